This is an optimization exercise on Yosys and OpenROAD, whose aim is small area, not a production implementation. Only simulation tests tie the RTL to the original design; equivalence was not proved. The runs stand in the order in which they began. Some may have run side by side, so a run need not build on the results above it, and the first need not be the original design. Some runs may be left out. An edit can pass the tests and still lose a function that they never use. Power and IR drop assume default switching activity. The clock port is modelled as an ideal driver; clocking choices that lean on that would not hold on a real chip.

## design.v

```verilog
package sd_wb_pkg;
	typedef logic [127:0] wb_data_t;
	typedef logic [4:0] wb_adr_t;
	typedef logic [3:0] reg_idx_t;
	localparam wb_adr_t ADR_CMD_EXEC   = 5'd16;
	localparam wb_adr_t ADR_FIFO_WRITE = 5'd17;
	localparam wb_adr_t ADR_FIFO_READ  = 5'd18;
	localparam wb_adr_t ADR_DATA_EXEC  = 5'd19;
	localparam int REG_COUNT = 16;
	typedef enum logic [1:0] {
		IDLE,
		WAIT_FIFO,
		WAIT_EXEC,
		RESPOND
	} dec_state_e;
endpackage
`timescale 1ns/1ps
module sd_wb_fifo #(
	parameter int FIFO_DEPTH = 4
) (
	input  logic                wb_clock_i,
	input  logic                rst_n_i,
	input  logic                push_i,
	input  logic                pop_i,
	input  sd_wb_pkg::wb_data_t wdata_i,
	output sd_wb_pkg::wb_data_t rdata_o,
	output logic                full_o,
	output logic                empty_o
);
	localparam int PTR_W = $clog2(FIFO_DEPTH);
	localparam int CNT_W = PTR_W + 1;
	sd_wb_pkg::wb_data_t mem_q [FIFO_DEPTH];
	logic [PTR_W-1:0] wr_ptr_q;
	logic [PTR_W-1:0] rd_ptr_q;
	logic [CNT_W-1:0] count_q;
	logic do_push;
	logic do_pop;
	assign do_push = push_i && !full_o;
	assign do_pop  = pop_i && !empty_o;
	assign full_o  = (count_q == CNT_W'(FIFO_DEPTH));
	assign empty_o = (count_q == '0);
	assign rdata_o = mem_q[rd_ptr_q];
	always_ff @(posedge wb_clock_i or negedge rst_n_i)
	begin
		if (!rst_n_i)
		begin
			wr_ptr_q <= '0;
			rd_ptr_q <= '0;
			count_q  <= '0;
		end
		else
		begin
			if (do_push)
				wr_ptr_q <= wr_ptr_q + 1'b1;
			if (do_pop)
				rd_ptr_q <= rd_ptr_q + 1'b1;
			case ({do_push, do_pop})
				2'b10: count_q <= count_q + 1'b1;
				2'b01: count_q <= count_q - 1'b1;
				default: count_q <= count_q;
			endcase
		end
	end
	always_ff @(posedge wb_clock_i)
	begin
		if (do_push)
			mem_q[wr_ptr_q] <= wdata_i;
	end
endmodule
`timescale 1ns/1ps
module sd_reg_bank (
	input  logic                wb_clock_i,
	input  logic                rst_n_i,
	input  logic                wr_i,
	input  sd_wb_pkg::reg_idx_t idx_i,
	input  sd_wb_pkg::wb_data_t wdata_i,
	output sd_wb_pkg::wb_data_t rdata_o
);
	sd_wb_pkg::wb_data_t regs_q [sd_wb_pkg::REG_COUNT];
	always_ff @(posedge wb_clock_i or negedge rst_n_i)
	begin
		if (!rst_n_i)
		begin
			for (int i = 0; i < sd_wb_pkg::REG_COUNT; i++)
				regs_q[i] <= '0;
		end
		else if (wr_i)
		begin
			regs_q[idx_i] <= wdata_i;
		end
	end
	assign rdata_o = regs_q[idx_i];
endmodule
`timescale 1ns/1ps
module sd_exec_ctrl (
	input  logic                wb_clock_i,
	input  logic                rst_n_i,
	input  logic                cmd_go_i,
	input  logic                data_go_i,
	input  sd_wb_pkg::wb_data_t arg_i,
	input  logic                cmd_done_i,
	input  logic                data_done_i,
	output logic                cmd_start_o,
	output logic                data_start_o,
	output sd_wb_pkg::wb_data_t cmd_arg_o,
	output logic                exec_done_o
);
	typedef enum logic [1:0] {
		IDLE,
		CMD_BUSY,
		DATA_BUSY
	} exec_state_e;
	exec_state_e state_q;
	always_ff @(posedge wb_clock_i or negedge rst_n_i)
	begin
		if (!rst_n_i)
		begin
			state_q      <= IDLE;
			cmd_start_o  <= 1'b0;
			data_start_o <= 1'b0;
		end
		else
		begin
			cmd_start_o  <= 1'b0;
			data_start_o <= 1'b0;
			case (state_q)
				IDLE:
				begin
					if (cmd_go_i)
					begin
						cmd_start_o <= 1'b1;
						state_q     <= CMD_BUSY;
					end
					else if (data_go_i)
					begin
						data_start_o <= 1'b1;
						state_q      <= DATA_BUSY;
					end
				end
				CMD_BUSY:
					if (cmd_done_i)
						state_q <= IDLE;
				DATA_BUSY:
					if (data_done_i)
						state_q <= IDLE;
				default:
					state_q <= IDLE;
			endcase
		end
	end
	always_ff @(posedge wb_clock_i)
	begin
		if ((state_q == IDLE) && (cmd_go_i || data_go_i))
			cmd_arg_o <= arg_i;
	end
	assign exec_done_o = ((state_q == CMD_BUSY) && cmd_done_i) ||
		((state_q == DATA_BUSY) && data_done_i);
endmodule
`timescale 1ns/1ps
module sd_wb_decode (
	input  logic               wb_clock_i,
	input  logic               rst_n_i,
	input  logic               strobe_i,
	input  logic               we_i,
	input  sd_wb_pkg::wb_adr_t adr_i,
	input  logic               tx_full_i,
	input  logic               rx_empty_i,
	input  logic               exec_done_i,
	output logic               reg_wr_o,
	output logic               fifo_push_o,
	output logic               fifo_pop_o,
	output logic               cmd_go_o,
	output logic               data_go_o,
	output logic               resp_ok_o,
	output logic               resp_err_o,
	output logic               rd_from_fifo_o
);
	sd_wb_pkg::dec_state_e state_q;
	logic accept;
	logic is_reg;
	logic is_cmd;
	logic is_data;
	logic is_fwr;
	logic is_frd;
	assign accept = (state_q == sd_wb_pkg::IDLE) && strobe_i;
	assign is_reg  = (adr_i < sd_wb_pkg::wb_adr_t'(sd_wb_pkg::REG_COUNT));
	assign is_cmd  = we_i && (adr_i == sd_wb_pkg::ADR_CMD_EXEC);
	assign is_data = we_i && (adr_i == sd_wb_pkg::ADR_DATA_EXEC);
	assign is_fwr  = we_i && (adr_i == sd_wb_pkg::ADR_FIFO_WRITE);
	assign is_frd  = !we_i && (adr_i == sd_wb_pkg::ADR_FIFO_READ);
	assign cmd_go_o  = accept && is_cmd;
	assign data_go_o = accept && is_data;
	always_ff @(posedge wb_clock_i or negedge rst_n_i)
	begin
		if (!rst_n_i)
		begin
			state_q        <= sd_wb_pkg::IDLE;
			reg_wr_o       <= 1'b0;
			fifo_push_o    <= 1'b0;
			fifo_pop_o     <= 1'b0;
			resp_ok_o      <= 1'b0;
			resp_err_o     <= 1'b0;
			rd_from_fifo_o <= 1'b0;
		end
		else
		begin
			reg_wr_o       <= 1'b0;
			fifo_push_o    <= 1'b0;
			fifo_pop_o     <= 1'b0;
			resp_ok_o      <= 1'b0;
			resp_err_o     <= 1'b0;
			rd_from_fifo_o <= 1'b0;
			case (state_q)
				sd_wb_pkg::IDLE:
				begin
					if (strobe_i)
					begin
						if (is_reg)
						begin
							reg_wr_o  <= we_i;
							resp_ok_o <= 1'b1;
							state_q   <= sd_wb_pkg::RESPOND;
						end
						else if (is_cmd || is_data)
							state_q <= sd_wb_pkg::WAIT_EXEC;
						else if (is_fwr || is_frd)
							state_q <= sd_wb_pkg::WAIT_FIFO;
						else
						begin
							resp_err_o <= 1'b1;
							state_q    <= sd_wb_pkg::RESPOND;
						end
					end
				end
				sd_wb_pkg::WAIT_FIFO:
				begin
					if (we_i && !tx_full_i)
					begin
						fifo_push_o <= 1'b1;
						resp_ok_o   <= 1'b1;
						state_q     <= sd_wb_pkg::RESPOND;
					end
					else if (!we_i && !rx_empty_i)
					begin
						fifo_pop_o     <= 1'b1;
						rd_from_fifo_o <= 1'b1;
						resp_ok_o      <= 1'b1;
						state_q        <= sd_wb_pkg::RESPOND;
					end
				end
				sd_wb_pkg::WAIT_EXEC:
				begin
					if (exec_done_i)
					begin
						resp_ok_o <= 1'b1;
						state_q   <= sd_wb_pkg::RESPOND;
					end
				end
				sd_wb_pkg::RESPOND:
				begin
					if (!strobe_i)
						state_q <= sd_wb_pkg::IDLE;
				end
				default:
					state_q <= sd_wb_pkg::IDLE;
			endcase
		end
	end
endmodule
`timescale 1ns/1ps
module sd_wb_resp (
	input  logic                wb_clock_i,
	input  logic                rst_n_i,
	input  logic                resp_ok_i,
	input  logic                resp_err_i,
	input  logic                rd_from_fifo_i,
	input  sd_wb_pkg::wb_data_t reg_rdata_i,
	input  sd_wb_pkg::wb_data_t fifo_rdata_i,
	output logic                ack_o,
	output logic                error_o,
	output sd_wb_pkg::wb_data_t wb_data_o
);
	always_ff @(posedge wb_clock_i or negedge rst_n_i)
	begin
		if (!rst_n_i)
		begin
			ack_o   <= 1'b0;
			error_o <= 1'b0;
		end
		else
		begin
			ack_o   <= resp_ok_i;
			error_o <= resp_err_i;
		end
	end
	always_ff @(posedge wb_clock_i)
	begin
		if (resp_ok_i)
			wb_data_o <= rd_from_fifo_i ? fifo_rdata_i : reg_rdata_i;
	end
endmodule
`timescale 1ns/1ps
module sd_wb_top #(
	parameter int FIFO_DEPTH = 4
) (
	input  logic                wb_clock_i,
	input  logic                rst_n_i,
	input  logic                strobe_i,
	input  logic                we_i,
	input  sd_wb_pkg::wb_adr_t  adr_i,
	input  sd_wb_pkg::wb_data_t wb_data_i,
	output logic                ack_o,
	output logic                error_o,
	output sd_wb_pkg::wb_data_t wb_data_o,
	output logic                fifo_write_wait_o,
	output logic                fifo_read_wait_o,
	input  logic                cmd_done_i,
	input  logic                data_done_i,
	input  logic                sd_tx_pop_i,
	input  logic                host_data_valid_i,
	input  sd_wb_pkg::wb_data_t host_data_i,
	output logic                cmd_start_o,
	output logic                data_start_o,
	output sd_wb_pkg::wb_data_t cmd_arg_o,
	output sd_wb_pkg::wb_data_t sd_tx_data_o
);
	logic reg_wr;
	logic fifo_push;
	logic fifo_pop;
	logic cmd_go;
	logic data_go;
	logic resp_ok;
	logic resp_err;
	logic rd_from_fifo;
	logic exec_done;
	sd_wb_pkg::wb_data_t reg_rdata;
	sd_wb_pkg::wb_data_t rx_rdata;
	sd_wb_decode decode_i (
		.wb_clock_i     (wb_clock_i),
		.rst_n_i        (rst_n_i),
		.strobe_i       (strobe_i),
		.we_i           (we_i),
		.adr_i          (adr_i),
		.tx_full_i      (fifo_write_wait_o),
		.rx_empty_i     (fifo_read_wait_o),
		.exec_done_i    (exec_done),
		.reg_wr_o       (reg_wr),
		.fifo_push_o    (fifo_push),
		.fifo_pop_o     (fifo_pop),
		.cmd_go_o       (cmd_go),
		.data_go_o      (data_go),
		.resp_ok_o      (resp_ok),
		.resp_err_o     (resp_err),
		.rd_from_fifo_o (rd_from_fifo)
	);
	sd_reg_bank reg_bank_i (
		.wb_clock_i (wb_clock_i),
		.rst_n_i    (rst_n_i),
		.wr_i       (reg_wr),
		.idx_i      (adr_i[3:0]),
		.wdata_i    (wb_data_i),
		.rdata_o    (reg_rdata)
	);
	sd_exec_ctrl exec_ctrl_i (
		.wb_clock_i   (wb_clock_i),
		.rst_n_i      (rst_n_i),
		.cmd_go_i     (cmd_go),
		.data_go_i    (data_go),
		.arg_i        (wb_data_i),
		.cmd_done_i   (cmd_done_i),
		.data_done_i  (data_done_i),
		.cmd_start_o  (cmd_start_o),
		.data_start_o (data_start_o),
		.cmd_arg_o    (cmd_arg_o),
		.exec_done_o  (exec_done)
	);
	sd_wb_fifo #(.FIFO_DEPTH(FIFO_DEPTH)) tx_fifo (
		.wb_clock_i (wb_clock_i),
		.rst_n_i    (rst_n_i),
		.push_i     (fifo_push),
		.pop_i      (sd_tx_pop_i),
		.wdata_i    (wb_data_i),
		.rdata_o    (sd_tx_data_o),
		.full_o     (fifo_write_wait_o),
		.empty_o    ()
	);
	sd_wb_fifo #(.FIFO_DEPTH(FIFO_DEPTH)) rx_fifo (
		.wb_clock_i (wb_clock_i),
		.rst_n_i    (rst_n_i),
		.push_i     (host_data_valid_i),
		.pop_i      (fifo_pop),
		.wdata_i    (host_data_i),
		.rdata_o    (rx_rdata),
		.full_o     (),
		.empty_o    (fifo_read_wait_o)
	);
	sd_wb_resp resp_i (
		.wb_clock_i     (wb_clock_i),
		.rst_n_i        (rst_n_i),
		.resp_ok_i      (resp_ok),
		.resp_err_i     (resp_err),
		.rd_from_fifo_i (rd_from_fifo),
		.reg_rdata_i    (reg_rdata),
		.fifo_rdata_i   (rx_rdata),
		.ack_o          (ack_o),
		.error_o        (error_o),
		.wb_data_o      (wb_data_o)
	);
endmodule
```

## run.sh

```bash
#!/bin/bash
# synth_recipe.tcl (not shown) runs the flow's synth.tcl, then flattens the netlist and writes it again
# the make line also repeats each setting of config.mk as NAME=value (left out here)
make -C /OpenROAD-flow-scripts/flow DESIGN_CONFIG=/design/flow/config.mk WORK_HOME=/design/flow/orfs CLKGATE_MAP_FILE= SYNTH_SCRIPT=/design/flow/synth_recipe.tcl finish
```

## constraint.sdc

```tcl
create_clock -name core_clock -period 10.0 [get_ports {wb_clock_i}]
set_input_delay 2.0000 -clock core_clock [delete_from_list [all_inputs] [get_ports {wb_clock_i}]]
set_output_delay 2.0000 -clock core_clock [all_outputs]
set_load 0.01 [all_outputs]
```

## config.mk

```make
export PLATFORM = sky130hd
export DESIGN_NAME = sd_wb_top
export DESIGN_NICKNAME = sd_wb_top
export VERILOG_FILES = /design/flow/design.v
export SDC_FILE = /design/flow/constraint.sdc
export NUM_CORES = 4
export LEC_CHECK = 0
export CAP_MARGIN = 20
export CORE_MARGIN = 2
export CORE_UTILIZATION = 40
export SLEW_MARGIN = 20
```

==> key figures, run 1 <==
Worst setup path
  – Worst path required time: 10740 ps
  – CP Max Fanout: 95
  – Bufs and invs on worst path: 4
  – CP delay by family, top: buffers and inverters
  – Largest stage delay, worst path: 930 ps
  – Crit path cell chain: buf_8 > buf_4 > inv_2 > nand2_4 > buf_4 > o22ai_1 > o31a_1
  – Arr. time, crit path: around 6300 ps
  – Crit path kind: in2reg
  – Setup crit start kind: input pin
  – Most used cell, CP: buf_4
  – Crit. End Element: flip-flop
  – R2R setup slack: about 6200 ps
  – CP max-delay cell: buf_4

GRT
  – GRT met1 Usage: between 30% and 40%
  – Global route total overflow: 0
  – Initial antenna violation count: 35
  – Gr usage total: 23.2%
  – GR Layer Usage met2: between 30 and 40%
  – Met3 GRT Util: 4.40%
  – Vias in the first global route: 86800
  – Gr busiest metal: met2
  – Largest net degree at the start of global routing: 193
  – First-pass GRT wire length: 607 mm

Power and ir drop
  – Worst VDD drop: 177 uV
  – Leak pwr: 0.0666 uW
  – P per Cell Area: about 230 nW/um2

Logic synthesis
  – Mux contribution to synthesized area: 21.8%
  – Adder-cell share of the synthesized area: less than 1%
  – Post-synthesis compound-gate area fraction: 7.73%
  – Largest family of logic cells by synthesized area: multiplexers
  – Seq/Total Area, Yosys: around two thirds
  – Number of synthesized flops with an enable pin: 1280
  – Async S/R FF share, synth: 61.8%
  – Synth Flop Type: dfrtp_1
  – XOR/XNOR Fraction of Synth Area: 0.0755%
  – Simple-Gate Fraction of Synth Area: 2.36%
  – Net Count, Synth: 9056
  – Syn_area_per_cell: 15.9 um2
  – Mapped Area: 139000 um2
  – Synthesized flop and latch total: 3355
  – Synth cell types: 69
  – Ys Warns: 6
  – Syn Inst Count: 8770

Floorplanning
  – Core ar.: 346000 um2
  – DIE AREA: 353000 um2
  – Die X: between 500 and 600 um
  – Top Ports: roughly 660
  – Initial Utilization: 40.2%
  – Chip height: 594 um
  – Row cnt: 216

CTS
  – Post-CTS setup buffers: 0
  – Root Buffer: clkbuf_16
  – Total CTS buffers: 363
  – Num Clock Sinks: between 3000 and 4000
  – Worst skew pair latency: slightly below 1000 ps
  – Worst-case clock buffer depth: 4
  – Clock transition at path regs: approximately 60 ps
  – CTS H-tree depth: 5
  – Number of hold buffers added after cts: 0
  – Post-cts resize count: 0
  – CTS tree: done

Timing
  – Setup slack after layout: 4410 ps
  – Fmax: 0.179 GHz
  – Setup TNS Final: 0 ps
  – Fin. Hold Viols: 0
  – Hold slack final: 491 ps
  – Fin crit period: 5590 ps
  – Final slew viol count: 0
  – Fin crit share: a little under three fifths
  – Setup Viol. Count Final: 0
  – RSZ-0062 raised after global routing: false
  – Max_slew headroom: 17.4%
  – Worst Skew: 90.0 ps
  – Worst Max-Slew Pin Slew: about 1200 ps

Detailed routing
  – Post-route DRC: 0
  – Pre-antenna DRT Iters: 8
  – Drt total wl: 416 mm
  – Antenna Nets Post-Route: 0
  – Drt via density: 5.85
  – Vias after detailed routing: 82500
  – Number of DRC markers in iteration 0: 6619
  – WL/cell: 29.5 um

Placed design
  – Final HPWL DP: 245 mm
  – Pre-CTS setup slack: about 3500 ps
  – GP Congestion: 0.781
  – DP Area: 150000 um2
  – Port Buf Inserts: 658

Layout
  – Post-route cell area: 162000 um2
  – Nets: 9475
  – Area delta synth->final: 16.3%
  – Layout cell share with drive strength beyond 1: 32.5%
  – Commonest non-fill, non-tap cell in the layout: dfrtp_1
  – Core Util, Final: between 40% and 50%
  – Most frequent cells in the layout: dfrtp_1, mux2_2, edfxtp_1
  – Fillers: 29800

Status
  – Status: finished clean

Min path
  – HP Class: reg2reg

Run
  – Max Cap Violations: 0
worst reg2reg max path, cell delays in order (launching register included):
cell     delay [ps]
dfrtp_1         620
nand3_1         400
nor2_4          740
buf_4           650
buf_4           740
mux2_2          500
state kept, by name, indices dropped and copies added (netlist names), 2 cells and up:
name                   count
exec_ctrl_i.cmd_arg_o    128
tx_fifo.wr_ptr_q           2
resp_i.wb_data_o         128
reg_bank_i.regs_q       2048
rx_fifo.mem_q            512
rx_fifo.rd_ptr_q           2
tx_fifo.mem_q            512
exec_ctrl_i.state_q        2
rx_fifo.count_q            3
tx_fifo.count_q            3
tx_fifo.rd_ptr_q           2
decode_i.state_q           2
rx_fifo.wr_ptr_q           2
layer usage:
metal / share of wire (%) / wire length, um / up-vias
met5: 0.042 / 176 / -
met4: 3.5 / 14400 / 28
met1: 43 / 179000 / 44400
li1: - / - / 34500
met3: 6.4 / 26700 / 726
met2: 47 / 196000 / 2847
cell type report:
cell class	count	area, um2	area share (%)
Clock inverter	144	1490	0.919
Antenna cell	13	32.5	0.0201
Timing Repair Buffer	826	8340	5.15
Tap cell	4578	5730	3.54
Inverter	38	143	0.0881
Clock buffer	536	10700	6.60
Multi-Input combinational cell	4605	45000	27.8
Sequential cell	3355	90400	55.9
kinds of logic (layout without fill, tap and decap cells):
group / after synthesis / after routing
other: 0 / 13
AND/OR/NAND/NOR: 706 / 706
AO/OA/AOI/OAI: 1425 / 1425
buffers and inverters: 810 / 1544
multiplexers: 2445 / 2445
XOR/XNOR: 12 / 12
flip-flops: 3355 / 3355
adder cells (fa/ha/maj): 17 / 17
synthesized netlist by cell type (all sizes together) (7+ instances only):
cell        n  area share, %
a2111oi    18           0.15
a21oi     119           0.43
a221o      18           0.13
a221oi     21           0.14
a222oi     13          0.094
a22o       95           0.60
a22oi     634            3.4
a31oi      98           0.44
and2        7          0.031
and3       10          0.045
buf       480            2.0
clkbuf    292           0.79
dfrtp    2075             37
edfxtp   1280             28
ha         15           0.13
inv        38           0.10
mux2     2084             17
mux2i     105           0.76
mux4      256            4.1
nand2     140           0.38
nand2b    111           0.50
nand3       8          0.029
nor2      287           0.79
nor2b      10          0.050
nor3      113           0.41
o21ai      23          0.083
o221a      93           0.75
o221ai     31           0.20
o22ai     145           0.65
o31ai     108           0.58
metrics by stage:
stage          std cells  power [uW]
2_1_floorplan       8770       20600
3_3_place_gp       13400       23400
3_5_place_dp       13400       23600
4_1_cts            14100       37200
5_1_grt            14100       38200
6_report           14100       36800
where the power goes:
part	switching (uW)	internal (uW)	total (uW)
Combinational	3340	3000	6340
Sequential	857	16000	16900
Clock	5660	7910	13600
path summary, 6_finish.rpt:
path / startpoint / end / cells after the start
worst max-delay path: adr_i[3] / resp_i.wb_data_o[125] / 7
worst min-delay path: reg_bank_i.regs_q[0][29] / reg_bank_i.regs_q[0][29] / 1
worst max register to register: decode_i.reg_wr_o / reg_bank_i.regs_q[15][76] / 5
worst min register to register: reg_bank_i.regs_q[0][29] / reg_bank_i.regs_q[0][29] / 1
max in group asynchronous: rst_n_i / reg_bank_i.regs_q[12][60] / 4
min in group asynchronous: rst_n_i / reg_bank_i.regs_q[0][123] / 1
==> run 2, diff against run 1 <==
--- a/design.v
+++ b/design.v
@@ -22,8 +22,10 @@
 	input  logic                rst_n_i,
 	input  logic                push_i,
 	input  logic                pop_i,
+	input  logic                prev_en_i,
 	input  sd_wb_pkg::wb_data_t wdata_i,
 	output sd_wb_pkg::wb_data_t rdata_o,
+	output sd_wb_pkg::wb_data_t prev_o,
 	output logic                full_o,
 	output logic                empty_o
 );
@@ -39,7 +41,6 @@
 	assign do_pop  = pop_i && !empty_o;
 	assign full_o  = (count_q == CNT_W'(FIFO_DEPTH));
 	assign empty_o = (count_q == '0);
-	assign rdata_o = mem_q[rd_ptr_q];
 	always_ff @(posedge wb_clock_i or negedge rst_n_i)
 	begin
 		if (!rst_n_i)
@@ -61,10 +62,23 @@
 			endcase
 		end
 	end
-	always_ff @(posedge wb_clock_i)
+	for (genvar j = 0; j < FIFO_DEPTH; j++)
+	begin : g_slot
+		always_ff @(posedge wb_clock_i)
+		begin
+			if (do_push && (wr_ptr_q == PTR_W'(j)))
+				mem_q[j] <= wdata_i;
+		end
+	end
+	always_comb
 	begin
-		if (do_push)
-			mem_q[wr_ptr_q] <= wdata_i;
+		rdata_o = '0;
+		prev_o  = '0;
+		for (int j = 0; j < FIFO_DEPTH; j++)
+		begin
+			rdata_o = rdata_o | (mem_q[j] & {128{rd_ptr_q == PTR_W'(j)}});
+			prev_o  = prev_o | (mem_q[j] & {128{prev_en_i && (rd_ptr_q == PTR_W'(j + 1))}});
+		end
 	end
 endmodule
 `timescale 1ns/1ps
@@ -72,24 +86,36 @@
 	input  logic                wb_clock_i,
 	input  logic                rst_n_i,
 	input  logic                wr_i,
+	input  logic                rd_en_i,
 	input  sd_wb_pkg::reg_idx_t idx_i,
 	input  sd_wb_pkg::wb_data_t wdata_i,
 	output sd_wb_pkg::wb_data_t rdata_o
 );
 	sd_wb_pkg::wb_data_t regs_q [sd_wb_pkg::REG_COUNT];
+	logic [sd_wb_pkg::REG_COUNT-1:0] valid_q;
+	logic [sd_wb_pkg::REG_COUNT-1:0] sel;
 	always_ff @(posedge wb_clock_i or negedge rst_n_i)
 	begin
 		if (!rst_n_i)
-		begin
-			for (int i = 0; i < sd_wb_pkg::REG_COUNT; i++)
-				regs_q[i] <= '0;
-		end
+			valid_q <= '0;
 		else if (wr_i)
+			valid_q[idx_i] <= 1'b1;
+	end
+	for (genvar i = 0; i < sd_wb_pkg::REG_COUNT; i++)
+	begin : g_reg
+		always_ff @(posedge wb_clock_i)
 		begin
-			regs_q[idx_i] <= wdata_i;
+			if (wr_i && (idx_i == sd_wb_pkg::reg_idx_t'(i)))
+				regs_q[i] <= wdata_i;
 		end
+		assign sel[i] = rd_en_i && valid_q[i] && (idx_i == sd_wb_pkg::reg_idx_t'(i));
+	end
+	always_comb
+	begin
+		rdata_o = '0;
+		for (int i = 0; i < sd_wb_pkg::REG_COUNT; i++)
+			rdata_o = rdata_o | (regs_q[i] & {128{sel[i]}});
 	end
-	assign rdata_o = regs_q[idx_i];
 endmodule
 `timescale 1ns/1ps
 module sd_exec_ctrl (
@@ -172,8 +198,7 @@
 	output logic               cmd_go_o,
 	output logic               data_go_o,
 	output logic               resp_ok_o,
-	output logic               resp_err_o,
-	output logic               rd_from_fifo_o
+	output logic               resp_err_o
 );
 	sd_wb_pkg::dec_state_e state_q;
 	logic accept;
@@ -200,7 +225,6 @@
 			fifo_pop_o     <= 1'b0;
 			resp_ok_o      <= 1'b0;
 			resp_err_o     <= 1'b0;
-			rd_from_fifo_o <= 1'b0;
 		end
 		else
 		begin
@@ -209,7 +233,6 @@
 			fifo_pop_o     <= 1'b0;
 			resp_ok_o      <= 1'b0;
 			resp_err_o     <= 1'b0;
-			rd_from_fifo_o <= 1'b0;
 			case (state_q)
 				sd_wb_pkg::IDLE:
 				begin
@@ -243,7 +266,6 @@
 					else if (!we_i && !rx_empty_i)
 					begin
 						fifo_pop_o     <= 1'b1;
-						rd_from_fifo_o <= 1'b1;
 						resp_ok_o      <= 1'b1;
 						state_q        <= sd_wb_pkg::RESPOND;
 					end
@@ -273,7 +295,6 @@
 	input  logic                rst_n_i,
 	input  logic                resp_ok_i,
 	input  logic                resp_err_i,
-	input  logic                rd_from_fifo_i,
 	input  sd_wb_pkg::wb_data_t reg_rdata_i,
 	input  sd_wb_pkg::wb_data_t fifo_rdata_i,
 	output logic                ack_o,
@@ -293,11 +314,7 @@
 			error_o <= resp_err_i;
 		end
 	end
-	always_ff @(posedge wb_clock_i)
-	begin
-		if (resp_ok_i)
-			wb_data_o <= rd_from_fifo_i ? fifo_rdata_i : reg_rdata_i;
-	end
+	assign wb_data_o = reg_rdata_i | fifo_rdata_i;
 endmodule
 `timescale 1ns/1ps
 module sd_wb_top #(
@@ -331,7 +348,6 @@
 	logic data_go;
 	logic resp_ok;
 	logic resp_err;
-	logic rd_from_fifo;
 	logic exec_done;
 	sd_wb_pkg::wb_data_t reg_rdata;
 	sd_wb_pkg::wb_data_t rx_rdata;
@@ -350,13 +366,13 @@
 		.cmd_go_o       (cmd_go),
 		.data_go_o      (data_go),
 		.resp_ok_o      (resp_ok),
-		.resp_err_o     (resp_err),
-		.rd_from_fifo_o (rd_from_fifo)
+		.resp_err_o     (resp_err)
 	);
 	sd_reg_bank reg_bank_i (
 		.wb_clock_i (wb_clock_i),
 		.rst_n_i    (rst_n_i),
 		.wr_i       (reg_wr),
+		.rd_en_i    (!adr_i[4]),
 		.idx_i      (adr_i[3:0]),
 		.wdata_i    (wb_data_i),
 		.rdata_o    (reg_rdata)
@@ -379,8 +395,10 @@
 		.rst_n_i    (rst_n_i),
 		.push_i     (fifo_push),
 		.pop_i      (sd_tx_pop_i),
+		.prev_en_i  (1'b0),
 		.wdata_i    (wb_data_i),
 		.rdata_o    (sd_tx_data_o),
+		.prev_o     (),
 		.full_o     (fifo_write_wait_o),
 		.empty_o    ()
 	);
@@ -389,8 +407,10 @@
 		.rst_n_i    (rst_n_i),
 		.push_i     (host_data_valid_i),
 		.pop_i      (fifo_pop),
+		.prev_en_i  (adr_i[4]),
 		.wdata_i    (host_data_i),
-		.rdata_o    (rx_rdata),
+		.rdata_o    (),
+		.prev_o     (rx_rdata),
 		.full_o     (),
 		.empty_o    (fifo_read_wait_o)
 	);
@@ -399,7 +419,6 @@
 		.rst_n_i        (rst_n_i),
 		.resp_ok_i      (resp_ok),
 		.resp_err_i     (resp_err),
-		.rd_from_fifo_i (rd_from_fifo),
 		.reg_rdata_i    (reg_rdata),
 		.fifo_rdata_i   (rx_rdata),
 		.ack_o          (ack_o),
==> run 2 against run 1 <==
Net effect: fmax is 34% lower; final area is 15% lower; hold slack worse by 140 ps; non-clock buffer count is 38 lower; area after synthesis is 17% lower; critical path type is now in2out.
==> key figures, run 2 <==
CTS
  – Post-CTS setup buffers: 0
  – CTS H-tree depth: 5
  – Number of hold buffers added after cts: 0
  – CTS tree: done
  – Num Clock Sinks: between 3000 and 4000
  – Root Buffer: clkbuf_16
  – Worst skew pair latency: 950 ps
  – Clock transition at path regs: 60 ps
  – Worst-case clock buffer depth: 4
  – Post-cts resize count: 0
  – Total CTS buffers: 340

GRT
  – Gr usage total: approximately a quarter
  – Largest net degree at the start of global routing: 120
  – Global route total overflow: 0
  – Vias in the first global route: 63700
  – Initial antenna violation count: 53
  – First-pass GRT wire length: between 500 and 600 mm

Worst setup path
  – R2R setup slack: 6090 ps
  – Setup crit start kind: input pin
  – Register-to-Register Path Depth: 5
  – CP Max Fanout: around 50
  – Crit path launch: adr_i[0]
  – Worst path required time: 8000 ps
  – Crit path cell chain: clkdlybuf4s50_1 > inv_1 > ha_1 > nor2b_1 > and4_4 > buf_4 > a22oi_1 > and4_1 > nand4_1 > clkdlybuf4s50_1
  – Crit. End Element: output port
  – CP max-delay cell: and4_4
  – FF-to-FF Start: rx_fifo.count_q[0]
  – Largest stage delay, worst path: 1010 ps
  – Arr. time, crit path: 6490 ps
  – RR Endpoint: rx_fifo.mem_q[2][41]
  – Most used cell, CP: clkdlybuf4s50_1
  – Crit path kind: in2out

Logic synthesis
  – Post-synth top area cell: edfxtp_1
  – Syn Inst Count: 5910
  – Number of synthesized flops with an enable pin: 3200
  – Mapped Area: 115000 um2
  – Synth cell types: 50
  – Net Count, Synth: 6209
  – Post-synth top cells: edfxtp_1, a22oi_1, nand2_1
  – Post-synth top area share: 83.4%
  – Synthesized flop and latch total: 3243
  – Ys Warns: 7
  – Async S/R FF share, synth: under 10%
  – Synth Flop Type: edfxtp_1
  – Cell with the most instances after synthesis: edfxtp_1
  – Top cells by area, synth: edfxtp_1, a22oi_1, a222oi_1
  – Syn_area_per_cell: slightly below 20 um2
  – Seq/Total Area, Yosys: 84.3%

Placed design
  – GP Congestion: 0.798
  – DP Area: between 100000 and 150000 um2
  – Final HPWL DP: 208 mm
  – Port Buf Inserts: 658

Timing
  – Setup TNS Final: 0 ps
  – Fin crit period: 8490 ps
  – Final slew viol count: 0
  – RSZ-0062 raised after global routing: false
  – Fin. Hold Viols: 0
  – Worst Max-Slew Pin Slew: 1360 ps
  – Setup Viol. Count Final: 0
  – Fmax: ~0.12 GHz
  – Fin crit share: a little over four fifths
  – Max_slew headroom: under 10%
  – Worst Skew: 74.5 ps

Min path
  – WHS Path Cells: 0
  – Hold path start: decode_i.resp_ok_o
  – Worst hold path endpoint: resp_i.ack_o
  – HP Class: reg2reg

Power and ir drop
  – Power Total: 34600 uW
  – P per Cell Area: 252 nW/um2
  – Worst VDD drop: ~230 uV
  – Leak pwr: ~0.043 uW

Floorplanning
  – DIE AREA: between 200000 and 300000 um2
  – Row cnt: roughly 200
  – Chip height: 541 um
  – Top Ports: 659
  – Core ar.: 287000 um2
  – Initial Utilization: 40.1%
  – Die X: 541 um

Status
  – Status: finished clean

Layout
  – Largest regs: reg_bank_i.regs_q (2048), rx_fifo.mem_q (512), tx_fifo.mem_q (512)
  – Largest register by flop count: reg_bank_i.regs_q
  – Nets: 6983
  – Most frequent cells in the layout: edfxtp_1, a22oi_1, clkdlybuf4s50_1
  – Post-route cell area: 137000 um2
  – Largest register FFs: 2048
  – Commonest non-fill, non-tap cell in the layout: edfxtp_1
  – Core Util, Final: a little under half
  – Layout cell share with drive strength beyond 1: 9.41%
  – Fillers: 23600
  – Area delta synth->final: 19.2%

Detailed routing
  – Pre-antenna DRT Iters: 7
  – Post-route DRC: 0
  – Vias after detailed routing: 65000
  – Number of DRC markers in iteration 0: 9259
  – Drt via density: 6.05
  – Antenna Nets Post-Route: 0
  – Drt total wl: 371 mm
  – WL/cell: 34.5 um

Run
  – Max Cap Violations: 0
[run 2: power breakdown]
part / total (uW) / switching [uW] / internal (uW)
clock: 12200 / 5290 / 6860
combinational: 6600 / 4450 / 2160
sequential: 15900 / 180 / 15700
total: 34600 / 9920 / 24700
[run 2: cell type report]
class,instances,area (um2),share of cell area [%]
Sequential cell,3243,97200,70.7
Multi-Input combinational cell,2284,16800,12.2
Clock buffer,420,8890,6.47
Timing Repair Buffer,788,7840,5.70
Tap cell,3781,4730,3.44
Clock inverter,186,1800,1.31
Inverter,27,101,0.0738
Antenna cell,16,40.0,0.0291
[run 2: through the flow]
stage	cells	hold WS [ps]	setup WS, ps
3_3_place_gp	10100	336	1640
4_1_cts	10700	351	1610
6_report	10700	349	1510
2_1_floorplan	5910	331	1330
3_5_place_dp	10100	337	1610
5_1_grt	10700	356	1490
[run 2: how the worst max path moves through the flow]
stage / to / depth (start not counted)
detailed placement: wb_data_o[90] / 10
global placement: wb_data_o[90] / 10
floorplan: reg_bank_i.valid_q[0] / 5
CTS: wb_data_o[90] / 10
finish: wb_data_o[90] / 10
global route: wb_data_o[90] / 10
[run 2: routing by layer]
metal / GRT usage (%) / vias up / wire [um] / share of wire [%]
met5: 0 / - / 115 / 0.031
met1: 31.1 / 34100 / 136000 / 37
met3: 4.16 / 626 / 33000 / 8.9
met4: 10.2 / 18 / 17200 / 4.6
met2: 42.0 / 3601 / 185000 / 50
li1: - / 26600 / - / -
[run 2: cells by family after synthesis]
| group | after synthesis | synth area share (%) |
|---|---|---|
| flops | 3243 | 84.3 |
| compound gates | 1570 | 10.7 |
| simple gates | 662 | 3.06 |
| buf+inv | 383 | 1.38 |
| fa+ha+maj | 30 | 0.339 |
| xor+xnor | 14 | 0.106 |
| mux | 8 | 0.0727 |
[run 2: worst max-delay path: cells and delay by family]
| family | cells | cell delay, ps |
|---|---|---|
| compound gates | 1 | 150 |
| fa+ha+maj | 1 | 410 |
| buf+inv | 4 | 2040 |
| simple gates | 4 | 1830 |
==> run 3, diff against run 2 <==
==> flow/run.sh (new file) <==
#!/bin/bash
# Standard ORFS layout (standard.sh) with three changes to how the
# layout is made:
#  - ports are buffered with the smallest buffer, sky130_fd_sc_hd__buf_1, which
#    the resizer may still resize where a net needs more drive;
#  - clock tree built from clkbuf_16 with larger sink clusters and no dummy loads;
#  - placement utilization from config.mk.
# Each tool's full output goes to its own log under orfs/logs; make's output to
# flow_make.log in this folder.
set -euo pipefail
cd "$(dirname "$0")/.."
export BUFFER_PORTS_ARGS="-buffer_cell sky130_fd_sc_hd__buf_1"
export CTS_ARGS="-sink_clustering_enable -repair_clock_nets -dont_use_dummy_load -buf_list sky130_fd_sc_hd__clkbuf_16 -sink_clustering_size 30 -sink_clustering_max_diameter 100"
bash standard.sh finish > flow_make.log 2>&1
==> standard.sh (new file) <==
#!/bin/bash
# synth_recipe.tcl (not shown) runs the flow's synth.tcl, then flattens the netlist and writes it again
# the make line also repeats each setting of config.mk as NAME=value (left out here)
make -C /OpenROAD-flow-scripts/flow DESIGN_CONFIG=/design/flow/config.mk WORK_HOME=/design/flow/orfs CLKGATE_MAP_FILE= SYNTH_SCRIPT=/design/flow/synth_recipe.tcl "${@:-finish}"
--- a/config.mk
+++ b/config.mk
@@ -7,5 +7,5 @@
 export LEC_CHECK = 0
 export CAP_MARGIN = 20
 export CORE_MARGIN = 2
-export CORE_UTILIZATION = 40
+export CORE_UTILIZATION = 65
 export SLEW_MARGIN = 20
removed: run.sh
==> run 3 against run 2 <==
Net effect: sequential power about the same; hold slack better by 12 ps; clock skew down 22 ps; total power down 21%; critical path type unchanged; clock power down 52%; highest routed layer unchanged; register-to-register slack better by 270 ps; largest power group unchanged; via count down 2.6%; non-clock buffer count up 4.
==> key figures, run 3 <==
Worst setup path
  – Setup crit start kind: input pin
  – Register-to-Register Path Depth: 5
  – R2R setup slack: roughly 6400 ps
  – Arr. time, crit path: 5570 ps
  – RR Endpoint: tx_fifo.mem_q[0][102]
  – CP Max Fanout: between 50 and 60
  – CP max-delay cell: and4_4
  – Crit. End Element: output port
  – FF-to-FF Start: tx_fifo.count_q[1]
  – Crit path cell chain: clkbuf_4 > nor2b_1 > and4_4 > buf_4 > a22oi_1 > and4_1 > nand4_1 > buf_1
  – Largest stage delay, worst path: around 900 ps
  – Worst path required time: 8000 ps
  – Crit path kind: in2out

Timing
  – Fin. Hold Viols: 0
  – Fmax: 0.132 GHz
  – Max_slew headroom: 21.3%
  – Fin crit period: 7570 ps
  – Setup Viol. Count Final: 0
  – Fin crit share: about three quarters
  – Final slew viol count: 0
  – Setup TNS Final: 0 ps
  – Worst Skew: 52.5 ps
  – Worst Max-Slew Pin Slew: 1180 ps
  – RSZ-0062 raised after global routing: false

CTS
  – Post-cts resize count: 0
  – Number of hold buffers added after cts: 0
  – CTS tree: done
  – CTS H-tree depth: 3
  – Clock transition at path regs: 110 ps
  – Root Buffer: clkbuf_16
  – Worst skew pair latency: 820 ps
  – Worst-case clock buffer depth: 3
  – Num Clock Sinks: 3243
  – Total CTS buffers: 118
  – Post-CTS setup buffers: 0

Logic synthesis
  – Seq/Total Area, Yosys: 84.3%
  – Mux contribution to synthesized area: less than 1%
  – Post-synth top area cell: edfxtp_1
  – Async S/R FF share, synth: 1.33%
  – Ys Warns: 7
  – Post-synth top area share: 83.4%
  – Mapped Area: 115000 um2
  – Syn_area_per_cell: 19.5 um2
  – Post-synth top cells: edfxtp_1, a22oi_1, nand2_1
  – XOR/XNOR Fraction of Synth Area: 0.106%
  – Synthesized flop and latch total: approximately 3200
  – Cell with the most instances after synthesis: edfxtp_1
  – Simple-Gate Fraction of Synth Area: 3.06%
  – Top cells by area, synth: edfxtp_1, a22oi_1, a222oi_1
  – Net Count, Synth: 6209
  – Synth cell types: 50
  – Syn Inst Count: 5910
  – Adder-cell share of the synthesized area: 0.339%
  – Largest family of logic cells by synthesized area: compound AO/OA/AOI/OAI gates
  – Post-synthesis compound-gate area fraction: between 10 and 15%
  – Number of synthesized flops with an enable pin: 3200
  – Synth Flop Type: edfxtp_1

Layout
  – Commonest non-fill, non-tap cell in the layout: edfxtp_1
  – Post-Layout Cell Count: 8830
  – Most frequent cells in the layout: edfxtp_1, a22oi_1, buf_1
  – Nets: 6765
  – Largest regs: reg_bank_i.regs_q (2048), rx_fifo.mem_q (512), tx_fifo.mem_q (512)
  – Fillers: roughly 11000
  – Largest register FFs: 2048
  – Largest register by flop count: reg_bank_i.regs_q
  – Core Util, Final: 70.3%
  – Area delta synth->final: 7.44%
  – Layout cell share with drive strength beyond 1: under 10%

Power and ir drop
  – Sequential fraction of design power: about 58%
  – Sw frac: 29.6%
  – Leak pwr: between 0.03 and 0.04 uW
  – Combinational fraction of design power: 20.4%
  – Power Internal: 19100 uW
  – Net Sw Power: 8070 uW
  – P per Cell Area: roughly 220 nW/um2
  – Clock share of power: 21.5%
  – Worst VDD drop: 233 uV

Detailed routing
  – Antenna Nets Post-Route: 0
  – Post-route DRC: 0
  – Vias after detailed routing: ~63000
  – Pre-antenna DRT Iters: 7
  – Number of DRC markers in iteration 0: 9492
  – WL/cell: 37.6 um
  – Drt via density: between 7 and 8
  – Drt total wl: 332 mm

Min path
  – HP Class: reg2reg
  – WHS Path Cells: 0
  – Worst hold path endpoint: resp_i.error_o
  – Hold path start: decode_i.resp_err_o

Placed design
  – Port Buf Inserts: between 600 and 700
  – Placed cells: between 8000 and 9000
  – Final HPWL DP: 183 mm
  – GP Congestion: 0.812

GRT
  – First-pass GRT wire length: ~460 mm
  – Vias in the first global route: between 60000 and 70000
  – Gr usage total: 36.4%
  – Global route total overflow: 0
  – Initial antenna violation count: 38
  – Largest net degree at the start of global routing: 107

Run
  – Max Cap Violations: 0

Floorplanning
  – DIE AREA: around 180000 um2
  – Chip height: 425 um
  – Die X: around 430 um
  – Initial Utilization: 65.4%
  – Top Ports: between 600 and 700
  – Row cnt: about 150
  – Core ar.: 176000 um2

Status
  – Status: finished clean
[run 3: cell counts after synthesis]
No cell type changed its count.
[run 3: cell families (layout without fill, tap and decap cells)]
kind of cell / count (synthesis) / in the layout
mux: 8 / 8
fa+ha+maj: 30 / 30
other cells: 0 / 26
xor+xnor: 14 / 14
flops: 3243 / 3243
compound gates: 1570 / 1570
buf+inv: 383 / 937
simple gates: 662 / 662
[run 3: metrics by stage]
step | cell area (um2) | hold WS, ps | setup slack [ps] | power [uW]
2_1_floorplan | 115000 | 331 | 1330 | 18800
3_3_place_gp | 121000 | 351 | 2600 | 21600
3_5_place_dp | 121000 | 336 | 2530 | 21700
4_1_cts | 124000 | 362 | 2530 | 27300
5_1_grt | 124000 | 370 | 2430 | 28000
6_report | 124000 | 361 | 2430 | 27200
[run 3: critical path: cells and delay by family]
| kind | cells | cell delay, ps |
|---|---|---|
| AOI/OAI and AO/OA | 1 | 180 |
| buffers and inverters | 3 | 1370 |
| and+or+nand+nor | 4 | 1820 |
[run 3: how the worst max path moves through the flow]
stage	start	to	slack [ps]	depth (start not counted)
5_1_grt	adr_i[4]	wb_data_o[75]	2430	8
3_3_place_gp	adr_i[4]	wb_data_o[75]	2600	8
3_5_place_dp	adr_i[4]	wb_data_o[75]	2530	8
6_report	adr_i[4]	wb_data_o[75]	2430	8
4_1_cts	adr_i[4]	wb_data_o[75]	2530	8
2_1_floorplan	adr_i[2]	reg_bank_i.valid_q[0]	1330	5
[run 3: area by class of cell]
type | count | area (um2) | share of cell area [%]
sequential | 3243 | 97200 | 78.5
tap | 2340 | 2930 | 2.36
antenna | 26 | 65.1 | 0.0525
multi-input combinational | 2284 | 16800 | 13.6
timing repair buffer | 792 | 3790 | 3.06
inverter | 27 | 101 | 0.0818
clock buffer | 118 | 2950 | 2.38
[run 3: power groups by stage]
| stage | Clock [uW] | Sequential (uW) | Combinational [uW] |
|---|---|---|---|
| after global placement | 0 | 16100 | 5520 |
| final | 5840 | 15800 | 5540 |
| after floorplan | 0 | 16200 | 2660 |
| after CTS | 5870 | 15800 | 5580 |
| after detailed placement | 0 | 16100 | 5560 |
| after global routing | 6300 | 15900 | 5790 |
[run 3: per-layer routing]
| layer | global-route usage (%) | routed length [um] |
|---|---|---|
| met2 | 60.7 | 168000 |
| met4 | 20.4 | 20800 |
| met3 | 4.22 | 28300 |
| met5 | 0 | 48 |
| met1 | 47.3 | 116000 |
==> run 4, diff against run 3 <==
--- a/design.v
+++ b/design.v
@@ -25,7 +25,8 @@
 	input  logic                prev_en_i,
 	input  sd_wb_pkg::wb_data_t wdata_i,
 	output sd_wb_pkg::wb_data_t rdata_o,
-	output sd_wb_pkg::wb_data_t prev_o,
+	output logic [FIFO_DEPTH-1:0][127:0] mem_o,
+	output logic [FIFO_DEPTH-1:0]        prev_sel_o,
 	output logic                full_o,
 	output logic                empty_o
 );
@@ -73,11 +74,11 @@
 	always_comb
 	begin
 		rdata_o = '0;
-		prev_o  = '0;
 		for (int j = 0; j < FIFO_DEPTH; j++)
 		begin
 			rdata_o = rdata_o | (mem_q[j] & {128{rd_ptr_q == PTR_W'(j)}});
-			prev_o  = prev_o | (mem_q[j] & {128{prev_en_i && (rd_ptr_q == PTR_W'(j + 1))}});
+			mem_o[j] = mem_q[j];
+			prev_sel_o[j] = prev_en_i && (rd_ptr_q == PTR_W'(j + 1));
 		end
 	end
 endmodule
@@ -89,7 +90,8 @@
 	input  logic                rd_en_i,
 	input  sd_wb_pkg::reg_idx_t idx_i,
 	input  sd_wb_pkg::wb_data_t wdata_i,
-	output sd_wb_pkg::wb_data_t rdata_o
+	output logic [sd_wb_pkg::REG_COUNT-1:0][127:0] regs_o,
+	output logic [sd_wb_pkg::REG_COUNT-1:0]        sel_o
 );
 	sd_wb_pkg::wb_data_t regs_q [sd_wb_pkg::REG_COUNT];
 	logic [sd_wb_pkg::REG_COUNT-1:0] valid_q;
@@ -110,12 +112,11 @@
 		end
 		assign sel[i] = rd_en_i && valid_q[i] && (idx_i == sd_wb_pkg::reg_idx_t'(i));
 	end
-	always_comb
-	begin
-		rdata_o = '0;
-		for (int i = 0; i < sd_wb_pkg::REG_COUNT; i++)
-			rdata_o = rdata_o | (regs_q[i] & {128{sel[i]}});
+	for (genvar i = 0; i < sd_wb_pkg::REG_COUNT; i++)
+	begin : g_out
+		assign regs_o[i] = regs_q[i];
 	end
+	assign sel_o = sel;
 endmodule
 `timescale 1ns/1ps
 module sd_exec_ctrl (
@@ -295,8 +296,10 @@
 	input  logic                rst_n_i,
 	input  logic                resp_ok_i,
 	input  logic                resp_err_i,
-	input  sd_wb_pkg::wb_data_t reg_rdata_i,
-	input  sd_wb_pkg::wb_data_t fifo_rdata_i,
+	input  logic [15:0][127:0]  reg_i,
+	input  logic [15:0]         reg_sel_i,
+	input  logic [3:0][127:0]   fifo_i,
+	input  logic [3:0]          fifo_sel_i,
 	output logic                ack_o,
 	output logic                error_o,
 	output sd_wb_pkg::wb_data_t wb_data_o
@@ -314,7 +317,21 @@
 			error_o <= resp_err_i;
 		end
 	end
-	assign wb_data_o = reg_rdata_i | fifo_rdata_i;
+	logic [19:0][127:0] src;
+	logic [19:0]        sel;
+	logic [6:0][127:0]  grp;
+	assign src = {fifo_i, reg_i};
+	assign sel = {fifo_sel_i, reg_sel_i};
+	always_comb
+	begin
+		for (int k = 0; k < 7; k++)
+		begin
+			grp[k] = '0;
+			for (int i = 3 * k; i < 3 * k + 3 && i < 20; i++)
+				grp[k] = grp[k] | (src[i] & {128{sel[i]}});
+		end
+	end
+	assign wb_data_o = ((grp[0] | grp[1]) | (grp[2] | grp[3])) | ((grp[4] | grp[5]) | grp[6]);
 endmodule
 `timescale 1ns/1ps
 module sd_wb_top #(
@@ -349,8 +366,10 @@
 	logic resp_ok;
 	logic resp_err;
 	logic exec_done;
-	sd_wb_pkg::wb_data_t reg_rdata;
-	sd_wb_pkg::wb_data_t rx_rdata;
+	logic [15:0][127:0] reg_q;
+	logic [15:0]        reg_sel;
+	logic [3:0][127:0]  rx_q;
+	logic [3:0]         rx_sel;
 	sd_wb_decode decode_i (
 		.wb_clock_i     (wb_clock_i),
 		.rst_n_i        (rst_n_i),
@@ -375,7 +394,8 @@
 		.rd_en_i    (!adr_i[4]),
 		.idx_i      (adr_i[3:0]),
 		.wdata_i    (wb_data_i),
-		.rdata_o    (reg_rdata)
+		.regs_o     (reg_q),
+		.sel_o      (reg_sel)
 	);
 	sd_exec_ctrl exec_ctrl_i (
 		.wb_clock_i   (wb_clock_i),
@@ -398,7 +418,8 @@
 		.prev_en_i  (1'b0),
 		.wdata_i    (wb_data_i),
 		.rdata_o    (sd_tx_data_o),
-		.prev_o     (),
+		.mem_o      (),
+		.prev_sel_o (),
 		.full_o     (fifo_write_wait_o),
 		.empty_o    ()
 	);
@@ -410,7 +431,8 @@
 		.prev_en_i  (adr_i[4]),
 		.wdata_i    (host_data_i),
 		.rdata_o    (),
-		.prev_o     (rx_rdata),
+		.mem_o      (rx_q),
+		.prev_sel_o (rx_sel),
 		.full_o     (),
 		.empty_o    (fifo_read_wait_o)
 	);
@@ -419,8 +441,10 @@
 		.rst_n_i        (rst_n_i),
 		.resp_ok_i      (resp_ok),
 		.resp_err_i     (resp_err),
-		.reg_rdata_i    (reg_rdata),
-		.fifo_rdata_i   (rx_rdata),
+		.reg_i          (reg_q),
+		.reg_sel_i      (reg_sel),
+		.fifo_i         (rx_q),
+		.fifo_sel_i     (rx_sel),
 		.ack_o          (ack_o),
 		.error_o        (error_o),
 		.wb_data_o      (wb_data_o)
==> flow/run.sh (replaced) <==
#!/bin/bash
# The standard layout (standard.sh) with these changes to how the layout
# is made:
#  - synthesis is the standard one (synth_recipe.tcl, ORFS synth.tcl) except
#    that ABC maps the combinational logic with flow/abc_area.script, an
#    area-recovering mapping, instead of the delay-first speed script;
#    flip-flop mapping, naming, flattening and renaming are unchanged;
#  - ports are buffered with sky130_fd_sc_hd__buf_1, the smallest buffer;
#  - the clock tree uses clkbuf_16 with larger sink clusters, no dummy loads.
# make's output goes to flow_make.log; each ORFS step logs to orfs/logs.
set -euo pipefail
cd "$(dirname "$0")/.."
W=$PWD
sed 's|log_cmd abc {\*}$abc_args|log_cmd abc {*}[lreplace $abc_args 1 1 $::env(MY_ABC_SCRIPT)]|' \
	"$FLOW_HOME/scripts/synth.tcl" > "$W/flow_synth.tcl"
grep -q MY_ABC_SCRIPT "$W/flow_synth.tcl"
sed "s|source \$::env(SCRIPTS_DIR)/synth.tcl|source $W/flow_synth.tcl|" synth_recipe.tcl > "$W/flow_synth_recipe.tcl"
grep -q "source $W/flow_synth.tcl" "$W/flow_synth_recipe.tcl"
sed "s|SYNTH_SCRIPT=[^ ]*|SYNTH_SCRIPT=$W/flow_synth_recipe.tcl|" standard.sh > "$W/flow_standard.sh"
grep -q "SYNTH_SCRIPT=$W/flow_synth_recipe.tcl" "$W/flow_standard.sh"
export MY_ABC_SCRIPT="$W/flow/abc_area.script"
export BUFFER_PORTS_ARGS="-buffer_cell sky130_fd_sc_hd__buf_1"
export CTS_ARGS="-sink_clustering_enable -repair_clock_nets -dont_use_dummy_load -buf_list sky130_fd_sc_hd__clkbuf_16 -sink_clustering_size 25 -sink_clustering_max_diameter 100"
bash "$W/flow_standard.sh" finish > flow_make.log 2>&1
==> flow/abc_area.script (new file) <==
&get -n
&st
&dch
&nf -R 1000
&put
==> run 4 against run 3 <==
Net effect: still clean on timing, DRC and antenna; final area is 1.2% lower; combinational power fell by 25%; global-route usage is 2.5 points lower; clock power grew 9.9%; die area is 3.1% lower; largest cell class unchanged; largest power group unchanged; highest routed layer unchanged.
==> key figures, run 4 <==
Status
  – Status: finished clean

Logic synthesis
  – Async S/R FF share, synth: 1.33%
  – Adder-cell share of the synthesized area: less than 1%
  – Number of synthesized flops with an enable pin: 3200
  – Synth Flop Type: edfxtp_1
  – Post-synth top area cell: edfxtp_1
  – Mapped Area: approximately 110000 um2
  – Synthesized flop and latch total: 3243
  – XOR/XNOR Fraction of Synth Area: 0.0941%
  – Syn Inst Count: between 5000 and 6000
  – Ys Warns: 7
  – Cell with the most instances after synthesis: edfxtp_1
  – Net Count, Synth: ~5400
  – Simple-Gate Fraction of Synth Area: 3.22%
  – Largest family of logic cells by synthesized area: compound AO/OA/AOI/OAI gates
  – Seq/Total Area, Yosys: 87.0%
  – Syn_area_per_cell: 21.8 um2
  – Top cells by area, synth: edfxtp_1, a222oi_1, nand2_1
  – Post-synth top cells: edfxtp_1, a222oi_1, nand2_1
  – Post-synthesis compound-gate area fraction: a little under a tenth
  – Post-synth top area share: 86.0%
  – Mux contribution to synthesized area: 0.0179%
  – Synth cell types: 36

Timing
  – Fin crit period: ~7800 ps
  – Setup Viol. Count Final: 0
  – Setup TNS Final: 0 ps
  – Hold slack final: 359 ps
  – Max_slew headroom: 23.6%
  – Worst Skew: 55.0 ps
  – Fin crit share: between 70% and 80%
  – Final slew viol count: 0
  – Setup slack after layout: 2200 ps
  – Fmax: ~0.13 GHz
  – Worst Max-Slew Pin Slew: 1150 ps
  – RSZ-0062 raised after global routing: false
  – Fin. Hold Viols: 0

Worst setup path
  – Arr. time, crit path: 5800 ps
  – CP Max Fanout: 54
  – Crit path cell chain: buf_1 > nand2b_1 > nor2_1 > and3_4 > buf_4 > a222oi_1 > and4_1 > nand2_1 > buf_1
  – CP max-delay cell: and3_4
  – Setup crit start kind: input pin
  – Largest stage delay, worst path: around 820 ps
  – Bufs and invs on worst path: 3
  – Most used cell, CP: buf_1
  – Crit path kind: in2out
  – Crit. End Element: output port
  – CP delay by family, top: simple AND/OR/NAND/NOR gates
  – Worst path required time: around 8000 ps

CTS
  – Post-CTS setup buffers: 0
  – Clock transition at path regs: 90 ps
  – CTS tree: done
  – CTS H-tree depth: 4
  – Worst skew pair latency: about 840 ps
  – Worst-case clock buffer depth: 3
  – Total CTS buffers: around 150
  – Root Buffer: clkbuf_16
  – Num Clock Sinks: roughly 3200
  – Number of hold buffers added after cts: 0
  – Post-cts resize count: 0

Floorplanning
  – Top Ports: 659
  – Die X: 419 um
  – Row cnt: roughly 150
  – Core ar.: roughly 170000 um2
  – DIE AREA: 175000 um2
  – Initial Utilization: 65.3%
  – Chip height: 419 um

Layout
  – Nets: 6344
  – Most frequent cells in the layout: edfxtp_1, a222oi_1, buf_1
  – Largest register FFs: 2048
  – Post-Layout Cell Count: just over 8000
  – Commonest non-fill, non-tap cell in the layout: edfxtp_1
  – Layout cell share with drive strength beyond 1: 5.30%
  – Core Util, Final: 71.5%
  – Largest register by flop count: reg_bank_i.regs_q
  – Largest regs: reg_bank_i.regs_q (2048), rx_fifo.mem_q (512), tx_fifo.mem_q (512)
  – Area delta synth->final: 9.58%

Power and ir drop
  – Worst VDD drop: 192 uV
  – P per Cell Area: ~220 nW/um2
  – Power Internal: 19500 uW
  – Sw frac: 26.4%
  – Clock share of power: 24.3%
  – Net Sw Power: 6990 uW
  – Leak pwr: 0.0373 uW
  – Sequential fraction of design power: 60.1%
  – Combinational fraction of design power: about 16%

Placed design
  – GP Congestion: 0.788
  – Pre-CTS setup slack: 2270 ps
  – Placed cells: 8127
  – Port Buf Inserts: 658
  – Final HPWL DP: 157 mm

GRT
  – Gr usage total: about a third
  – Largest net degree at the start of global routing: 129
  – Vias in the first global route: 60800
  – Initial antenna violation count: 24
  – Global route total overflow: 0
  – First-pass GRT wire length: 424 mm

Detailed routing
  – WL/cell: 35.9 um
  – Post-route DRC: 0
  – Number of DRC markers in iteration 0: 12400
  – Drt via density: 7.37
  – Vias after detailed routing: 61100
  – Drt total wl: 298 mm
  – Antenna Nets Post-Route: 0
  – Pre-antenna DRT Iters: 13

Run
  – Max Cap Violations: 0

Min path
  – HP Class: reg2reg
-- run 4: cell types whose count changed after synthesis, sizes merged, moves of 113 or more --
cell	previous run	this run
a22oi	1188	12
a222oi	124	896
nand2	276	518
clkbuf	222	0
nand4	169	14
buf	134	0
a22o	113	0
-- run 4: layout make-up --
type,instances,area [um2]
Multi-Input combinational cell,1852,14800
Antenna cell,14,35.0
Tap cell,2233,2790
Clock buffer,147,3680
Timing Repair Buffer,777,3850
Sequential cell,3243,97200
Fill cell,10500,48800
Inverter,23,86.3
-- run 4: worst register-to-register path, cell delays in order (launching register included) --
cell	delay (ps)
dfrtp_1	400
clkinv_1	120
a31oi_1	620
and2_4	710
buf_4	770
buf_4	630
-- run 4: metrics by stage --
stage	power, uW	instance area [um2]
2_1_floorplan	18400	112000
3_3_place_gp	20300	119000
3_5_place_dp	20400	119000
4_1_cts	26500	122000
5_1_grt	27300	122000
6_report	26500	122000
-- run 4: power by group through the flow --
stage	Clock (uW)	Sequential, uW	Combinational [uW]
global route	6920	16000	4430
finish	6420	15900	4140
floorplan	0	16300	2150
detailed placement	0	16200	4140
global placement	0	16200	4100
CTS	6490	15900	4160
-- run 4: final timing paths --
path                                          start                   end  slack (ps)  cells past startpoint
worst max-delay path                       adr_i[2]         wb_data_o[65]        2200                      9
worst min-delay path            decode_i.resp_err_o        resp_i.error_o         360                      0
worst max register to register   rx_fifo.count_q[0]  rx_fifo.mem_q[0][95]        6340                      5
worst min register to register  decode_i.resp_err_o        resp_i.error_o         360                      0
max in group asynchronous                   rst_n_i   rx_fifo.wr_ptr_q[0]        8340                      1
min in group asynchronous                   rst_n_i          resp_i.ack_o        1220                      1
-- run 4: kinds of logic after synthesis --
logic type / Yosys count
DFF: 3243
AOI/OAI and AO/OA: 1063
and+or+nand+nor: 744
adders and majority gates: 31
buffers and inverters: 23
xor gates and xnor gates: 12
muxes: 2
-- run 4: per-layer routing --
metal	up-vias	routed length, um	share of wire (%)	GRT usage (%)
met4	14	8600	2.9	10.9
met1	31700	109000	37	47.7
met2	4126	149000	50	55.8
li1	24900	-	-	-
met5	-	80	0.027	0
met3	421	31700	11	5.01
==> run 5, diff against run 4 <==
--- a/flow/run.sh
+++ b/flow/run.sh
@@ -6,7 +6,7 @@
 #    area-recovering mapping, instead of the delay-first speed script;
 #    flip-flop mapping, naming, flattening and renaming are unchanged;
 #  - ports are buffered with sky130_fd_sc_hd__buf_1, the smallest buffer;
-#  - the clock tree uses clkbuf_16 with larger sink clusters, no dummy loads.
+#  - the clock tree uses clkbuf_8 with sink clusters of up to 16 within 60 um, no dummy loads.
 # make's output goes to flow_make.log; each ORFS step logs to orfs/logs.
 set -euo pipefail
 cd "$(dirname "$0")/.."
@@ -20,5 +20,5 @@
 grep -q "SYNTH_SCRIPT=$W/flow_synth_recipe.tcl" "$W/flow_standard.sh"
 export MY_ABC_SCRIPT="$W/flow/abc_area.script"
 export BUFFER_PORTS_ARGS="-buffer_cell sky130_fd_sc_hd__buf_1"
-export CTS_ARGS="-sink_clustering_enable -repair_clock_nets -dont_use_dummy_load -buf_list sky130_fd_sc_hd__clkbuf_16 -sink_clustering_size 25 -sink_clustering_max_diameter 100"
+export CTS_ARGS="-sink_clustering_enable -repair_clock_nets -dont_use_dummy_load -buf_list sky130_fd_sc_hd__clkbuf_8 -sink_clustering_size 16 -sink_clustering_max_diameter 60"
 bash "$W/flow_standard.sh" finish > flow_make.log 2>&1
--- a/config.mk
+++ b/config.mk
@@ -7,5 +7,5 @@
 export LEC_CHECK = 0
 export CAP_MARGIN = 20
 export CORE_MARGIN = 2
-export CORE_UTILIZATION = 65
+export CORE_UTILIZATION = 70
 export SLEW_MARGIN = 20
==> run 5 against run 4 <==
Net effect: critical endpoint is now wb_data_o[111]; critical path type unchanged; sequential cell count unchanged; clock power decreased by 11%; largest cell class unchanged; sequential power about the same.
==> key figures, run 5 <==
Logic synthesis
  – Post-synth top area cell: edfxtp_1
  – Syn Inst Count: approximately 5100
  – Largest family of logic cells by synthesized area: compound AO/OA/AOI/OAI gates
  – Mux contribution to synthesized area: less than 1%
  – Number of synthesized flops with an enable pin: between 3000 and 4000
  – Synthesized flop and latch total: 3243
  – Adder-cell share of the synthesized area: 0.361%
  – Ys Warns: 7
  – Top cells by area, synth: edfxtp_1, a222oi_1, nand2_1
  – XOR/XNOR Fraction of Synth Area: less than 1%
  – Post-synth top area share: 86.0%
  – Syn_area_per_cell: 21.8 um2
  – Net Count, Synth: 5418
  – Cell with the most instances after synthesis: edfxtp_1
  – Async S/R FF share, synth: approximately 1.3%
  – Simple-Gate Fraction of Synth Area: 3.22%
  – Synth Flop Type: edfxtp_1
  – Mapped Area: 112000 um2
  – Seq/Total Area, Yosys: between 80 and 90%
  – Post-synthesis compound-gate area fraction: 9.25%
  – Post-synth top cells: edfxtp_1, a222oi_1, nand2_1
  – Synth cell types: 36

Worst setup path
  – Arr. time, crit path: 5950 ps
  – Crit path cell chain: buf_1 > nand2b_1 > nor2_1 > and3_4 > buf_4 > a222oi_1 > and4_1 > nand2_1 > buf_1
  – CP max-delay cell: and3_4
  – Critical Path Stages: 9
  – Crit. End Element: output port
  – CP delay by family, top: simple AND/OR/NAND/NOR gates
  – Bufs and invs on worst path: 3
  – Most used cell, CP: buf_1
  – Setup crit start kind: input pin
  – Crit path kind: in2out
  – Largest stage delay, worst path: 810 ps
  – Register-to-Register Path Depth: 4
  – Worst path required time: 8000 ps
  – CP Max Fanout: 47

CTS
  – Worst-case clock buffer depth: 3
  – CTS tree: done
  – Num Clock Sinks: 3243
  – Total CTS buffers: 223
  – Worst skew pair latency: approximately 1000 ps
  – Post-CTS setup buffers: 0
  – Number of hold buffers added after cts: 0
  – Post-cts resize count: 0
  – Clock transition at path regs: 80 ps
  – Root Buffer: clkbuf_8
  – CTS H-tree depth: 4

Timing
  – Setup Viol. Count Final: 0
  – Setup TNS Final: 0 ps
  – Fmax: 0.126 GHz
  – Fin crit share: 79.5%
  – Worst Skew: 61.4 ps
  – Fin. Hold Viols: 0
  – Fin crit period: 7950 ps
  – Worst Max-Slew Pin Slew: approximately 1200 ps
  – Final slew viol count: 0
  – RSZ-0062 raised after global routing: false
  – Max_slew headroom: between 20% and 30%

Layout
  – Nets: 6417
  – Largest regs: reg_bank_i.regs_q (2048), rx_fifo.mem_q (512), tx_fifo.mem_q (512)
  – Layout cell share with drive strength beyond 1: about 6.4%
  – Most frequent cells in the layout: edfxtp_1, a222oi_1, buf_1
  – Commonest non-fill, non-tap cell in the layout: edfxtp_1
  – Area delta synth->final: 8.74%
  – Largest register FFs: 2048
  – Largest register by flop count: reg_bank_i.regs_q
  – Core Util, Final: between 70% and 80%
  – Post-Layout Cell Count: 8195

Floorplanning
  – Initial Utilization: just over 70%
  – Chip height: 403 um
  – Row cnt: 146
  – Core ar.: 158000 um2
  – Die X: roughly 400 um
  – DIE AREA: 163000 um2
  – Top Ports: ~660

GRT
  – Gr usage total: 35.0%
  – Vias in the first global route: 60600
  – First-pass GRT wire length: a little over 400 mm
  – Global route total overflow: 0
  – Initial antenna violation count: 28
  – Largest net degree at the start of global routing: 129

Power and ir drop
  – P per Cell Area: 211 nW/um2
  – Power Total: 25700 uW
  – Leak pwr: roughly 0.037 uW
  – Worst VDD drop: 240 uV

Placed design
  – Placed cells: about 8000
  – GP Congestion: ~0.8
  – Port Buf Inserts: 658
  – Final HPWL DP: ~150 mm

Detailed routing
  – Drt total wl: 287 mm
  – Drt via density: 7.51
  – Number of DRC markers in iteration 0: about 13000
  – Antenna Nets Post-Route: 0
  – WL/cell: approximately 35 um
  – Pre-antenna DRT Iters: 10
  – Vias after detailed routing: 61500
  – Post-route DRC: 0

Status
  – Status: finished clean

Run
  – Max Cap Violations: 0

Min path
  – WHS Path Cells: 0
  – HP Class: reg2reg
==> run 5: routing by layer <==
| layer | up-vias | GRT usage [%] | wire [um] |
|---|---|---|---|
| met4 | 30 | 8.35 | 6170 |
| met1 | 31300 | 51.3 | 103000 |
| met3 | 448 | 8.55 | 41500 |
| li1 | 25000 | - | - |
| met2 | 4812 | 54.8 | 136000 |
| met5 | - | 0 | 194 |
==> run 5: cell type report <==
class                           instances  area (um2)
Sequential cell                      3243       97200
Fill cell                            8660       36900
Multi-Input combinational cell       1852       14800
Timing Repair Buffer                  774        3740
Clock buffer                          223        3070
Tap cell                             2072        2590
Inverter                               23        86.3
Antenna cell                            8        20.0
==> run 5: path summary, 6_finish.rpt <==
path / startpoint / end / slack, ps
max in group asynchronous: rst_n_i / tx_fifo.count_q[0] / 8570
min in group asynchronous: rst_n_i / decode_i.resp_err_o / 1000
min: decode_i.resp_ok_o / resp_i.ack_o / 380
max: adr_i[2] / wb_data_o[111] / 2050
min reg2reg: decode_i.resp_ok_o / resp_i.ack_o / 380
max reg2reg: decode_i.reg_wr_o / reg_bank_i.regs_q[0][36] / 6480
==> run 5: kinds of logic after synthesis <==
group / Yosys count
compound gates: 1063
flops: 3243
xor+xnor: 12
fa+ha+maj: 31
mux: 2
simple gates: 744
buf+inv: 23
==> run 5: metrics by stage <==
stage | setup WS [ps] | hold slack, ps | instance area [um2]
after global routing | 1930 | 391 | 121000
after detailed placement | 2210 | 357 | 118000
after floorplan | 496 | 331 | 112000
after CTS | 2200 | 379 | 121000
final | 2050 | 383 | 121000
after global placement | 2320 | 345 | 118000
==> run 5: power by group <==
| part | switching [uW] | internal (uW) | total, uW |
|---|---|---|---|
| combinational | 2950 | 1100 | 4050 |
| sequential | 193 | 15700 | 15900 |
| clock | 3740 | 1990 | 5730 |
| total | 6880 | 18800 | 25700 |
==> run 5: worst register-to-register path, delay by kind of cell, from the launching register on <==
family | cells | cell delay, ps
buffers and inverters | 2 | 1580
AND/OR/NAND/NOR | 2 | 910
flip-flops | 1 | 550
==> run 6, diff against run 5 <==
--- a/flow/run.sh
+++ b/flow/run.sh
@@ -6,7 +6,7 @@
 #    area-recovering mapping, instead of the delay-first speed script;
 #    flip-flop mapping, naming, flattening and renaming are unchanged;
 #  - ports are buffered with sky130_fd_sc_hd__buf_1, the smallest buffer;
-#  - the clock tree uses clkbuf_8 with sink clusters of up to 16 within 60 um, no dummy loads.
+#  - the clock tree uses clkbuf_8 with sink clusters of up to 18 within 70 um, no dummy loads.
 # make's output goes to flow_make.log; each ORFS step logs to orfs/logs.
 set -euo pipefail
 cd "$(dirname "$0")/.."
@@ -20,5 +20,5 @@
 grep -q "SYNTH_SCRIPT=$W/flow_synth_recipe.tcl" "$W/flow_standard.sh"
 export MY_ABC_SCRIPT="$W/flow/abc_area.script"
 export BUFFER_PORTS_ARGS="-buffer_cell sky130_fd_sc_hd__buf_1"
-export CTS_ARGS="-sink_clustering_enable -repair_clock_nets -dont_use_dummy_load -buf_list sky130_fd_sc_hd__clkbuf_8 -sink_clustering_size 16 -sink_clustering_max_diameter 60"
+export CTS_ARGS="-sink_clustering_enable -repair_clock_nets -dont_use_dummy_load -buf_list sky130_fd_sc_hd__clkbuf_8 -sink_clustering_size 18 -sink_clustering_max_diameter 70"
 bash "$W/flow_standard.sh" finish > flow_make.log 2>&1
==> flow/abc_area.script (replaced) <==
&get -n
&st
&dch
&nf -R 1000 -C 32 -F 8 -A 8 -E 100
&put
--- a/config.mk
+++ b/config.mk
@@ -7,5 +7,5 @@
 export LEC_CHECK = 0
 export CAP_MARGIN = 20
 export CORE_MARGIN = 2
-export CORE_UTILIZATION = 70
+export CORE_UTILIZATION = 75
 export SLEW_MARGIN = 20
==> run 6 against run 5 <==
Net effect: still clean on timing, DRC and antenna; synthesized cell count fell by 2.4%; final cell count fell by 3.5%; non-clock buffer count fell by 4; sequential cell count did not move; setup slack got worse by 35 ps; via count rose by 0.73%; first-iteration DRC count rose by 5.8%; core utilization rose by 5.0 points; total power fell by 1.1%.
==> key figures, run 6 <==
Status
  – Status: finished clean

Logic synthesis
  – Post-synth top area cell: edfxtp_1
  – Post-synth top cells: edfxtp_1, a222oi_1, nand2_1
  – Synth Flop Type: edfxtp_1
  – Ys Warns: 7
  – Async S/R FF share, synth: 1.33%
  – Top cells by area, synth: edfxtp_1, a222oi_1, and4_1
  – Synthesized flop and latch total: between 3000 and 4000
  – Synth cell types: 38
  – Cell with the most instances after synthesis: edfxtp_1
  – Syn_area_per_cell: 22.3 um2
  – Post-synth top area share: 86.3%
  – Seq/Total Area, Yosys: 87.2%
  – Number of synthesized flops with an enable pin: 3200
  – Net Count, Synth: 5296
  – Syn Inst Count: 4996
  – Mapped Area: 111000 um2

CTS
  – Post-CTS setup buffers: 0
  – Total CTS buffers: roughly 200
  – Number of hold buffers added after cts: 0
  – CTS tree: done
  – Num Clock Sinks: 3243
  – Root Buffer: clkbuf_8
  – Clock transition at path regs: 110 ps
  – Worst-case clock buffer depth: 3
  – Post-cts resize count: 0
  – CTS H-tree depth: 4
  – Worst skew pair latency: 990 ps

Power and ir drop
  – P per Cell Area: 211 nW/um2
  – Leak pwr: roughly 0.036 uW
  – Worst VDD drop: 238 uV
  – Power Total: 25400 uW

Worst setup path
  – Setup crit start kind: input pin
  – Worst path required time: around 8000 ps
  – CP delay by family, top: simple AND/OR/NAND/NOR gates
  – CP Max Fanout: 58
  – R2R setup slack: 6500 ps
  – CP max-delay cell: and3_4
  – RR Endpoint: rx_fifo.mem_q[3][48]
  – Bufs and invs on worst path: 3
  – FF-to-FF Start: rx_fifo.count_q[0]
  – Crit. End Element: output port
  – Crit path launch: adr_i[2]
  – Crit path cell chain: buf_1 > nand2b_1 > nor2_1 > and3_4 > buf_4 > a222oi_1 > and4_1 > nand4_1 > buf_1
  – Arr. time, crit path: 5980 ps
  – Largest stage delay, worst path: 960 ps
  – Register-to-Register Path Depth: 5
  – Crit path kind: in2out
  – Most used cell, CP: buf_1

Floorplanning
  – Core ar.: around 150000 um2
  – DIE AREA: between 150000 and 200000 um2
  – Top Ports: about 660
  – Die X: 389 um
  – Row cnt: roughly 140
  – Chip height: 389 um
  – Initial Utilization: 75.4%

Placed design
  – Port Buf Inserts: 658
  – GP Congestion: 0.813
  – Final HPWL DP: roughly 150 mm
  – Pre-CTS setup slack: 2150 ps
  – Placed cells: 7695

Min path
  – WHS Path Cells: 0
  – HP Class: reg2reg
  – Worst hold path endpoint: resp_i.ack_o
  – Hold path start: decode_i.resp_ok_o

Timing
  – Fin crit share: 79.8%
  – RSZ-0062 raised after global routing: false
  – Setup TNS Final: 0 ps
  – Fmax: 0.125 GHz
  – Setup slack after layout: 2020 ps
  – Fin. Hold Viols: 0
  – Setup Viol. Count Final: 0
  – Fin crit period: 7980 ps
  – Worst Max-Slew Pin Slew: ~1200 ps
  – Max_slew headroom: 23.1%
  – Final slew viol count: 0
  – Worst Skew: roughly 54 ps

GRT
  – Vias in the first global route: 61500
  – Global route total overflow: 0
  – Initial antenna violation count: 27
  – Gr usage total: a little under two fifths
  – First-pass GRT wire length: a little over 400 mm
  – Largest net degree at the start of global routing: 129

Detailed routing
  – Number of DRC markers in iteration 0: 14200
  – WL/cell: 36.6 um
  – Post-route DRC: 0
  – Drt total wl: 290 mm
  – Drt via density: 7.84
  – Antenna Nets Post-Route: 0
  – Vias after detailed routing: 62000
  – Pre-antenna DRT Iters: 14

Layout
  – Area delta synth->final: 8.25%
  – Core Util, Final: 81.7%
  – Storage cell area: 97200 um2
  – Largest register FFs: just over 2000
  – Nets: 6266
  – Largest register by flop count: reg_bank_i.regs_q
  – Most frequent cells in the layout: edfxtp_1, a222oi_1, buf_1
  – Layout cell share with drive strength beyond 1: 6.10%
  – Post-Layout Cell Count: 7906
  – Largest regs: reg_bank_i.regs_q (2048), rx_fifo.mem_q (512), tx_fifo.mem_q (512)
  – Fillers: 6999
  – Commonest non-fill, non-tap cell in the layout: edfxtp_1
  – Area occupied by multi-input gates: 14500 um2

Run
  – Max Cap Violations: 0
run 6: cell count changes in the layout (fill, tap and decap cells not counted), moves of 3 or more:
| cell | previous run | this run |
|---|---|---|
| nand2_1 | 518 | 283 |
| a221oi_1 | 116 | 0 |
| a22oi_1 | 12 | 128 |
| nand4_1 | 14 | 130 |
| clkbuf_8 | 223 | 198 |
| diode_2 | 8 | 12 |
| a21oi_1 | 9 | 6 |
| buf_4 | 86 | 83 |
| nor2b_1 | 3 | 6 |
run 6: area by class of cell:
cell class / count / area share [%]
Sequential cell: 3243 / 80.6
Multi-Input combinational cell: 1728 / 12.0
Timing Repair Buffer: 770 / 3.05
Clock buffer: 198 / 2.26
Tap cell: 1930 / 2.00
Inverter: 25 / 0.0778
Antenna cell: 12 / 0.0249
run 6: logic make-up after synthesis:
logic type / count (synthesis) / share of synthesized area, %
and+or+nand+nor: 621 / 3.06
adders and majority gates: 31 / 0.362
DFF: 3243 / 87.2
buffers and inverters: 25 / 0.0842
xor gates and xnor gates: 11 / 0.0865
muxes: 3 / 0.0292
AOI/OAI and AO/OA: 1062 / 9.15
run 6: per-layer routing:
| metal | GRT usage, % | wire, um | vias up | part of all wire, % |
|---|---|---|---|---|
| li1 | - | - | 24600 | - |
| met1 | 54.3 | 97500 | 30900 | 34 |
| met2 | 59.2 | 136000 | 5838 | 47 |
| met3 | 9.57 | 45900 | 620 | 16 |
| met4 | 13.4 | 9730 | 28 | 3.4 |
| met5 | 0 | 164 | - | 0.057 |
run 6: through the flow:
stage,hold WS [ps],cell area (um2)
floorplan,331,111000
global placement,343,118000
detailed placement,337,118000
CTS,373,121000
global route,379,121000
finish,375,121000
run 6: power breakdown:
group	internal, uW	switching, uW	leakage (uW)
Sequential	15700	196	0.0294
Combinational	1050	3010	0.00511
Clock	1780	3650	0.00142
Total	18500	6860	0.0360
run 6: how the worst max path moves through the flow:
stage	cells after the start	end	slack, ps
after floorplan	8	wb_data_o[0]	500
after global placement	9	wb_data_o[69]	2310
after detailed placement	9	wb_data_o[122]	2150
after CTS	9	wb_data_o[122]	2160
after global routing	9	wb_data_o[97]	1910
final	9	wb_data_o[122]	2020

## port drivers added, routing unchanged
How much do the figures lean on ideal ports? The routed layouts below were timed once more, with nothing changed but the port constraints.
Step 1, drivers: a clkbuf_16 drives wb_clock_i and a buf_2 each remaining input, both assumed.
Step 2 also shifts input and output timing later by t, the mid clock arrival at the registers, as if the neighbouring blocks saw the same clock.
a / b / c = ideal ports / drivers / drivers and shift; a / b = the first two.
run | t, ns | setup WS [ns] | worst data-port slew with drivers (ns)
run 1 | 1.049 | 4.407 / 4.327 / 3.405 | 0.31
run 2 | 1.016 | 1.512 / 1.483 / 1.483 | 0.15
run 3 | 0.893 | 2.427 / 2.387 / 2.387 | 0.18
run 4 | 0.908 | 2.199 / 2.162 / 2.162 | 0.20
run 5 | 1.067 | 2.054 / 1.988 / 1.989 | 0.20
run 6 | 1.047 | 2.019 / 1.984 / 1.984 | 0.17
After both steps setup and hold are still met in every run listed. The setup slack of run 1, which loses most, moves by -0.080 ns with the drivers and by -1.002 ns with both steps.
